Context: an optimization exercise on an open-source flow, tuned for small area. The choices shown serve that exercise and are no tape-out recipe.
At most, simulation tests tie the RTL to the original design; equivalence was not proved.
The runs stand in the order in which they began. Some may have run side by side, so a run need not build on the results above it, and the first need not be the original design.
Some runs may be left out. An edit can pass the tests and still lose a function that they never use.
The RTL of runs 2 to 8 was laid out without a check of its function.
No activity file was given, so power comes from the tool's default toggle rates.

$ cat run.sh
#!/bin/bash
# synth_recipe.tcl (not shown) runs the flow's synth.tcl, then flattens the netlist and writes it again
# the make line also repeats each setting of config.mk as NAME=value (left out here)
make -C /OpenROAD-flow-scripts/flow DESIGN_CONFIG=/design/flow/config.mk WORK_HOME=/design/flow/orfs CLKGATE_MAP_FILE= SYNTH_SCRIPT=/design/flow/synth_recipe.tcl finish
$ cat config.mk
export PLATFORM = sky130hd
export DESIGN_NAME = response_park
export DESIGN_NICKNAME = response_park
export VERILOG_FILES = /design/flow/design.v
export SDC_FILE = /design/flow/constraint.sdc
export NUM_CORES = 4
export LEC_CHECK = 0
export CAP_MARGIN = 20
export CORE_MARGIN = 2
export CORE_UTILIZATION = 40
export SETUP_SLACK_MARGIN = 0.15
export SLEW_MARGIN = 20
$ cat constraint.sdc
create_clock -name core_clock -period 5.0 [get_ports {clk}]
set_input_delay 1.0000 -clock core_clock [delete_from_list [all_inputs] [get_ports {clk}]]
set_output_delay 1.0000 -clock core_clock [all_outputs]
set_load 0.01 [all_outputs]
$ cat design.v
package response_park_pkg;
  typedef logic [$clog2(16)-1:0] uid_t;
  typedef logic [64-1:0] data_t;
  typedef logic [2-1:0] resp_t;
  typedef logic [8-1:0] oid_t;
  typedef logic [$clog2(16):0] count_t;
  typedef struct packed {
    oid_t  oid;
    resp_t resp;
    data_t data;
  } park_resp_t;
  localparam count_t park_full_level = count_t'(16 - 1);
endpackage
`timescale 1ns/1ps
module slot_table (
  input  logic                         clk,
  input  logic                         rst,
  input  logic                         in_valid,
  input  response_park_pkg::uid_t      in_uid,
  input  response_park_pkg::park_resp_t in_payload,
  output logic                         in_ready,
  input  logic                         full,
  input  logic                         alloc_req,
  input  response_park_pkg::uid_t      alloc_uid,
  output logic                         alloc_gnt,
  output response_park_pkg::park_resp_t out_payload,
  input  logic                         free_req,
  input  response_park_pkg::uid_t      free_uid,
  output logic                         free_ack,
  output logic                         enq_accept,
  output logic                         free_accept
);
  logic [16-1:0] occupied_q;
  logic [16-1:0] occupied_d;
  logic [16-1:0] reserved_q;
  logic [16-1:0] reserved_d;
  logic [8+2+64-1:0] payload_mem [0:16-1];
  logic alloc_hit;
  assign in_ready = ~full & ~occupied_q[in_uid];
  assign enq_accept = in_valid & in_ready;
  assign alloc_hit = alloc_req & occupied_q[alloc_uid] & ~reserved_q[alloc_uid];
  assign free_accept = free_req & occupied_q[free_uid];
  always_comb begin
    occupied_d = occupied_q;
    reserved_d = reserved_q;
    if (enq_accept) begin
      occupied_d[in_uid] = 1'b1;
      reserved_d[in_uid] = 1'b0;
    end
    if (alloc_hit) begin
      reserved_d[alloc_uid] = 1'b1;
    end
    if (free_accept) begin
      occupied_d[free_uid] = 1'b0;
      reserved_d[free_uid] = 1'b0;
    end
  end
  always_ff @(posedge clk) begin
    if (rst) begin
      occupied_q <= '0;
      reserved_q <= '0;
      alloc_gnt  <= 1'b0;
      free_ack   <= 1'b0;
    end else begin
      occupied_q <= occupied_d;
      reserved_q <= reserved_d;
      alloc_gnt  <= alloc_hit;
      free_ack   <= free_accept;
    end
  end
  always_ff @(posedge clk) begin
    if (enq_accept) begin
      payload_mem[in_uid] <= in_payload;
    end
  end
  always_ff @(posedge clk) begin
    if (alloc_hit) begin
      out_payload <= payload_mem[alloc_uid];
    end
  end
endmodule
`timescale 1ns/1ps
module occupancy_tracker (
  input  logic clk,
  input  logic rst,
  input  logic enq_accept,
  input  logic free_accept,
  output logic full
);
  response_park_pkg::count_t count_q;
  always_ff @(posedge clk) begin
    if (rst) begin
      count_q <= '0;
    end else begin
      case ({enq_accept, free_accept})
        2'b10:   count_q <= count_q + response_park_pkg::count_t'(1);
        2'b01:   count_q <= count_q - response_park_pkg::count_t'(1);
        default: count_q <= count_q;
      endcase
    end
  end
  assign full = (count_q == response_park_pkg::park_full_level);
endmodule
`timescale 1ns/1ps
module response_park (
  input  logic                          clk,
  input  logic                          rst,
  input  logic                          in_valid,
  input  logic [$clog2(16)-1:0] in_uid,
  input  logic [8+2+64-1:0] in_payload,
  output logic                          in_ready,
  input  logic                          alloc_req,
  input  logic [$clog2(16)-1:0] alloc_uid,
  output logic                          alloc_gnt,
  output logic [8+2+64-1:0] out_payload,
  input  logic                          free_req,
  input  logic [$clog2(16)-1:0] free_uid,
  output logic                          free_ack,
  output logic                          full
);
  logic enq_accept;
  logic free_accept;
  slot_table u_slot_table (
    .clk         (clk),
    .rst         (rst),
    .in_valid    (in_valid),
    .in_uid      (in_uid),
    .in_payload  (in_payload),
    .in_ready    (in_ready),
    .full        (full),
    .alloc_req   (alloc_req),
    .alloc_uid   (alloc_uid),
    .alloc_gnt   (alloc_gnt),
    .out_payload (out_payload),
    .free_req    (free_req),
    .free_uid    (free_uid),
    .free_ack    (free_ack),
    .enq_accept  (enq_accept),
    .free_accept (free_accept)
  );
  occupancy_tracker u_occupancy_tracker (
    .clk         (clk),
    .rst         (rst),
    .enq_accept  (enq_accept),
    .free_accept (free_accept),
    .full        (full)
  );
endmodule
==> results of run 1 <==
-- worst max-delay path: stages --
cell	delay (ns)
clkdlybuf4s50_1	0.59
mux4_2	0.54
a22oi_1	0.23
nor4b_1	0.40
clkdlybuf4s50_1	0.63
-- synthesized netlist by cell type (all sizes together) (3+ instances only) --
library cell	number	area, sq um
edfxtp	1258	37800
mux4	372	8380
clkbuf	63	236
buf	43	169
dfxtp	39	781
a21oi	21	105
a211oi	17	128
nand3	17	85.1
a221oi	16	140
and2	16	100
ha	15	188
mux2i	15	150
inv	14	52.6
nand2	14	52.6
nor2	14	52.6
o21ai	10	50.1
nor3	8	45.0
xor2	8	70.1
nand2b	7	43.8
nor3b	7	52.6
nor2b	6	37.5
nor4	6	43.8
o41ai	6	52.6
or3	6	37.5
o221ai	4	35.0
or3b	4	35.0
xnor2	4	35.0
a21o	3	22.5
a22oi	3	22.5
a311o	3	30.0
a311oi	3	32.5
-- state kept, by name (all words and copies together) (netlist names) --
name                         count
u_slot_table.payload_mem      1184
u_slot_table.out_payload        74
u_slot_table.occupied_q         16
u_slot_table.reserved_q         16
u_occupancy_tracker.count_q      5
u_slot_table.alloc_gnt           1
u_slot_table.free_ack            1
-- cell families (layout without fill, tap and decap cells) --
kind of cell,count (synthesis),after routing,synth area share [%]
DFF,1297,1297,78.4
muxes,387,387,17.3
buffers and inverters,120,488,0.931
and+or+nand+nor,113,113,1.32
AOI/OAI and AO/OA,98,98,1.45
adders and majority gates,15,15,0.381
xor gates and xnor gates,12,12,0.214
other,0,1,0
-- worst max path at each step --
stage	startpoint	end	slack, ns	cells after the start
2_1_floorplan	in_uid[1]	u_slot_table.payload_mem[1][0]$_DFFE_PP_	-0.38	7
3_3_place_gp	in_uid[1]	u_occupancy_tracker.count_q[4]$_SDFFE_PP0P_	0.37	12
3_5_place_dp	in_uid[1]	u_occupancy_tracker.count_q[4]$_SDFFE_PP0P_	0.31	12
4_1_cts	in_uid[1]	in_ready	0.60	5
5_1_grt	in_uid[1]	in_ready	0.49	5
6_report	in_uid[1]	in_ready	0.61	5
-- metrics by stage --
| step | power, uW | hold slack (ns) |
|---|---|---|
| global placement | 13700 | 0.472 |
| CTS | 23500 | 0.487 |
| floorplan | 13100 | 0.450 |
| global route | 24000 | 0.517 |
| finish | 23300 | 0.488 |
| detailed placement | 13700 | 0.480 |
-- layout make-up --
class                           instances  area [sq um]
Fill cell                            9725         63900
Inverter                               14          52.6
Clock buffer                          172          3680
Multi-Input combinational cell        625         10300
Tap cell                             1625          2030
Antenna cell                            1          2.50
Timing Repair Buffer                  232          2720
Clock inverter                         70           646
Sequential cell                      1297         38600
-- power groups by stage --
stage | logic (uW) | registers [uW] | clock network [uW]
after floorplan | 659 | 12400 | 0
after global placement | 1280 | 12400 | 0
after detailed placement | 1300 | 12400 | 0
after CTS | 1300 | 12200 | 10000
after global routing | 1360 | 12200 | 10400
final | 1270 | 12200 | 9800
-- routing by layer --
metal	up-vias	global-route usage, %	part of all wire, %
met4	10	4.93	2.0
met3	153	4.33	7.5
met2	918	27.5	48
met5	-	0	0.049
li1	9386	-	-
met1	12100	25.2	43
-- cell usage in the layout, fill, tap and decap left out, types with 16 or more instances in the layout --
master	instances
clkdlybuf4s50_1	164
a221oi_1	16
edfxtp_1	1258
nand3_1	17
clkinv_1	28
mux4_2	372
buf_12	44
clkinv_2	20
clkbuf_16	142
clkbuf_1	29
buf_4	21
a21oi_1	21
a211oi_1	17
dfxtp_1	39
==> flow_summary.json, run 1 <==
{
  "root_buffer": "clkbuf_16",
  "setup_violations": 0,
  "hpwl_um": 64600,
  "p_seq_share_pct": 52.4,
  "grt_start_max_net_pins": 101,
  "synth_area_per_cell_sq_um": 24.1,
  "clock_sinks": 1297,
  "place_ws_ns": 0.312,
  "min-delay-start": "u_slot_table.reserved_q[2]$_SDFF_PP0_",
  "slew_viol_final": 0,
  "hold_viol": 0,
  "drive_above_1_share_pct": 27.0,
  "critPathCaptureType": "primary output",
  "grt_first_pass_wirelength_um": 163000,
  "viasPerCell": 5.60,
  "timing.final.crit_share_pct": 87.8,
  "wire_per_inst_um": 27.5,
  "cts-resized-gates": 0,
  "hold_path_end": "u_slot_table.reserved_q[2]$_SDFF_PP0_",
  "status": "no timing/DRC/antenna violations",
  "async_flop_share_pct": 0,
  "rr_worst_depth": 11,
  "worstMarginPinSlew_ns": 1.11,
  "worst_slack_ns": 0.611,
  "mappedNetlistArea_sq_mm": 0.0492,
  "intPower_uw": 18400,
  "ios": 169,
  "p_switching_uw": 4840,
  "final_area_sq_mm": 0.0580,
  "core_sq_mm": 0.122,
  "pwr_density_cell_mw_per_mm2": 401,
  "syn2layout_area_growth_pct": 17.9,
  "clk_latency_ns": 0.73,
  "num_vias": 22600,
  "pwr-share-clk_pct": 42.1,
  "cts_inserted_buffers": 135,
  "stdcell_count": 4036,
  "critPathMaxFanout": 4,
  "r2r_end": "u_occupancy_tracker.count_q[4]$_SDFFE_PP0P_",
  "first_pass_iters": 5,
  "peakVddDrop_v": 0.000344,
  "nNetsFinal": 2411,
  "ys.flop_type": "edfxtp_1",
  "cts.htree.levels": 4,
  "track_usage_pct": 17.7,
  "start_util_pct": 40.4,
  "reg2reg_slack_ns": 1.58,
  "grt.overflow.total": 0,
  "fin_setup_tns_ns": 0,
  "hold_buffers": 0,
  "placed_cells": 3793,
  "clockBufferDepth": 3,
  "p_comb_share_pct": 5.5,
  "ys_ff_latch": 1297,
  "synth_warnings": 2,
  "rsz0062_at_grt": "no",
  "drc": 0,
  "syn-num-nets": 2148,
  "fin_skew_ns": 0.0272,
  "clk_pin_slew_ns": 0.06,
  "ys_seq_area_share_pct": 78.4,
  "die_area_sq_mm": 0.126,
  "hold_class": "flop to flop",
  "portBuffers": 168,
  "grt_pass1_vias": 23700,
  "arrival_ns": 3.39,
  "start_kind": "primary input",
  "die_h_um": 355,
  "maxCapViolCount": 0,
  "p_sw_share_pct": 20.8,
  "p_leak_uw": 0.0179,
  "cts_tree": "built",
  "whs_path_depth": 2,
  "max_freq_mhz": 228,
  "gp_congestion": 0.845,
  "fin_util_pct": 47.6,
  "netlist_instances": 2042,
  "min_period_ns": 4.39,
  "synth.distinct_cells": 49,
  "ant_nets": 0,
  "rows": 128,
  "crit_type": "primary input to primary output",
  "antenna_found_initial": 9,
  "drt-total-wl_um": 111000,
  "synth_edf_count": 1258,
  "dpl_cell_area_sq_mm": 0.0537,
  "post-cts-setup-buffer-count": 0,
  "drtIter0Drc": 2563,
  "die_w_um": 355,
  "cp.required_ns": 4.00,
  "max_slew_margin_pct": 26.0,
  "timing.rr.start": "u_slot_table.occupied_q[15]$_SDFF_PP0_"
}
==> run 2: changes to the inputs <==
==> design.v (replaced) <==
package response_park_pkg;
  typedef logic [$clog2(16)-1:0] uid_t;
  typedef logic [64-1:0] data_t;
  typedef logic [2-1:0] resp_t;
  typedef logic [8-1:0] oid_t;
  typedef logic [$clog2(16):0] count_t;
  typedef struct packed {
    oid_t  oid;
    resp_t resp;
    data_t data;
  } park_resp_t;
  localparam count_t park_full_level = count_t'(16 - 1);
endpackage
`timescale 1ns/1ps
module slot_table #(
  parameter int DEPTH = 16,
  parameter int W     = 74
) (
  input  logic             clk,
  input  logic [DEPTH-1:0] we,        
  input  logic [DEPTH-1:0] hold,      
  input  logic [W-1:0]     wdata,
  input  logic [DEPTH-1:0] rsel_n,    
  output logic [W-1:0]     rdata
);
  logic [W:0] mem [DEPTH];
  logic [W:0] din;
  logic [W:0] rraw;
  assign din = {1'b0, wdata};
  always_ff @(posedge clk) begin
    for (int s = 0; s < DEPTH; s++) begin
      mem[s] <= ~((mem[s] | {(W+1){we[s]}}) & (din | {(W+1){hold[s]}}));
    end
  end
  always_comb begin
    rraw = '1;
    for (int s = 0; s < DEPTH; s++) begin
      rraw = rraw & (mem[s] | {(W+1){rsel_n[s]}});
    end
  end
  assign rdata = rraw[W-1:0] ^ {W{rraw[W]}};
endmodule
`timescale 1ns/1ps
module occupancy_tracker (
  input  logic [15:0] occupied,
  output logic        full
);
  logic [7:0] z1, m1;
  logic [3:0] z2, m2;
  logic [1:0] z3, m3;
  always_comb begin
    for (int i = 0; i < 8; i++) begin
      z1[i] = ~occupied[2*i] | ~occupied[2*i+1];
      m1[i] = ~occupied[2*i] & ~occupied[2*i+1];
    end
    for (int i = 0; i < 4; i++) begin
      z2[i] = z1[2*i] | z1[2*i+1];
      m2[i] = m1[2*i] | m1[2*i+1] | (z1[2*i] & z1[2*i+1]);
    end
    for (int i = 0; i < 2; i++) begin
      z3[i] = z2[2*i] | z2[2*i+1];
      m3[i] = m2[2*i] | m2[2*i+1] | (z2[2*i] & z2[2*i+1]);
    end
  end
  assign full = (z3[0] | z3[1]) & ~(m3[0] | m3[1] | (z3[0] & z3[1]));
endmodule
`timescale 1ns/1ps
module response_park (
  input  logic                          clk,
  input  logic                          rst,
  input  logic                          in_valid,
  input  logic [$clog2(16)-1:0] in_uid,
  input  logic [8+2+64-1:0] in_payload,
  output logic                          in_ready,
  input  logic                          alloc_req,
  input  logic [$clog2(16)-1:0] alloc_uid,
  output logic                          alloc_gnt,
  output logic [8+2+64-1:0] out_payload,
  input  logic                          free_req,
  input  logic [$clog2(16)-1:0] free_uid,
  output logic                          free_ack,
  output logic                          full
);
  localparam int DEPTH = 16;
  localparam int W     = 8 + 2 + 64;
  logic [DEPTH-1:0] occupied_q, reserved_q;
  logic [DEPTH-1:0] occupied_d, reserved_d;
  logic [DEPTH-1:0] rsel_n_q;
  logic [DEPTH-1:0] we;
  logic enq_accept, alloc_hit, free_accept;
  occupancy_tracker u_occupancy_tracker (
    .occupied (occupied_q),
    .full     (full)
  );
  assign in_ready    = ~full & ~occupied_q[in_uid];
  assign enq_accept  = in_valid & in_ready;
  assign alloc_hit   = alloc_req & occupied_q[alloc_uid] & ~reserved_q[alloc_uid];
  assign free_accept = free_req & occupied_q[free_uid];
  always_comb begin
    occupied_d = occupied_q;
    reserved_d = reserved_q;
    if (enq_accept) begin
      occupied_d[in_uid] = 1'b1;
      reserved_d[in_uid] = 1'b0;
    end
    if (alloc_hit) begin
      reserved_d[alloc_uid] = 1'b1;
    end
    if (free_accept) begin
      occupied_d[free_uid] = 1'b0;
      reserved_d[free_uid] = 1'b0;
    end
  end
  always_ff @(posedge clk) begin
    if (rst) begin
      occupied_q <= '0;
      reserved_q <= '0;
      alloc_gnt  <= 1'b0;
      free_ack   <= 1'b0;
    end else begin
      occupied_q <= occupied_d;
      reserved_q <= reserved_d;
      alloc_gnt  <= alloc_hit;
      free_ack   <= free_accept;
    end
  end
  always_ff @(posedge clk) begin
    for (int s = 0; s < DEPTH; s++) rsel_n_q[s] <= (alloc_uid != s);
  end
  always_comb begin
    for (int s = 0; s < DEPTH; s++) we[s] = enq_accept & (in_uid == s);
  end
  slot_table #(.DEPTH(DEPTH), .W(W)) u_slot_table (
    .clk   (clk),
    .we    (we),
    .hold  (~we),
    .wdata (in_payload),
    .rsel_n (rsel_n_q),
    .rdata (out_payload)
  );
endmodule
--- a/config.mk
+++ b/config.mk
@@ -10,3 +10,4 @@
 export CORE_UTILIZATION = 40
 export SETUP_SLACK_MARGIN = 0.15
 export SLEW_MARGIN = 20
+export SYNTH_HIERARCHICAL = 1
==> run 2 against run 1 <==
Against the previous run:
- critical path type is now flop to primary output
- still clean on timing, DRC and antenna
- core utilization down 1.2 points
- clock power is 4.7% lower
- total power rose by 19%
- global-route usage is 9.2 points higher
- routed wire length grew 40%
- sequential share of layout area down 16 points
==> flow_summary.json, run 2 <==
{
  "maxCapViolCount": 0,
  "rows": 120,
  "timing.final.crit_share_pct": 93.9,
  "synth.top_cell.area_share_pct": 58.2,
  "critPathLaunch": "rsel_n_q[1]$_DFF_P_",
  "wire_per_inst_um": 27.4,
  "gp_congestion": 0.826,
  "synth_area_leaders": "dfxtp_1, o22ai_1, clkbuf_1",
  "die_area_sq_mm": 0.110,
  "arrival_ns": 3.69,
  "hold_viol": 0,
  "die_h_um": 332,
  "first_pass_iters": 5,
  "async_flop_share_pct": 0,
  "drive_above_1_share_pct": 8.55,
  "cts_tree": "built",
  "clk_latency_ns": 0.72,
  "clockBufferDepth": 3,
  "peakVddDrop_v": 0.000291,
  "track_usage_pct": 26.9,
  "p_switching_uw": 7260,
  "cts_inserted_buffers": 119,
  "endpoint": "out_payload[3]",
  "final_common_cell": "o22ai_1",
  "synth_top_cells_by_count": "o22ai_1, dfxtp_1, clkbuf_1",
  "post-cts-setup-buffer-count": 0,
  "syn-num-nets": 4466,
  "ios": 169,
  "path_cells": "buf_4 -> o22ai_1 -> nor2_1 -> nand4_1 -> xor2_1 -> clkdlybuf4s50_1",
  "start_util_pct": 40.2,
  "hpwl_um": 84800,
  "yosys.area.top_type": "dfxtp_1",
  "num_vias": 37800,
  "final_area_sq_mm": 0.0496,
  "rsz0062_at_grt": "no",
  "grt_start_max_net_pins": 76,
  "multi_input_area_sq_mm": 0.0157,
  "slowest_delay_ns": 0.72,
  "p_sw_share_pct": 26.2,
  "synth_warnings": 10,
  "ff_latch_area_sq_mm": 0.0251,
  "min_period_ns": 4.69,
  "pwr-share-clk_pct": 33.7,
  "reg2reg_slack_ns": 1.00,
  "ys_seq_area_share_pct": 58.2,
  "crit_type": "flop to primary output",
  "drc": 0,
  "crit_slowest_cell": "dfxtp_4",
  "root_buffer": "clkbuf_16",
  "max_slew_margin_pct": 26.2,
  "ant_nets": 0,
  "p_comb_share_pct": 15.7,
  "drtIter0Drc": 4288,
  "drt-total-wl_um": 156000,
  "max_freq_mhz": 213,
  "setup_violations": 0,
  "netlist_instances": 4361,
  "clk_pin_slew_ns": 0.06,
  "ys.flop_type": "dfxtp_1",
  "synth_most_common_cell": "o22ai_1",
  "clock_sinks": 1250,
  "hold_class": "flop to flop",
  "slew_viol_final": 0,
  "viasPerCell": 6.65,
  "critPathMaxFanout": 29,
  "pwr_density_cell_mw_per_mm2": 558,
  "largest_register_ff_count": 1200,
  "syn2layout_area_growth_pct": 15.4,
  "antenna_found_initial": 13,
  "worstMarginPinSlew_ns": 1.11,
  "final_cell_mix": "o22ai_1, dfxtp_1, nor2_1",
  "portBuffers": 168,
  "start_kind": "flop",
  "min-delay-start": "u_slot_table.mem[14][73]$_DFF_P_",
  "fin_skew_ns": 0.0358,
  "synth.distinct_cells": 53,
  "intPower_uw": 20400,
  "critPathCaptureType": "primary output",
  "dpl_cell_area_sq_mm": 0.0455,
  "top_register": "u_slot_table.mem",
  "status": "no timing/DRC/antenna violations",
  "mappedNetlistArea_sq_mm": 0.0430,
  "core_sq_mm": 0.107,
  "nNetsFinal": 4288,
  "p_leak_uw": 0.0183,
  "hold_buffers": 0,
  "ys_ff_latch": 1250,
  "fin_setup_tns_ns": 0,
  "cts.htree.levels": 3,
  "grt.overflow.total": 0,
  "grt_first_pass_wirelength_um": 230000,
  "whs_path_depth": 1,
  "p_seq_share_pct": 50.5,
  "die_w_um": 332,
  "final.fill_count": 10100,
  "rr_worst_depth": 11,
  "cp.required_ns": 4.00,
  "grt_pass1_vias": 35400,
  "timing.rr.start": "occupied_q[6]$_SDFF_PP0_",
  "synth_edf_count": 0,
  "cts-resized-gates": 0,
  "synth_area_per_cell_sq_um": 9.86,
  "r2r_end": "u_slot_table.mem[15][32]$_DFF_P_"
}
==> run 2: cell types whose count changed in the layout (fill, tap and decap cells not counted), moves of 16 or more <==
cell	delta
mux4_2	-364
clkbuf_8	+33
dfxtp_4	+16
nand4_1	+92
clkinv_1	-28
buf_4	+47
nand2_4	+16
edfxtp_1	-1258
clkbuf_16	-22
dfxtp_1	+1195
o22ai_1	+1787
xor2_1	+70
nor2_1	+303
==> run 2: layer usage <==
metal	GRT usage, %	vias up	part of all wire, %
met5	0	-	0.049
met4	9.91	12	3.5
met1	37.3	19000	43
met3	4.65	367	8.6
li1	-	16600	-
met2	42.1	1908	45
==> run 2: how the worst min path moves through the flow <==
| stage | to | slack, ns |
|---|---|---|
| global placement | u_slot_table.mem[7][73]$_DFF_P_ | 0.43 |
| finish | u_slot_table.mem[14][73]$_DFF_P_ | 0.45 |
| detailed placement | u_slot_table.mem[9][73]$_DFF_P_ | 0.44 |
| global route | u_slot_table.mem[9][73]$_DFF_P_ | 0.46 |
| CTS | u_slot_table.mem[0][73]$_DFF_P_ | 0.45 |
| floorplan | u_slot_table.mem[10][73]$_DFF_P_ | 0.42 |
==> run 2: modules after synthesis (local to each module, per instance), a selection <==
module	copies in the design	flip-flops and latches
occupancy_tracker	1	0
response_park	1	50
==> run 2: cell type report <==
| class | count | area share, % |
|---|---|---|
| sequential | 1250 | 50.6 |
| multi-input combinational | 2525 | 31.6 |
| clock buffer | 175 | 7.15 |
| timing repair buffer | 274 | 5.95 |
| tap | 1403 | 3.54 |
| clock inverter | 43 | 1.05 |
| inverter | 13 | 0.121 |
| antenna | 5 | 0.0252 |
==> run 2: cell families after synthesis <==
logic type               Yosys count  synth area share [%]
AO/OA/AOI/OAI                   1896                  27.8
XOR/XNOR                          80                  1.63
adder cells (fa/ha/maj)           14                 0.408
buffers and inverters            586                  5.66
flip-flops                      1250                  58.2
multiplexers                      22                 0.827
AND/OR/NAND/NOR                  513                  5.43
==> run 2: critical path: cells and delay by family, from the launching register on <==
family | cells | cell delay (ns)
AO/OA/AOI/OAI | 1 | 0.17
AND/OR/NAND/NOR | 2 | 0.30
buffers and inverters | 2 | 1.19
flip-flops | 1 | 0.72
XOR/XNOR | 1 | 0.57
==> run 2: power by group through the flow <==
| stage | combinational (uW) | clock [uW] | sequential [uW] |
|---|---|---|---|
| 2_1_floorplan | 2950 | 0 | 13800 |
| 3_3_place_gp | 4210 | 0 | 14100 |
| 3_5_place_dp | 4340 | 0 | 14100 |
| 4_1_cts | 4360 | 9400 | 13900 |
| 5_1_grt | 4720 | 9830 | 14300 |
| 6_report | 4360 | 9340 | 14000 |
==> run 2: stage by stage <==
step / util (%) / power, uW / hold slack, ns / instances / setup slack, ns
finish: 46.4 / 27700 / 0.447 / 5688 / 0.306
global route: 46.4 / 28800 / 0.460 / 5688 / 0.182
CTS: 46.4 / 27700 / 0.446 / 5683 / 0.276
detailed placement: 42.6 / 18500 / 0.438 / 5465 / 0.406
global placement: 42.6 / 18300 / 0.431 / 5465 / 0.423
floorplan: - / 16800 / 0.423 / 4361 / 1.46
==> run 3: changes to the inputs <==
--- a/config.mk
+++ b/config.mk
@@ -7,7 +7,7 @@
 export LEC_CHECK = 0
 export CAP_MARGIN = 20
 export CORE_MARGIN = 2
-export CORE_UTILIZATION = 40
+export CORE_UTILIZATION = 60
 export SETUP_SLACK_MARGIN = 0.15
 export SLEW_MARGIN = 20
 export SYNTH_HIERARCHICAL = 1
==> run 3 against run 2 <==
Against the previous run:
- via count is 3.8% higher
- sequential power barely moved
- register-to-register slack gained 0.28 ns
- global-route usage up 14 points
- non-clock buffer count rose by 3
- first-iteration DRC count is 27% higher
- clock power is 3.6% lower
- fmax up 0.89%
- combinational power up 2%
- largest cell class unchanged
- largest power group unchanged
==> flow_summary.json, run 3 <==
{
  "drt-total-wl_um": 157000,
  "nNetsFinal": 4293,
  "async_flop_share_pct": 0,
  "crit_type": "flop to primary output",
  "netlist_instances": 4361,
  "grt.overflow.total": 0,
  "cp.required_ns": 4.00,
  "start_util_pct": 60.3,
  "antenna_found_initial": 9,
  "synth_top_cells_by_count": "o22ai_1, dfxtp_1, clkbuf_1",
  "critPathCaptureType": "primary output",
  "hold_buffers": 0,
  "grt_use_met2_pct": 62.9,
  "clk_pin_slew_ns": 0.06,
  "place_ws_ns": 0.404,
  "fin_util_pct": 68.9,
  "start_kind": "flop",
  "hold_viol": 0,
  "num_vias": 39300,
  "ys_ff_latch": 1250,
  "clk_latency_ns": 0.70,
  "ant_nets": 0,
  "slowest_delay_ns": 0.78,
  "wire_per_inst_um": 29.8,
  "cts.htree.levels": 3,
  "core_sq_mm": 0.0712,
  "maxCapViolCount": 0,
  "p_leak_uw": 0.0183,
  "ios": 169,
  "die_h_um": 272,
  "rows": 98,
  "top_register": "u_slot_table.mem",
  "yosys.area.top_type": "dfxtp_1",
  "grt_pass1_vias": 38400,
  "peakVddDrop_v": 0.000377,
  "syn2layout_area_growth_pct": 14.2,
  "grtUsageMet3_pct": 8.91,
  "grtUsageMet1_pct": 53.0,
  "gp_congestion": 0.862,
  "cts_tree": "built",
  "track_usage_pct": 40.5,
  "cts_inserted_buffers": 121,
  "cts-resized-gates": 0,
  "ys.flop_type": "dfxtp_1",
  "status": "no timing/DRC/antenna violations",
  "fin_skew_ns": 0.0334,
  "grt-busiest-layer": "met2",
  "worstMarginPinSlew_ns": 1.18,
  "synth.top_cell.area_share_pct": 58.2,
  "synth_most_common_cell": "o22ai_1",
  "hpwl_um": 84200,
  "mappedNetlistArea_sq_mm": 0.0430,
  "portBuffers": 168,
  "final_common_cell": "o22ai_1",
  "drtIter0Drc": 5435,
  "whs_path_depth": 1,
  "setup_violations": 0,
  "root_buffer": "clkbuf_16",
  "arrival_ns": 3.65,
  "synth_warnings": 10,
  "die_w_um": 272,
  "fin_setup_tns_ns": 0,
  "final_cell_mix": "o22ai_1, dfxtp_1, nor2_1",
  "critPathMaxFanout": 39,
  "clock_sinks": 1250,
  "path_cells": "o22ai_1 -> nor2_1 -> nand4_1 -> buf_4 -> xor2_1 -> clkdlybuf4s50_1",
  "drc": 0,
  "clockBufferDepth": 3,
  "max_freq_mhz": 215,
  "die_area_sq_mm": 0.0738,
  "first_pass_iters": 8,
  "synth.distinct_cells": 53,
  "rsz0062_at_grt": "no",
  "synth_area_leaders": "dfxtp_1, o22ai_1, clkbuf_1",
  "ys_seq_area_share_pct": 58.2,
  "post-cts-setup-buffer-count": 0,
  "grt_start_max_net_pins": 76,
  "final.fill_count": 5335,
  "timing.final.crit_share_pct": 93.1,
  "largest_register_ff_count": 1200,
  "slew_viol_final": 0,
  "crit_slowest_cell": "dfxtp_4",
  "final_area_sq_mm": 0.0491,
  "synth_edf_count": 0,
  "rr_worst_depth": 10,
  "grt_first_pass_wirelength_um": 231000,
  "hold_class": "flop to flop",
  "synth_area_per_cell_sq_um": 9.86,
  "syn-num-nets": 4466,
  "worst_slack_ns": 0.347,
  "min_period_ns": 4.65,
  "viasPerCell": 7.49,
  "dpl_cell_area_sq_mm": 0.0451,
  "pwr_density_cell_mw_per_mm2": 561,
  "max_slew_margin_pct": 21.1,
  "drive_above_1_share_pct": 8.35
}
## run 3: worst paths after layout
| path | slack (ns) | startpoint | end |
|---|---|---|---|
| max reg2reg | 1.28 | occupied_q[4]$_SDFF_PP0_ | u_slot_table.mem[0][48]$_DFF_P_ |
| min | 0.45 | u_slot_table.mem[4][73]$_DFF_P_ | u_slot_table.mem[4][73]$_DFF_P_ |
| max | 0.35 | rsel_n_q[6]$_DFF_P_ | out_payload[8] |
| min reg2reg | 0.45 | u_slot_table.mem[4][73]$_DFF_P_ | u_slot_table.mem[4][73]$_DFF_P_ |
## run 3: kinds of logic after synthesis
| kind of cell | synth area share [%] |
|---|---|
| mux | 0.827 |
| compound gates | 27.8 |
| fa+ha+maj | 0.408 |
| buf+inv | 5.66 |
| flops | 58.2 |
| simple gates | 5.43 |
| xor+xnor | 1.63 |
## run 3: final cells by class
type / instances / area [sq um] / area share (%)
timing repair buffer: 277 / 3110 / 6.33
antenna: 8 / 20.0 / 0.0408
tap: 950 / 1190 / 2.42
sequential: 1250 / 25100 / 51.1
inverter: 13 / 60.1 / 0.122
clock inverter: 33 / 315 / 0.642
clock buffer: 188 / 3620 / 7.38
multi-input combinational: 2525 / 15700 / 31.9
## run 3: critical path: cells and delay by family (launching register included)
family          cells  cell delay (ns)
buf+inv             2             1.07
flops               1             0.78
xor+xnor            1             0.54
simple gates        2             0.32
compound gates      1             0.21
## run 3: metrics by stage
step | total power, uW | instances | hold slack [ns]
finish | 27500 | 5244 | 0.446
global route | 28500 | 5240 | 0.467
CTS | 27400 | 5236 | 0.447
detailed placement | 18600 | 5015 | 0.438
global placement | 18200 | 5015 | 0.430
floorplan | 16800 | 4361 | 0.423
## run 3: where the power goes
part	leakage (uW)	switching [uW]	internal [uW]
logic	0.00580	2000	2430
clock network	0.00195	3840	5160
registers	0.0106	1470	12600
## run 3: Yosys stat by module (local to each module, per instance), a selection
module	cell area, sq um	flip-flops and latches	cells	times used
occupancy_tracker	140	0	23	1
response_park	3120	50	349	1
## run 3: metal layers
metal	wire length, um	vias up
met1	59800	19300
li1	-	16600
met3	18400	603
met5	105	-
met4	8410	8
met2	69800	2845
==> run 4: changes to the inputs <==
--- a/design.v
+++ b/design.v
@@ -85,7 +85,7 @@
   localparam int W     = 8 + 2 + 64;
   logic [DEPTH-1:0] occupied_q, reserved_q;
   logic [DEPTH-1:0] occupied_d, reserved_d;
-  logic [DEPTH-1:0] rsel_n_q;
+  logic [DEPTH-1:0] rsel_n;
   logic [DEPTH-1:0] we;
   logic enq_accept, alloc_hit, free_accept;
   occupancy_tracker u_occupancy_tracker (
@@ -124,8 +124,12 @@
       free_ack   <= free_accept;
     end
   end
+  logic [$clog2(DEPTH)-1:0] ruid_q;
   always_ff @(posedge clk) begin
-    for (int s = 0; s < DEPTH; s++) rsel_n_q[s] <= (alloc_uid != s);
+    ruid_q <= alloc_uid;
+  end
+  always_comb begin
+    for (int s = 0; s < DEPTH; s++) rsel_n[s] = (ruid_q != s);
   end
   always_comb begin
     for (int s = 0; s < DEPTH; s++) we[s] = enq_accept & (in_uid == s);
@@ -135,7 +139,7 @@
     .we    (we),
     .hold  (~we),
     .wdata (in_payload),
-    .rsel_n (rsel_n_q),
+    .rsel_n (rsel_n),
     .rdata (out_payload)
   );
 endmodule
--- a/config.mk
+++ b/config.mk
@@ -7,7 +7,7 @@
 export LEC_CHECK = 0
 export CAP_MARGIN = 20
 export CORE_MARGIN = 2
-export CORE_UTILIZATION = 60
+export CORE_UTILIZATION = 40
 export SETUP_SLACK_MARGIN = 0.15
 export SLEW_MARGIN = 20
 export SYNTH_HIERARCHICAL = 1
==> run 4 against run 3 <==
Against the previous run:
- largest cell class unchanged
- synthesized cell count shrank 0.18%
- routed wire length shrank 0.37%
- fmax shrank 1.3%
- clock-buffer cell count shrank 16
- first-iteration DRC count shrank 32%
- die area grew 48%
- sequential power is essentially flat
- still clean
- via count shrank 4.1%
- sequential share of layout area shrank 1.2 points
- design area grew 1.2%
- largest power group unchanged
==> flow_summary.json, run 4 <==
{
  "drtIter0Drc": 3679,
  "num_vias": 37700,
  "track_usage_pct": 27.3,
  "mappedNetlistArea_sq_mm": 0.0426,
  "cts_tree": "built",
  "die_area_sq_mm": 0.109,
  "reg_top3": "u_slot_table.mem (1200), occupied_q (16), reserved_q (16)",
  "status": "no timing/DRC/antenna violations",
  "drt-total-wl_um": 156000,
  "synth_area_leaders": "dfxtp_1, o22ai_1, clkbuf_1",
  "maxCapViolCount": 0,
  "r2r_end": "u_slot_table.mem[5][46]$_DFF_P_",
  "timing.rr.start": "occupied_q[5]$_SDFF_PP0_",
  "netlist_instances": 4353,
  "ys.flop_type": "dfxtp_1",
  "ys_ff_latch": 1238,
  "root_buffer": "clkbuf_16",
  "synth_most_common_cell": "o22ai_1",
  "setup_violations": 0,
  "ant_nets": 0,
  "die_w_um": 330,
  "fin_skew_ns": 0.0303,
  "multi_input_area_sq_mm": 0.0156,
  "synth_area_per_cell_sq_um": 9.78,
  "crit_type": "flop to primary output",
  "synth_warnings": 10,
  "final_cell_mix": "o22ai_1, dfxtp_1, nor2_1",
  "peakVddDrop_v": 0.000344,
  "critPathMaxFanout": 19,
  "top_register": "u_slot_table.mem",
  "crit_slowest_cell": "clkdlybuf4s50_1",
  "ios": 169,
  "cts.htree.levels": 3,
  "reg2reg_slack_ns": 0.94,
  "nNetsFinal": 4306,
  "wl_met3_um": 13200,
  "p_leak_uw": 0.0182,
  "synth_top_cells_by_count": "o22ai_1, dfxtp_1, clkbuf_1",
  "rsz0062_at_grt": "no",
  "hpwl_um": 86500,
  "syn2layout_area_growth_pct": 16.6,
  "grt.overflow.total": 0,
  "drive_above_1_share_pct": 8.90,
  "hold_class": "flop to flop",
  "max_freq_mhz": 212,
  "final.fill_count": 9834,
  "yosys.area.top_type": "dfxtp_1",
  "largest_register_ff_count": 1200,
  "clockBufferDepth": 3,
  "rows": 119,
  "ys_seq_area_share_pct": 58.2,
  "wire_per_inst_um": 27.3,
  "start_util_pct": 40.4,
  "die_h_um": 330,
  "met2_length_um": 71000,
  "ff_latch_area_sq_mm": 0.0248,
  "hold_buffers": 0,
  "slowest_delay_ns": 0.56,
  "cp_common_cell": "buf_4",
  "async_flop_share_pct": 0,
  "critPathCaptureType": "primary output",
  "timing.final.crit_share_pct": 94.3,
  "synth.distinct_cells": 62,
  "first_pass_iters": 16,
  "max_slew_margin_pct": 40.4,
  "drc": 0,
  "gp_congestion": 0.839,
  "start_kind": "flop",
  "top_layer": "met5",
  "clk_pin_slew_ns": 0.06,
  "core_sq_mm": 0.105,
  "grt_pass1_vias": 35700,
  "slew_viol_final": 0,
  "hold_viol": 0,
  "pwr_density_cell_mw_per_mm2": 558,
  "antenna_found_initial": 9,
  "clock_sinks": 1238,
  "final_common_cell": "o22ai_1",
  "min_period_ns": 4.72,
  "endpoint": "out_payload[55]",
  "fin_setup_tns_ns": 0,
  "synth_edf_count": 0,
  "placed_cells": 5468,
  "rr_worst_depth": 11,
  "viasPerCell": 6.61,
  "arrival_ns": 3.72,
  "grt_start_max_net_pins": 76,
  "stdcell_count": 5703,
  "synth.top_cell.area_share_pct": 58.2,
  "portBuffers": 168,
  "critPathLaunch": "ruid_q[1]$_DFF_P_",
  "cp.required_ns": 4.00,
  "cts_inserted_buffers": 120,
  "m1WireLength_um": 65500,
  "worstMarginPinSlew_ns": 0.895,
  "grt_first_pass_wirelength_um": 229000,
  "path_cells": "nor2b_1 -> buf_4 -> nand3_4 -> o22ai_1 -> nor2_1 -> nand4_1 -> buf_4 -> buf_6 -> xor2_1 -> clkdlybuf4s50_1",
  "clk_latency_ns": 0.72,
  "syn-num-nets": 4456
}
## run 4: cell types whose count changed after synthesis, sizes merged, moves of 12 or more
cell	delta
a211oi	-15
a21oi	+26
a221oi	-14
a31oi	-16
and2	-12
buf	-13
dfxtp	-12
inv	+28
nand2	-24
nand3	+22
nor2	+15
o31ai	-14
## run 4: cell families after synthesis
| family | Yosys count | synth area share [%] |
|---|---|---|
| mux | 10 | 0.473 |
| compound gates | 1881 | 27.7 |
| simple gates | 533 | 5.89 |
| fa+ha+maj | 12 | 0.353 |
| flops | 1238 | 58.2 |
| xor+xnor | 80 | 1.65 |
| buf+inv | 599 | 5.78 |
## run 4: how the worst min path moves through the flow
stage | start | end | depth (start not counted)
detailed placement | u_slot_table.mem[6][73]$_DFF_P_ | u_slot_table.mem[6][73]$_DFF_P_ | 1
floorplan | u_slot_table.mem[10][73]$_DFF_P_ | u_slot_table.mem[10][73]$_DFF_P_ | 1
global placement | u_slot_table.mem[5][73]$_DFF_P_ | u_slot_table.mem[5][73]$_DFF_P_ | 1
finish | u_slot_table.mem[3][73]$_DFF_P_ | u_slot_table.mem[3][73]$_DFF_P_ | 1
global route | u_slot_table.mem[6][73]$_DFF_P_ | u_slot_table.mem[6][73]$_DFF_P_ | 1
CTS | u_slot_table.mem[6][73]$_DFF_P_ | u_slot_table.mem[6][73]$_DFF_P_ | 1
## run 4: timing repair
action,CTS,global route
hold endpoints to repair,0,0
endpoints found under the setup margin,74,22
gates cloned,0,2
resized for setup,18,3
setup buffers,0,2
pin swaps,0,1
## run 4: critical path: cells and delay by family (launching register included)
kind	cells	cell delay, ns
AOI/OAI and AO/OA	1	0.23
xor gates and xnor gates	1	0.20
buffers and inverters	4	1.27
DFF	1	0.50
and+or+nand+nor	4	0.75
## run 4: power breakdown
group | leakage, uW | internal [uW] | switching, uW | total [uW]
registers | 0.0105 | 12600 | 1360 | 13900
logic | 0.00574 | 2460 | 2000 | 4460
clock network | 0.00202 | 5420 | 3950 | 9370
## run 4: layer usage
layer	global-route usage (%)	vias up
li1	-	16600
met1	36.6	18900
met2	44.0	1877
met3	4.70	376
met4	10.6	2
met5	0	-
## run 4: area by class of cell
type,count,share of cell area [%]
clock buffer,172,7.03
inverter,40,0.383
antenna,7,0.0353
multi-input combinational,2517,31.5
sequential,1238,49.9
tap,1391,3.50
timing repair buffer,286,6.45
clock inverter,52,1.23
## run 4: through the flow
stage | setup WS (ns) | util (%) | hold WS (ns) | area [sq um] | total power (uW)
6_report | 0.285 | 47.1 | 0.449 | 49700 | 27700
5_1_grt | 0.206 | 47.1 | 0.459 | 49700 | 28800
4_1_cts | 0.191 | 47.1 | 0.447 | 49600 | 27700
3_5_place_dp | 0.487 | 43.1 | 0.438 | 45500 | 18400
3_3_place_gp | 0.545 | 43.1 | 0.431 | 45500 | 18200
2_1_floorplan | 1.53 | - | 0.423 | 42600 | 16700
## run 4: Yosys stat by module, one instance, submodules excluded, excerpt
module | cell area, sq um | cells inside | copies in the design
response_park | 2720 | 341 | 1
occupancy_tracker | 140 | 23 | 1
==> run 5: changes to the inputs <==
==> flow/run.sh (new file) <==
#!/bin/bash
# Standard layout, with plain buf_1 port buffers and no CTS dummy loads
cp standard.sh standard.sh.txt
export BUFFER_PORTS_ARGS="-buffer_cell sky130_fd_sc_hd__buf_1"
export CTS_ARGS="-sink_clustering_enable -repair_clock_nets -dont_use_dummy_load"
bash standard.sh > standard.log 2>&1
==> standard.sh (new file) <==
#!/bin/bash
# synth_recipe.tcl (not shown) runs the flow's synth.tcl, then flattens the netlist and writes it again
# the make line also repeats each setting of config.mk as NAME=value (left out here)
make -C /OpenROAD-flow-scripts/flow DESIGN_CONFIG=/design/flow/config.mk WORK_HOME=/design/flow/orfs CLKGATE_MAP_FILE= SYNTH_SCRIPT=/design/flow/synth_recipe.tcl "${@:-finish}"
removed: run.sh
==> run 5 against run 4 <==
Against the previous run:
- still clean on timing, DRC and antenna
- total power decreased by 8.0%
- non-clock buffer count is 9 lower
- design area decreased by 4.9%
- worst setup slack improved by 0.047 ns
- routed wire length is 0.17% lower
- via count shrank 0.85%
- flip-flop and latch count is the same
- synthesized area unchanged
- final cell count fell by 2.0%
- critical path depth decreased by 2
- clock power shrank 18%
- register-to-register slack got worse by 0.06 ns
- critical path type unchanged
- critical endpoint is now out_payload[42]
==> flow_summary.json, run 5 <==
{
  "status": "no timing/DRC/antenna violations",
  "critPathMaxFanout": 35,
  "final_common_cell": "o22ai_1",
  "ys_seq_area_share_pct": 58.2,
  "stdcell_count": 5587,
  "first_pass_iters": 19,
  "min_period_ns": 4.67,
  "top_register": "u_slot_table.mem",
  "p_leak_uw": 0.0171,
  "root_buffer": "clkbuf_16",
  "gp_congestion": 0.818,
  "ys.flop_type": "dfxtp_1",
  "wire_per_inst_um": 27.9,
  "portBuffers": 168,
  "rsz0062_at_grt": "no",
  "clockBufferDepth": 3,
  "clk_latency_ns": 0.72,
  "synth_most_common_cell": "o22ai_1",
  "clock_sinks": 1238,
  "die_h_um": 330,
  "hold_viol": 0,
  "drive_above_1_share_pct": 6.94,
  "p_seq_share_pct": 54.5,
  "drtIter0Drc": 3823,
  "critPathCaptureType": "primary output",
  "die_w_um": 330,
  "core_sq_mm": 0.105,
  "viasPerCell": 6.69,
  "cp.required_ns": 4.00,
  "maxCapViolCount": 0,
  "hold_buffers": 0,
  "top_layer": "met5",
  "synth_top_cells_by_count": "o22ai_1, dfxtp_1, clkbuf_1",
  "grt_pass1_vias": 35600,
  "fin_skew_ns": 0.0470,
  "intPower_uw": 18700,
  "ys_ff_latch": 1238,
  "synth.top_cell.area_share_pct": 58.2,
  "drc": 0,
  "synth.distinct_cells": 62,
  "pwr-share-clk_pct": 30.1,
  "die_area_sq_mm": 0.109,
  "worstMarginPinSlew_ns": 1.03,
  "syn2layout_area_growth_pct": 10.9,
  "m1WireLength_um": 65300,
  "max_freq_mhz": 214,
  "synth_area_leaders": "dfxtp_1, o22ai_1, clkbuf_1",
  "critPathLaunch": "ruid_q[1]$_DFF_P_",
  "mappedNetlistArea_sq_mm": 0.0426,
  "p_comb_share_pct": 15.4,
  "arrival_ns": 3.67,
  "synth_edf_count": 0,
  "reg_top3": "u_slot_table.mem (1200), occupied_q (16), reserved_q (16)",
  "placed_cells": 5462,
  "r2r_end": "u_slot_table.mem[0][65]$_DFF_P_",
  "fin_setup_tns_ns": 0,
  "track_usage_pct": 27.6,
  "syn-num-nets": 4456,
  "antenna_found_initial": 6,
  "hpwl_um": 85200,
  "max_slew_margin_pct": 31.6,
  "hold_class": "flop to flop",
  "pwr_density_cell_mw_per_mm2": 540,
  "num_vias": 37400,
  "largest_register_ff_count": 1200,
  "final.fill_count": 10100,
  "peakVddDrop_v": 0.000321,
  "cts-resized-gates": 7,
  "endpoint": "out_payload[42]",
  "final_cell_mix": "o22ai_1, dfxtp_1, nor2_1",
  "start_kind": "flop",
  "slew_viol_final": 0,
  "rows": 119,
  "synth_warnings": 10,
  "rr_worst_depth": 11,
  "whs_ns": 0.447,
  "start_util_pct": 40.4,
  "p_sw_share_pct": 26.8,
  "timing.final.crit_share_pct": 93.4,
  "yosys.area.top_type": "dfxtp_1",
  "fin_util_pct": 44.8,
  "clk_pin_slew_ns": 0.05,
  "async_flop_share_pct": 0,
  "post-cts-setup-buffer-count": 0,
  "timing.rr.start": "occupied_q[5]$_SDFF_PP0_",
  "reg2reg_slack_ns": 0.88,
  "crit_type": "flop to primary output",
  "drt-total-wl_um": 156000,
  "synth_area_per_cell_sq_um": 9.78,
  "cts_inserted_buffers": 120,
  "ios": 169,
  "p_switching_uw": 6840,
  "wl_met3_um": 14500,
  "nNetsFinal": 4296,
  "ant_nets": 0,
  "cts.htree.levels": 3,
  "grt_start_max_net_pins": 76,
  "grt_first_pass_wirelength_um": 230000,
  "setup_violations": 0,
  "cts_tree": "built",
  "grt.overflow.total": 0,
  "met2_length_um": 70200,
  "netlist_instances": 4353
}
-- run 5: critical path, cell delays in order (launching register included) --
cell     delay (ns)
dfxtp_1        0.60
nor2b_2        0.52
nand2_4        0.33
o22ai_1        0.27
nor2_1         0.06
nand4_1        0.28
buf_6          0.51
xor2_1         0.21
buf_1          0.17
-- run 5: worst min-delay path by stage --
stage	start	end	slack (ns)	depth (start not counted)
finish	u_slot_table.mem[4][73]$_DFF_P_	u_slot_table.mem[4][73]$_DFF_P_	0.45	1
CTS	u_slot_table.mem[3][73]$_DFF_P_	u_slot_table.mem[3][73]$_DFF_P_	0.45	1
global placement	u_slot_table.mem[12][73]$_DFF_P_	u_slot_table.mem[12][73]$_DFF_P_	0.43	1
global route	u_slot_table.mem[6][73]$_DFF_P_	u_slot_table.mem[6][73]$_DFF_P_	0.45	1
detailed placement	u_slot_table.mem[9][73]$_DFF_P_	u_slot_table.mem[9][73]$_DFF_P_	0.44	1
floorplan	u_slot_table.mem[10][73]$_DFF_P_	u_slot_table.mem[10][73]$_DFF_P_	0.42	1
-- run 5: logic make-up after synthesis --
kind of cell             synth area share [%]
flip-flops                               58.2
buffers and inverters                    5.78
XOR/XNOR                                 1.65
AND/OR/NAND/NOR                          5.89
AO/OA/AOI/OAI                            27.7
adder cells (fa/ha/maj)                 0.353
multiplexers                            0.473
-- run 5: power groups by stage --
| stage | Clock [uW] | Combinational [uW] | Sequential, uW |
|---|---|---|---|
| 6_report | 7690 | 3920 | 13900 |
| 5_1_grt | 8160 | 4290 | 14200 |
| 4_1_cts | 7770 | 3910 | 13900 |
| 3_5_place_dp | 0 | 3900 | 14000 |
| 3_3_place_gp | 0 | 3770 | 14000 |
| 2_1_floorplan | 0 | 2950 | 13700 |
-- run 5: metrics by stage --
stage | instance area [sq um] | setup slack (ns) | power (uW)
5_1_grt | 47200 | 0.144 | 26600
3_3_place_gp | 44200 | 0.627 | 17800
6_report | 47200 | 0.332 | 25500
4_1_cts | 47200 | 0.222 | 25500
2_1_floorplan | 42600 | 1.53 | 16700
3_5_place_dp | 44200 | 0.605 | 17900
-- run 5: routing by layer --
| layer | track usage (%) | vias to the layer above |
|---|---|---|
| met5 | 0 | - |
| met4 | 10.3 | 2 |
| met3 | 5.90 | 352 |
| met2 | 43.7 | 1905 |
| met1 | 36.9 | 18700 |
| li1 | - | 16400 |
-- run 5: Yosys stat by module (local to each module, per instance), a selection --
module | cells inside | area (sq um)
response_park | 341 | 2720
occupancy_tracker | 23 | 140
-- run 5: cell type report --
| cell class | instances | area (sq um) | share of cell area, % |
|---|---|---|---|
| sequential | 1238 | 24800 | 52.5 |
| timing repair buffer | 277 | 1890 | 4.00 |
| tap | 1391 | 1740 | 3.69 |
| multi-input combinational | 2516 | 15600 | 33.0 |
| clock buffer | 120 | 3000 | 6.36 |
| inverter | 40 | 190 | 0.403 |
| antenna | 5 | 12.5 | 0.0265 |
==> run 6: changes to the inputs <==
==> flow/run.sh (replaced) <==
#!/bin/bash
# Standard layout with plain buf_1 port buffers, no CTS dummy loads and smaller clock buffers
export BUFFER_PORTS_ARGS="-buffer_cell sky130_fd_sc_hd__buf_1"
export CTS_ARGS="-sink_clustering_enable -repair_clock_nets -dont_use_dummy_load -sink_clustering_size 30 -sink_clustering_max_diameter 60 -buf_list {sky130_fd_sc_hd__clkbuf_16}"
bash standard.sh > standard.log 2>&1
==> run 6 against run 5 <==
Against the previous run:
- global-route usage decreased by 0.15 points
- fmax decreased by 0.42%
- sequential power about the same
- sequential share of layout area increased by 0.74 points
- largest cell class unchanged
==> flow_summary.json, run 6 <==
{
  "peakVddDrop_v": 0.000246,
  "rows": 119,
  "yosys.area.top_type": "dfxtp_1",
  "async_flop_share_pct": 0,
  "rsz0062_at_grt": "yes",
  "nNetsFinal": 4270,
  "cts_tree": "built",
  "syn-num-nets": 4456,
  "cts_inserted_buffers": 93,
  "synth_warnings": 10,
  "grt_first_pass_wirelength_um": 228000,
  "ys_seq_area_share_pct": 58.2,
  "antenna_found_initial": 7,
  "clk_latency_ns": 0.73,
  "synth_most_common_cell": "o22ai_1",
  "critPathCaptureType": "primary output",
  "largest_register_ff_count": 1200,
  "synth_top_cells_by_count": "o22ai_1, dfxtp_1, clkbuf_1",
  "min_period_ns": 4.69,
  "first_pass_iters": 18,
  "crit_type": "flop to primary output",
  "synth_area_per_cell_sq_um": 9.78,
  "die_w_um": 330,
  "worst_slack_ns": 0.313,
  "drc": 0,
  "worstMarginPinSlew_ns": 1.03,
  "maxCapViolCount": 0,
  "ant_nets": 0,
  "final_common_cell": "o22ai_1",
  "core_sq_mm": 0.105,
  "start_util_pct": 40.4,
  "p_leak_uw": 0.0168,
  "slew_viol_final": 0,
  "grt.overflow.total": 0,
  "max_freq_mhz": 213,
  "fin_setup_tns_ns": 0,
  "final_cell_mix": "o22ai_1, dfxtp_1, nor2_1",
  "hpwl_um": 85200,
  "clockBufferDepth": 3,
  "hold_viol": 0,
  "portBuffers": 168,
  "clk_pin_slew_ns": 0.07,
  "syn2layout_area_growth_pct": 9.34,
  "top_register": "u_slot_table.mem",
  "die_area_sq_mm": 0.109,
  "fin_skew_ns": 0.107,
  "die_h_um": 330,
  "arrival_ns": 3.69,
  "mappedNetlistArea_sq_mm": 0.0426,
  "clock_sinks": 1238,
  "synth_edf_count": 0,
  "synth.top_cell.area_share_pct": 58.2,
  "fin_util_pct": 44.2,
  "synth.distinct_cells": 62,
  "place_ws_ns": 0.605,
  "ys_ff_latch": 1238,
  "drt-total-wl_um": 155000,
  "gp_congestion": 0.818,
  "timing.final.crit_share_pct": 93.7,
  "track_usage_pct": 27.4,
  "critPathMaxFanout": 35,
  "max_slew_margin_pct": 31.6,
  "hold_class": "flop to flop",
  "reg_top3": "u_slot_table.mem (1200), occupied_q (16), reserved_q (16)",
  "cts.htree.levels": 3,
  "num_vias": 37200,
  "viasPerCell": 6.69,
  "post-cts-setup-buffer-count": 0,
  "grt_start_max_net_pins": 76,
  "ys.flop_type": "dfxtp_1",
  "netlist_instances": 4353,
  "setup_violations": 0,
  "ios": 169,
  "drtIter0Drc": 3865,
  "wire_per_inst_um": 27.9,
  "root_buffer": "clkbuf_16",
  "cp.required_ns": 4.00,
  "synth_area_leaders": "dfxtp_1, o22ai_1, clkbuf_1",
  "start_kind": "flop",
  "drive_above_1_share_pct": 6.31,
  "status": "no timing/DRC/antenna violations",
  "pwr_density_cell_mw_per_mm2": 524,
  "grt_pass1_vias": 35400
}
[run 6: cell counts after synthesis]
No cell type changed its count.
[run 6: area by class of cell]
class                   count  area (sq um)
fillers                 10200         58900
flip-flops and latches   1238         24800
multi-input cells        2516         15600
clock buffers              93          2330
repair buffers            278          1910
well taps                1391          1740
inverters                  40           190
diodes                      6          15.0
[run 6: metal layers]
metal | wire length (um) | GRT usage (%)
met2 | 69900 | 43.5
met3 | 14800 | 5.63
met5 | 13 | 0
met1 | 64600 | 36.8
met4 | 5590 | 10.2
[run 6: where the power goes]
part	total [uW]	internal, uW	switching (uW)
registers	13900	12500	1350
clock network	6590	3270	3320
logic	3920	1950	1960
[run 6: timing repair]
action	4_1_cts	5_1_grt
cloned	0	0
hold buffers	0	0
setup endpoints to repair	45	45
resized for setup	5	5
[run 6: worst paths after layout]
check / start / to / slack [ns] / cells after the start
worst max-delay path: ruid_q[3]$_DFF_P_ / out_payload[42] / 0.31 / 8
worst max register to register: occupied_q[5]$_SDFF_PP0_ / u_slot_table.mem[0][59]$_DFF_P_ / 0.85 / 11
worst min register to register: u_slot_table.mem[2][73]$_DFF_P_ / u_slot_table.mem[2][73]$_DFF_P_ / 0.45 / 1
worst min-delay path: u_slot_table.mem[2][73]$_DFF_P_ / u_slot_table.mem[2][73]$_DFF_P_ / 0.45 / 1
[run 6: worst max-delay path, stage by stage (launching register included)]
cell and delay [ns]:
dfxtp_1 0.45, nor2_1 0.64, nand2_4 0.37, o22ai_1 0.29, nor2_1 0.07, nand4_1 0.29
buf_6 0.51, xor2_1 0.20, buf_1 0.17
[run 6: per-stage QoR]
step / hold slack, ns / power, uW / std cells / cell area [sq um]
6_report: 0.446 / 24400 / 5562 / 46600
5_1_grt: 0.455 / 25500 / 5559 / 46600
4_1_cts: 0.446 / 24400 / 5555 / 46500
3_5_place_dp: 0.438 / 17900 / 5462 / 44200
3_3_place_gp: 0.430 / 17800 / 5462 / 44200
2_1_floorplan: 0.423 / 16700 / 4353 / 42600
[run 6: per-module statistics from Yosys, one instance, submodules excluded, excerpt]
module | flops+latches | times used | cell area [sq um] | cells
occupancy_tracker | 0 | 1 | 140 | 23
response_park | 38 | 1 | 2720 | 341
[run 6: logic make-up after synthesis]
group                    count (synthesis)  share of synthesized area (%)
AO/OA/AOI/OAI                         1881                           27.7
buffers and inverters                  599                           5.78
AND/OR/NAND/NOR                        533                           5.89
XOR/XNOR                                80                           1.65
flip-flops                            1238                           58.2
adder cells (fa/ha/maj)                 12                          0.353
multiplexers                            10                          0.473
==> run 7: changes to the inputs <==
==> flow/run.sh (replaced) <==
#!/bin/bash
# Standard layout with plain buf_1 port buffers, no CTS dummy loads and smaller clock buffers
export BUFFER_PORTS_ARGS="-buffer_cell sky130_fd_sc_hd__buf_1"
export CTS_ARGS="-sink_clustering_enable -repair_clock_nets -dont_use_dummy_load -sink_clustering_size 20 -sink_clustering_max_diameter 50 -buf_list {sky130_fd_sc_hd__clkbuf_8}"
bash standard.sh > standard.log 2>&1
==> run 7 against run 6 <==
Against the previous run:
- still clean on timing, DRC and antenna
- first-iteration DRC count is 3.3% higher
- core utilization fell by 0.72 points
- largest cell class unchanged
- sequential power hardly changed
- clock skew decreased by 0.012 ns
- sequential share of layout area increased by 0.88 points
- clock power down 22%
- critical endpoint is now out_payload[11]
- hold slack better by 0.0013 ns
- final cell count rose by 0.36%
- register-to-register slack improved by 0.03 ns
==> flow_summary.json, run 7 <==
{
  "gp_congestion": 0.818,
  "ys.flop_type": "dfxtp_1",
  "min-delay-start": "u_slot_table.mem[4][73]$_DFF_P_",
  "setup_violations": 0,
  "whs_path_depth": 1,
  "antenna_found_initial": 7,
  "post-cts-setup-buffer-count": 0,
  "mappedNetlistArea_sq_mm": 0.0426,
  "track_usage_pct": 27.4,
  "hold_buffers": 0,
  "fin_skew_ns": 0.0944,
  "root_buffer": "clkbuf_8",
  "min_period_ns": 4.69,
  "pwr_density_cell_mw_per_mm2": 502,
  "ys_ff_latch": 1238,
  "drtIter0Drc": 3993,
  "critPathMaxFanout": 21,
  "worstMarginPinSlew_ns": 1.09,
  "viasPerCell": 6.67,
  "power_uw": 23000,
  "synth_top_cells_by_count": "o22ai_1, dfxtp_1, clkbuf_1",
  "yosys.area.top_type": "dfxtp_1",
  "hpwl_um": 85200,
  "grt.overflow.total": 0,
  "timing.final.crit_share_pct": 93.8,
  "slowest_delay_ns": 0.61,
  "die_w_um": 330,
  "slew_viol_final": 0,
  "p_leak_uw": 0.0165,
  "syn-num-nets": 4456,
  "cp_top_family": "simple AND/OR/NAND/NOR gates",
  "cp.required_ns": 4.00,
  "final_cell_mix": "o22ai_1, dfxtp_1, nor2_1",
  "drive_above_1_share_pct": 6.79,
  "hold_path_end": "u_slot_table.mem[4][73]$_DFF_P_",
  "start_util_pct": 40.4,
  "grt_pass1_vias": 35400,
  "synth.top_cell.area_share_pct": 58.2,
  "start_kind": "flop",
  "synth_area_per_cell_sq_um": 9.78,
  "drt-total-wl_um": 155000,
  "reg2reg_slack_ns": 0.88,
  "timing.rr.start": "occupied_q[5]$_SDFF_PP0_",
  "core_sq_mm": 0.105,
  "portBuffers": 168,
  "arrival_ns": 3.69,
  "peakVddDrop_v": 0.000220,
  "final_common_cell": "o22ai_1",
  "max_freq_mhz": 213,
  "maxCapViolCount": 0,
  "clk_pin_slew_ns": 0.06,
  "whs_ns": 0.447,
  "fin_setup_tns_ns": 0,
  "ios": 169,
  "die_h_um": 330,
  "synth_area_leaders": "dfxtp_1, o22ai_1, clkbuf_1",
  "r2r_end": "u_slot_table.mem[12][29]$_DFF_P_",
  "first_pass_iters": 17,
  "stdcell_count": 5582,
  "status": "no timing/DRC/antenna violations",
  "crit_type": "flop to primary output",
  "synth.distinct_cells": 62,
  "max_slew_margin_pct": 27.2,
  "largest_register_ff_count": 1200,
  "syn2layout_area_growth_pct": 7.55,
  "ant_nets": 0,
  "crit_buf_inv": 2,
  "critPathCaptureType": "primary output",
  "cts_inserted_buffers": 112,
  "cts_tree": "built",
  "nNetsFinal": 4289,
  "placed_cells": 5462,
  "clk_latency_ns": 0.83,
  "async_flop_share_pct": 0,
  "ff_latch_area_sq_mm": 0.0248,
  "grt_first_pass_wirelength_um": 228000,
  "num_vias": 37200,
  "rows": 119,
  "netlist_instances": 4353,
  "multi_input_area_sq_mm": 0.0156,
  "ys_seq_area_share_pct": 58.2,
  "crit_slowest_cell": "dfxtp_1",
  "synth_most_common_cell": "o22ai_1",
  "rr_worst_depth": 11,
  "clockBufferDepth": 3,
  "hold_class": "flop to flop",
  "path_cells": "nor2b_2 -> nand2_4 -> o22ai_1 -> nor2_1 -> nand4_1 -> buf_4 -> xor2_1 -> buf_1",
  "synth_warnings": 10,
  "rsz0062_at_grt": "no",
  "final.fill_count": 10300,
  "reg_top3": "u_slot_table.mem (1200), occupied_q (16), reserved_q (16)",
  "clock_sinks": 1238,
  "drc": 0,
  "cts.htree.levels": 3,
  "top_register": "u_slot_table.mem",
  "wire_per_inst_um": 27.8,
  "synth_edf_count": 0,
  "hold_viol": 0,
  "grt_start_max_net_pins": 76,
  "die_area_sq_mm": 0.109
}
run 7: kinds of logic (layout without fill, tap and decap cells):
logic type                 Yosys count  in the layout  synth area share, %
DFF                               1238           1238                 58.2
buffers and inverters              599            430                 5.78
other                                0              7                    0
AOI/OAI and AO/OA                 1881           1881                 27.7
and+or+nand+nor                    533            533                 5.89
muxes                               10             10                0.473
xor gates and xnor gates            80             80                 1.65
adders and majority gates           12             12                0.353
run 7: timing repair:
| item | in CTS | in global routing |
|---|---|---|
| pin swaps | 0 | 0 |
| cloned | 0 | 0 |
| gates resized for setup | 8 | 8 |
| setup endpoints to repair | 68 | 55 |
run 7: per-module statistics from Yosys, one instance, submodules excluded, excerpt:
module,cells,area [sq um]
occupancy_tracker,23,140
response_park,341,2720
run 7: metrics by stage:
stage | cell area (sq um) | worst slack (ns) | utilization (%)
2_1_floorplan | 42600 | 1.53 | -
5_1_grt | 45800 | 0.152 | 43.4
3_5_place_dp | 44200 | 0.605 | 41.9
3_3_place_gp | 44200 | 0.627 | 41.9
6_report | 45800 | 0.309 | 43.5
4_1_cts | 45700 | 0.139 | 43.4
run 7: area by class of cell:
cell class / count / area share, %
Inverter: 40 / 0.415
Sequential cell: 1238 / 54.1
Multi-Input combinational cell: 2516 / 34.1
Tap cell: 1391 / 3.80
Antenna cell: 7 / 0.0382
Clock buffer: 112 / 3.37
Timing Repair Buffer: 278 / 4.19
run 7: power by group:
part | internal, uW | total, uW | switching, uW | leakage, uW
Combinational | 1960 | 3920 | 1960 | 0.00519
Clock | 1980 | 5170 | 3190 | 0.000805
Sequential | 12500 | 13900 | 1350 | 0.0105
Total | 16500 | 23000 | 6500 | 0.0165
run 7: worst register-to-register path, delay by kind of cell, from the launching register on:
family | cells | cell delay [ns]
buffers and inverters | 4 | 1.64
AND/OR/NAND/NOR | 4 | 1.02
AO/OA/AOI/OAI | 3 | 0.76
flip-flops | 1 | 0.54
run 7: metal layers:
metal / up-vias / track usage (%) / wire, um
met5: - / 0 / 13
met4: 2 / 10.1 / 5550
met3: 371 / 5.61 / 14600
met2: 1919 / 43.7 / 70000
met1: 18600 / 36.7 / 65000
li1: 16400 / - / -
run 7: worst max path at each step:
stage	slack (ns)	from	cells after the start	endpoint
after floorplan	1.53	in_uid[0]	11	u_slot_table.mem[13][23]$_DFF_P_
after global placement	0.63	ruid_q[0]$_DFF_P_	8	out_payload[20]
after detailed placement	0.60	in_uid[0]	9	u_slot_table.mem[7][17]$_DFF_P_
after CTS	0.14	ruid_q[0]$_DFF_P_	8	out_payload[20]
after global routing	0.15	ruid_q[1]$_DFF_P_	8	out_payload[20]
final	0.31	ruid_q[1]$_DFF_P_	8	out_payload[11]
==> run 8: changes to the inputs <==
--- a/config.mk
+++ b/config.mk
@@ -7,7 +7,8 @@
 export LEC_CHECK = 0
 export CAP_MARGIN = 20
 export CORE_MARGIN = 2
-export CORE_UTILIZATION = 40
+export CORE_UTILIZATION = 65
+export PLACE_DENSITY = 0.75
 export SETUP_SLACK_MARGIN = 0.15
 export SLEW_MARGIN = 20
 export SYNTH_HIERARCHICAL = 1
==> run 8 against run 7 <==
Against the previous run:
- core utilization grew 26 points
- clock power fell by 8.3%
- worst setup slack lost 0.070 ns
- via count rose by 2.4%
- highest routed layer unchanged
- fmax fell by 1.5%
- combinational power is essentially flat
- synthesized area did not move
- hold slack gained 0.0056 ns
- global-route usage increased by 14 points
==> flow_summary.json, run 8 <==
{
  "status": "no timing/DRC/antenna violations",
  "synth.top_cell.area_share_pct": 58.2,
  "cp_num_cells": 9,
  "wl_met3_um": 18400,
  "fin_setup_tns_ns": 0,
  "crit_type": "flop to primary output",
  "place_ws_ns": 0.696,
  "ios": 169,
  "nNetsFinal": 4255,
  "post-cts-setup-buffer-count": 0,
  "track_usage_pct": 41.1,
  "synth_area_per_cell_sq_um": 9.78,
  "ys_ff_latch": 1238,
  "path_cells": "nor2b_1 -> nand3_4 -> buf_4 -> buf_12 -> o22ai_1 -> nor2_1 -> nand4_1 -> xor2_1 -> buf_1",
  "synth_most_common_cell": "o22ai_1",
  "drive_above_1_share_pct": 5.95,
  "ys.flop_type": "dfxtp_1",
  "critPathCaptureType": "primary output",
  "clockBufferDepth": 3,
  "drtIter0Drc": 5042,
  "grt.overflow.total": 0,
  "reg_top3": "u_slot_table.mem (1200), occupied_q (16), reserved_q (16)",
  "clk_pin_slew_ns": 0.10,
  "min_period_ns": 4.76,
  "ys_seq_area_share_pct": 58.2,
  "num_vias": 38100,
  "cts_inserted_buffers": 95,
  "hpwl_um": 76500,
  "syn-num-nets": 4456,
  "drt-total-wl_um": 144000,
  "syn2layout_area_growth_pct": 4.85,
  "pwr_density_cell_mw_per_mm2": 505,
  "die_area_sq_mm": 0.0676,
  "setup_violations": 0,
  "p_leak_uw": 0.0162,
  "netlist_instances": 4353,
  "max_freq_mhz": 210,
  "cts.htree.levels": 3,
  "wire_per_inst_um": 28.8,
  "portBuffers": 168,
  "largest_register_ff_count": 1200,
  "yosys.area.top_type": "dfxtp_1",
  "crit_slowest_cell": "nor2b_1",
  "synth_edf_count": 0,
  "final_cell_mix": "o22ai_1, dfxtp_1, nor2_1",
  "slew_viol_final": 0,
  "synth_top_cells_by_count": "o22ai_1, dfxtp_1, clkbuf_1",
  "start_util_pct": 65.9,
  "cp_top_family": "simple AND/OR/NAND/NOR gates",
  "die_h_um": 260,
  "crit_buf_inv": 3,
  "async_flop_share_pct": 0,
  "grt_pass1_vias": 35500,
  "start_kind": "flop",
  "met2_length_um": 63000,
  "cp.required_ns": 4.00,
  "grt_first_pass_wirelength_um": 215000,
  "rr_worst_depth": 12,
  "worstMarginPinSlew_ns": 1.18,
  "viasPerCell": 7.61,
  "hold_class": "flop to flop",
  "grt_start_max_net_pins": 76,
  "antenna_found_initial": 6,
  "rows": 93,
  "r2r_end": "u_slot_table.mem[14][42]$_DFF_P_",
  "top_register": "u_slot_table.mem",
  "max_slew_margin_pct": 21.6,
  "clock_sinks": 1238,
  "ant_nets": 0,
  "gp_congestion": 0.889,
  "critPathLaunch": "ruid_q[2]$_DFF_P_",
  "maxCapViolCount": 0,
  "hold_viol": 0,
  "slowest_delay_ns": 0.68,
  "die_w_um": 260,
  "arrival_ns": 3.76,
  "critPathMaxFanout": 39,
  "endpoint": "out_payload[69]",
  "root_buffer": "clkbuf_8",
  "timing.rr.start": "occupied_q[10]$_SDFF_PP0_",
  "cts_tree": "built",
  "rsz0062_at_grt": "no",
  "synth_warnings": 10,
  "hold_buffers": 0,
  "synth_area_leaders": "dfxtp_1, o22ai_1, clkbuf_1",
  "m1WireLength_um": 55600,
  "mappedNetlistArea_sq_mm": 0.0426,
  "worst_slack_ns": 0.239,
  "timing.final.crit_share_pct": 95.2,
  "reg2reg_slack_ns": 1.15,
  "whs_ns": 0.453,
  "synth.distinct_cells": 62,
  "top_layer": "met5",
  "clk_latency_ns": 0.78,
  "final_common_cell": "o22ai_1",
  "peakVddDrop_v": 0.000318,
  "fin_skew_ns": 0.0602,
  "first_pass_iters": 6,
  "core_sq_mm": 0.0646,
  "drc": 0
}
run 8: area by class of cell:
| cell class | instances | area (sq um) |
|---|---|---|
| sequential | 1238 | 24800 |
| tap | 855 | 1070 |
| antenna | 4 | 10.0 |
| fill | 5202 | 19900 |
| inverter | 40 | 190 |
| multi-input combinational | 2516 | 15600 |
| clock buffer | 95 | 1310 |
| timing repair buffer | 261 | 1680 |
run 8: report_power, final:
group	switching [uW]	internal (uW)	total, uW
clock	3040	1700	4740
combinational	1950	1950	3900
sequential	1390	12500	13900
total	6380	16200	22600
run 8: cells by family after synthesis:
kind of cell,synth area share (%)
compound gates,27.7
flops,58.2
buf+inv,5.78
simple gates,5.89
xor+xnor,1.65
fa+ha+maj,0.353
mux,0.473
run 8: through the flow:
| step | power, uW | utilization (%) | cell area [sq um] | instances |
|---|---|---|---|---|
| floorplan | 16700 | - | 42600 | 4353 |
| global placement | 17700 | 67.0 | 43300 | 4909 |
| detailed placement | 17900 | 67.0 | 43300 | 4909 |
| CTS | 22400 | 69.0 | 44600 | 5004 |
| global route | 23400 | 69.1 | 44600 | 5008 |
| finish | 22600 | 69.1 | 44700 | 5009 |
run 8: worst reg2reg max path: stages, from the launching register on:
cell and delay, ns:
dfxtp_1 0.56, nand4_1 0.18, nand2_1 0.09, or4b_1 0.43, a21oi_1 0.20, inv_1 0.07, o211ai_1 0.20, nor3_4 0.12
buf_4 0.21, nand4_1 0.17, buf_4 0.54, buf_4 0.72, o22ai_1 0.20
run 8: worst min path at each step:
stage                                     start                               end  slack [ns]  cells after the start
3_5_place_dp    u_slot_table.mem[8][73]$_DFF_P_   u_slot_table.mem[8][73]$_DFF_P_        0.44                      1
5_1_grt          u_slot_table.mem[8][0]$_DFF_P_    u_slot_table.mem[8][0]$_DFF_P_        0.47                      1
6_report        u_slot_table.mem[2][73]$_DFF_P_   u_slot_table.mem[2][73]$_DFF_P_        0.45                      1
3_3_place_gp    u_slot_table.mem[5][73]$_DFF_P_   u_slot_table.mem[5][73]$_DFF_P_        0.43                      1
2_1_floorplan  u_slot_table.mem[10][73]$_DFF_P_  u_slot_table.mem[10][73]$_DFF_P_        0.42                      1
4_1_cts         u_slot_table.mem[7][73]$_DFF_P_   u_slot_table.mem[7][73]$_DFF_P_        0.45                      1
run 8: Yosys stat by module (local to each module, per instance), a selection:
module,flip-flops and latches,cells inside,times used
occupancy_tracker,0,23,1
response_park,38,341,1
run 8: layer usage:
layer	GRT usage (%)	vias to the layer above
li1	-	16300
met1	56.0	18500
met2	62.7	2756
met3	8.98	566
met4	18.6	4
met5	0	-
run 8: what timing repair did:
item,4_1_cts,5_1_grt
cloned,0,0
setup endpoints to repair,21,36
gates resized for setup,4,7
endpoints found under the hold margin,0,0
==> run 9: changes to the inputs <==
--- a/design.v
+++ b/design.v
@@ -92,25 +92,24 @@
     .occupied (occupied_q),
     .full     (full)
   );
-  assign in_ready    = ~full & ~occupied_q[in_uid];
-  assign enq_accept  = in_valid & in_ready;
-  assign alloc_hit   = alloc_req & occupied_q[alloc_uid] & ~reserved_q[alloc_uid];
-  assign free_accept = free_req & occupied_q[free_uid];
+  logic [DEPTH-1:0] dec_in, dec_al, dec_fr;
+  logic [DEPTH-1:0] al_s, fr_s;
   always_comb begin
-    occupied_d = occupied_q;
-    reserved_d = reserved_q;
-    if (enq_accept) begin
-      occupied_d[in_uid] = 1'b1;
-      reserved_d[in_uid] = 1'b0;
-    end
-    if (alloc_hit) begin
-      reserved_d[alloc_uid] = 1'b1;
-    end
-    if (free_accept) begin
-      occupied_d[free_uid] = 1'b0;
-      reserved_d[free_uid] = 1'b0;
+    for (int s = 0; s < DEPTH; s++) begin
+      dec_in[s] = (in_uid == s);
+      dec_al[s] = (alloc_uid == s);
+      dec_fr[s] = (free_uid == s);
     end
   end
+  assign in_ready    = ~full & ~|(occupied_q & dec_in);
+  assign enq_accept  = in_valid & in_ready;
+  assign al_s = {DEPTH{alloc_req}} & dec_al & occupied_q & ~reserved_q;
+  assign fr_s = {DEPTH{free_req}} & dec_fr & occupied_q;
+  assign alloc_hit   = |al_s;
+  assign free_accept = |fr_s;
+  assign we         = {DEPTH{enq_accept}} & dec_in;
+  assign occupied_d = (occupied_q | we) & ~fr_s;
+  assign reserved_d = (reserved_q | al_s) & ~fr_s;
   always_ff @(posedge clk) begin
     if (rst) begin
       occupied_q <= '0;
@@ -131,9 +130,6 @@
   always_comb begin
     for (int s = 0; s < DEPTH; s++) rsel_n[s] = (ruid_q != s);
   end
-  always_comb begin
-    for (int s = 0; s < DEPTH; s++) we[s] = enq_accept & (in_uid == s);
-  end
   slot_table #(.DEPTH(DEPTH), .W(W)) u_slot_table (
     .clk   (clk),
     .we    (we),
--- a/config.mk
+++ b/config.mk
@@ -7,8 +7,8 @@
 export LEC_CHECK = 0
 export CAP_MARGIN = 20
 export CORE_MARGIN = 2
-export CORE_UTILIZATION = 65
-export PLACE_DENSITY = 0.75
+export CORE_UTILIZATION = 80
+export PLACE_DENSITY = 0.85
 export SETUP_SLACK_MARGIN = 0.15
 export SLEW_MARGIN = 20
 export SYNTH_HIERARCHICAL = 1
==> run 9 against run 8 <==
Against the previous run:
- clock power down 5.5%
- global-route usage up 11 points
- register-to-register slack worse by 0.10 ns
- combinational power down 1%
- hold slack better by 0.0051 ns
- via count up 5.1%
- synthesized cell count down 0.94%
- synthesized area down 1.0%
- sequential power about the same
==> flow_summary.json, run 9 <==
{
  "min_period_ns": 4.86,
  "synth_edf_count": 0,
  "drc": 0,
  "maxCapViolCount": 0,
  "synth_most_common_cell": "o22ai_1",
  "cts_tree": "built",
  "syn-num-nets": 4403,
  "fin_util_pct": 83.5,
  "mappedNetlistArea_sq_mm": 0.0422,
  "fin_skew_ns": 0.0876,
  "synth.top_cell.area_share_pct": 58.8,
  "top_register": "u_slot_table.mem",
  "clockBufferDepth": 3,
  "clk_pin_slew_ns": 0.11,
  "place_ws_ns": 0.861,
  "peakVddDrop_v": 0.000467,
  "grt.overflow.total": 0,
  "ys_ff_latch": 1238,
  "clock_sinks": 1238,
  "final_area_sq_mm": 0.0437,
  "multi_input_area_sq_mm": 0.0153,
  "dpl_cell_area_sq_mm": 0.0425,
  "die_w_um": 234,
  "portBuffers": 168,
  "first_pass_iters": 14,
  "gp_congestion": 0.908,
  "cp.required_ns": 4.00,
  "hold_viol": 0,
  "synth_top_cells_by_count": "o22ai_1, dfxtp_1, clkbuf_1",
  "critPathMaxFanout": 47,
  "drive_above_1_share_pct": 5.57,
  "final_common_cell": "o22ai_1",
  "cts-resized-gates": 1,
  "grt_start_max_net_pins": 77,
  "rsz0062_at_grt": "no",
  "die_area_sq_mm": 0.0545,
  "cts.htree.levels": 3,
  "reg_top3": "u_slot_table.mem (1200), occupied_q (16), reserved_q (16)",
  "hold_buffers": 0,
  "setup_violations": 0,
  "async_flop_share_pct": 0,
  "rows": 84,
  "root_buffer": "clkbuf_8",
  "hold_class": "flop to flop",
  "antenna_found_initial": 6,
  "synth.distinct_cells": 52,
  "post-cts-setup-buffer-count": 0,
  "fin_setup_tns_ns": 0,
  "cts_inserted_buffers": 84,
  "placed_cells": 4694,
  "pwr_density_cell_mw_per_mm2": 510,
  "final_cell_mix": "o22ai_1, dfxtp_1, nor2_1",
  "synth_area_per_cell_sq_um": 9.78,
  "status": "no timing/DRC/antenna violations",
  "syn2layout_area_growth_pct": 3.69,
  "max_slew_margin_pct": 12.2,
  "grt_first_pass_wirelength_um": 217000,
  "synth_warnings": 10,
  "start_kind": "flop",
  "die_h_um": 234,
  "track_usage_pct": 51.9,
  "crit_type": "flop to primary output",
  "ff_latch_area_sq_mm": 0.0248,
  "largest_register_ff_count": 1200,
  "netlist_instances": 4312,
  "num_vias": 40100,
  "arrival_ns": 3.86,
  "p_leak_uw": 0.0160,
  "whs_path_depth": 1,
  "ant_nets": 0,
  "ys.flop_type": "dfxtp_1",
  "drtIter0Drc": 6956,
  "worstMarginPinSlew_ns": 1.32,
  "core_sq_mm": 0.0523,
  "grt_pass1_vias": 38400,
  "clk_latency_ns": 0.77,
  "rr_worst_depth": 10,
  "wire_per_inst_um": 31.0,
  "ys_seq_area_share_pct": 58.8,
  "stdcell_count": 4785,
  "critPathCaptureType": "primary output",
  "viasPerCell": 8.37,
  "drt-total-wl_um": 148000,
  "max_freq_mhz": 206,
  "slew_viol_final": 0,
  "final.fill_count": 3035,
  "worst_slack_ns": 0.142,
  "synth_area_leaders": "dfxtp_1, o22ai_1, clkbuf_1",
  "timing.final.crit_share_pct": 97.2,
  "start_util_pct": 80.5,
  "ios": 169,
  "nNetsFinal": 4183,
  "hpwl_um": 77200,
  "yosys.area.top_type": "dfxtp_1"
}
run 9: path summary, 6_finish.rpt:
kind,endpoint,slack [ns],startpoint
worst min register to register,u_slot_table.mem[9][73]$_DFF_P_,0.46,u_slot_table.mem[9][73]$_DFF_P_
worst max-delay path,out_payload[70],0.14,ruid_q[1]$_DFF_P_
worst min-delay path,u_slot_table.mem[9][73]$_DFF_P_,0.46,u_slot_table.mem[9][73]$_DFF_P_
worst max register to register,u_slot_table.mem[12][23]$_DFF_P_,1.05,occupied_q[10]$_SDFF_PP0_
run 9: final cells by class:
type / count / share of cell area [%]
inverters: 20 / 0.229
repair buffers: 250 / 3.51
clock buffers: 84 / 2.64
flip-flops and latches: 1238 / 56.7
diodes: 7 / 0.0401
well taps: 688 / 1.97
multi-input cells: 2498 / 34.9
run 9: Yosys stat by module, one instance, submodules excluded, excerpt:
module	area (sq um)	cells	flops+latches
response_park	2290	300	38
occupancy_tracker	140	23	0
run 9: cell families after synthesis:
kind of cell,synth area share [%]
AOI/OAI and AO/OA,27.8
DFF,58.8
buffers and inverters,5.67
and+or+nand+nor,6.11
xor gates and xnor gates,1.54
muxes,0.125
run 9: per-layer routing:
metal	part of all wire [%]	global-route usage, %	routed length [um]	vias to the layer above
met2	43	78.0	63300	4164
met4	8.8	40.1	13100	6
met5	0.036	0	54	-
met1	33	63.0	48900	18600
met3	16	15.0	23000	1240
li1	-	-	-	16100
run 9: through the flow:
stage	total power, uW	hold WS [ns]
6_report	22300	0.458
5_1_grt	22900	0.464
4_1_cts	22000	0.454
3_5_place_dp	17700	0.438
3_3_place_gp	17300	0.431
2_1_floorplan	16500	0.423
run 9: power by group:
| group | internal [uW] | switching [uW] |
|---|---|---|
| Sequential | 12500 | 1480 |
| Combinational | 1880 | 1970 |
| Clock | 1510 | 2970 |
| Total | 15800 | 6420 |
run 9: worst max-delay path, stage by stage, from the launching register on:
cell and delay (ns):
dfxtp_1 0.62, nor2_2 0.22, nand2_4 0.45, buf_4 0.75, o22ai_1 0.19, nor2_1 0.12, nand4_1 0.28, xor2_1 0.28
buf_1 0.18
==> run 10: changes to the inputs <==
--- a/config.mk
+++ b/config.mk
@@ -5,10 +5,10 @@
 export SDC_FILE = /design/flow/constraint.sdc
 export NUM_CORES = 4
 export LEC_CHECK = 0
-export CAP_MARGIN = 20
+export CAP_MARGIN = 0
 export CORE_MARGIN = 2
 export CORE_UTILIZATION = 80
 export PLACE_DENSITY = 0.85
 export SETUP_SLACK_MARGIN = 0.15
-export SLEW_MARGIN = 20
+export SLEW_MARGIN = 0
 export SYNTH_HIERARCHICAL = 1
==> run 10 against run 9 <==
Against the previous run:
- still clean
- sequential share of layout area rose by 0.10 points
- hold slack lost 0.0084 ns
- flip-flop and latch count did not move
- synthesized cell count is the same
- first-iteration DRC count grew 4.0%
- via count down 0.75%
- design area is 0.18% lower
- clock-buffer cell count unchanged
- synthesized area unchanged
- clock skew shrank 0.017 ns
- sequential power is essentially flat
==> flow_summary.json, run 10 <==
{
  "grtUsageMet1_pct": 63.7,
  "slowest_delay_ns": 0.99,
  "maxCapViolCount": 0,
  "die_w_um": 234,
  "path_cells": "nor2b_2 -> nand3_4 -> buf_4 -> o22ai_1 -> nor2_1 -> nand4_1 -> xor2_1 -> buf_1",
  "max_slew_margin_pct": 5.12,
  "grt.overflow.total": 0,
  "cts.htree.levels": 3,
  "clockBufferDepth": 3,
  "p_leak_uw": 0.0159,
  "num_vias": 39800,
  "synth_top_cells_by_count": "o22ai_1, dfxtp_1, clkbuf_1",
  "netlist_instances": 4312,
  "track_usage_pct": 52.0,
  "status": "no timing/DRC/antenna violations",
  "p_comb_share_pct": 17.3,
  "wire_per_inst_um": 30.8,
  "reg_top3": "u_slot_table.mem (1200), occupied_q (16), reserved_q (16)",
  "arrival_ns": 3.93,
  "grt-busiest-layer": "met2",
  "critPathMaxFanout": 74,
  "first_pass_iters": 9,
  "yosys.area.top_type": "dfxtp_1",
  "rsz0062_at_grt": "no",
  "synth_area_leaders": "dfxtp_1, o22ai_1, clkbuf_1",
  "hold_class": "flop to flop",
  "max_freq_mhz": 203,
  "cts_inserted_buffers": 84,
  "viasPerCell": 8.32,
  "die_h_um": 234,
  "grt_start_max_net_pins": 77,
  "p_seq_share_pct": 62.6,
  "placed_cells": 4692,
  "synth_most_common_cell": "o22ai_1",
  "drtIter0Drc": 7233,
  "synth_warnings": 10,
  "syn-num-nets": 4403,
  "intPower_uw": 15800,
  "ios": 169,
  "synth_edf_count": 0,
  "multi_input_area_sq_mm": 0.0153,
  "grt_use_met2_pct": 77.2,
  "ys_ff_latch": 1238,
  "ff_latch_area_sq_mm": 0.0248,
  "clock_sinks": 1238,
  "setup_violations": 0,
  "top_register": "u_slot_table.mem",
  "timing.final.crit_share_pct": 98.5,
  "antenna_found_initial": 6,
  "hold_viol": 0,
  "p_switching_uw": 6410,
  "pwr_density_cell_mw_per_mm2": 510,
  "gp_congestion": 0.908,
  "start_util_pct": 80.5,
  "critPathCaptureType": "primary output",
  "start_kind": "flop",
  "rows": 84,
  "slew_viol_final": 0,
  "stdcell_count": 4781,
  "largest_register_ff_count": 1200,
  "drc": 0,
  "async_flop_share_pct": 0,
  "clk_latency_ns": 0.76,
  "grt_first_pass_wirelength_um": 217000,
  "final_common_cell": "o22ai_1",
  "drive_above_1_share_pct": 5.50,
  "portBuffers": 168,
  "cp.required_ns": 4.00,
  "worstMarginPinSlew_ns": 1.42,
  "min_period_ns": 4.93,
  "p_sw_share_pct": 28.8,
  "ant_nets": 0,
  "fin_skew_ns": 0.0703,
  "final_cell_mix": "o22ai_1, dfxtp_1, nor2_1",
  "grt_pass1_vias": 38100,
  "fin_setup_tns_ns": 0,
  "peakVddDrop_v": 0.000419,
  "post-cts-setup-buffer-count": 0,
  "die_area_sq_mm": 0.0545,
  "core_sq_mm": 0.0523,
  "root_buffer": "clkbuf_8",
  "synth.distinct_cells": 52,
  "cts_tree": "built",
  "ys_seq_area_share_pct": 58.8,
  "synth.top_cell.area_share_pct": 58.8,
  "crit_type": "flop to primary output",
  "crit_slowest_cell": "buf_4",
  "ys.flop_type": "dfxtp_1",
  "syn2layout_area_growth_pct": 3.51,
  "clk_pin_slew_ns": 0.09,
  "synth_area_per_cell_sq_um": 9.78,
  "hpwl_um": 76400,
  "mappedNetlistArea_sq_mm": 0.0422,
  "nNetsFinal": 4181,
  "grtUsageMet3_pct": 16.1,
  "drt-total-wl_um": 147000,
  "final.fill_count": 2983,
  "pwr-share-clk_pct": 20.1
}
run 10: per-module statistics from Yosys (local to each module, per instance), excerpt:
| module | cell area [sq um] | flops+latches | cells | times used |
|---|---|---|---|---|
| response_park | 2290 | 38 | 300 | 1 |
| occupancy_tracker | 140 | 0 | 23 | 1 |
run 10: routing by layer:
layer  routed length (um)  share of wire [%]
met5                   60              0.041
met4                12400                8.4
met2                62700                 43
met3                23400                 16
met1                48800                 33
run 10: cell type report:
cell class              instances  area share, %
flip-flops and latches       1238           56.8
multi-input cells            2498           35.0
repair buffers                248           3.35
clock buffers                  84           2.65
well taps                     688           1.97
inverters                      20          0.229
diodes                          5         0.0287
run 10: power groups by stage:
stage          Sequential (uW)  Clock (uW)  Combinational, uW
2_1_floorplan            13600           0               2850
3_3_place_gp             13800           0               3490
3_5_place_dp             14000           0               3730
4_1_cts                  13800        4380               3740
5_1_grt                  14100        4720               4100
6_report                 13900        4470               3850
run 10: repair_timing:
item                       4_1_cts  5_1_grt
setup endpoints to repair        2       64
pin swaps                        0        0
gates resized for setup          1        5
hold buffers                     0        0
run 10: worst max-delay path, delay by kind of cell, from the launching register on:
kind | cells | cell delay, ns
buffers and inverters | 2 | 1.16
flip-flops | 1 | 0.60
XOR/XNOR | 1 | 0.26
AO/OA/AOI/OAI | 1 | 0.26
AND/OR/NAND/NOR | 4 | 0.90
run 10: cells by family after synthesis:
logic type,Yosys count,share of synthesized area (%)
flops,1238,58.8
compound gates,1869,27.8
xor+xnor,74,1.54
buf+inv,576,5.67
simple gates,550,6.11
mux,5,0.125
run 10: path summary, 6_finish.rpt:
path                                   start                          endpoint  slack (ns)  cells past startpoint
max                        ruid_q[3]$_DFF_P_                   out_payload[70]        0.07                      8
min          u_slot_table.mem[0][73]$_DFF_P_   u_slot_table.mem[0][73]$_DFF_P_        0.45                      1
max reg2reg         occupied_q[8]$_SDFF_PP0_  u_slot_table.mem[12][52]$_DFF_P_        1.03                     10
min reg2reg  u_slot_table.mem[0][73]$_DFF_P_   u_slot_table.mem[0][73]$_DFF_P_        0.45                      1
run 10: per-stage QoR:
step	area, sq um	setup slack, ns	hold WS, ns	power (uW)	util (%)
detailed placement	42400	0.877	0.438	17700	81.1
CTS	43600	0.218	0.448	21900	83.3
global route	43600	0.153	0.469	22900	83.4
floorplan	42200	1.69	0.423	16500	-
global placement	42400	1.00	0.431	17300	81.1
finish	43600	0.0745	0.450	22300	83.4
==> run 11: changes to the inputs <==
==> flow/run.sh (replaced) <==
#!/bin/bash
# Standard layout with plain buf_1 port buffers, no CTS dummy loads and smaller clock buffers
export BUFFER_PORTS_ARGS="-buffer_cell sky130_fd_sc_hd__buf_1"
export CTS_ARGS="-sink_clustering_enable -repair_clock_nets -dont_use_dummy_load -sink_clustering_size 28 -sink_clustering_max_diameter 45 -buf_list {sky130_fd_sc_hd__clkbuf_16}"
bash standard.sh > standard.log 2>&1
==> run 11 against run 10 <==
Against the previous run:
- still clean on timing, DRC and antenna
- non-clock buffer count did not move
- design area up 3.2%
- first-iteration DRC count increased by 7.2%
- register-to-register slack worse by 0.07 ns
- total power up 12%
- clock-buffer cell count increased by 18
- hold slack worse by 0.0034 ns
- clock skew increased by 0.027 ns
- critical endpoint is now out_payload[69]
- highest routed layer unchanged
==> flow_summary.json, run 11 <==
{
  "max_slew_margin_pct": 3.91,
  "ys_seq_area_share_pct": 58.8,
  "hold_buffers": 0,
  "start_util_pct": 80.5,
  "clk_latency_ns": 0.71,
  "cts_inserted_buffers": 102,
  "grt_first_pass_wirelength_um": 226000,
  "cts_tree": "built",
  "setup_violations": 0,
  "drc": 0,
  "timing.final.crit_share_pct": 97.8,
  "max_freq_mhz": 205,
  "synth_area_leaders": "dfxtp_1, o22ai_1, clkbuf_1",
  "worst_slack_ns": 0.112,
  "top_register": "u_slot_table.mem",
  "final_area_sq_mm": 0.0450,
  "die_area_sq_mm": 0.0545,
  "rsz0062_at_grt": "no",
  "synth_comb_area_leader": "compound AO/OA/AOI/OAI gates",
  "place_ws_ns": 0.877,
  "syn2layout_area_growth_pct": 6.80,
  "post-cts-setup-buffer-count": 0,
  "final_cell_mix": "o22ai_1, dfxtp_1, nor2_1",
  "synth.top_cell.area_share_pct": 58.8,
  "ios": 169,
  "synth_area_per_cell_sq_um": 9.78,
  "synth.distinct_cells": 52,
  "critPathMaxFanout": 47,
  "track_usage_pct": 54.2,
  "min_period_ns": 4.89,
  "antenna_found_initial": 3,
  "hpwl_um": 76400,
  "rr_worst_depth": 10,
  "mappedNetlistArea_sq_mm": 0.0422,
  "synthMuxAreaShare_pct": 0.125,
  "worstMarginPinSlew_ns": 1.44,
  "fin_util_pct": 86.0,
  "crit_type": "flop to primary output",
  "hold_class": "flop to flop",
  "peakVddDrop_v": 0.000464,
  "synth-simple-area-share_pct": 6.11,
  "crit_buf_inv": 2,
  "die_h_um": 234,
  "stdcell_count": 4798,
  "p_leak_uw": 0.0166,
  "reg_top3": "u_slot_table.mem (1200), occupied_q (16), reserved_q (16)",
  "fin_setup_tns_ns": 0,
  "slowest_delay_ns": 0.78,
  "crit_slowest_cell": "buf_4",
  "path_cells": "nor2_1 -> nand2_4 -> buf_4 -> o22ai_1 -> nor2_1 -> nand4_1 -> xor2_1 -> buf_1",
  "pwr_density_cell_mw_per_mm2": 552,
  "synth_warnings": 10,
  "gp_congestion": 0.908,
  "synth-compound-area-share_pct": 27.8,
  "synth-xor-area-share_pct": 1.54,
  "ys.flop_type": "dfxtp_1",
  "synthAdderAreaFrac_pct": 0,
  "first_pass_iters": 9,
  "grt_pass1_vias": 39700,
  "largest_register_ff_count": 1200,
  "cp_top_family": "simple AND/OR/NAND/NOR gates",
  "netlist_instances": 4312,
  "core_sq_mm": 0.0523,
  "critPathCaptureType": "primary output",
  "status": "no timing/DRC/antenna violations",
  "rows": 84,
  "yosys.area.top_type": "dfxtp_1",
  "ys_ff_latch": 1238,
  "cts.htree.levels": 3,
  "viasPerCell": 8.53,
  "dpl_cell_area_sq_mm": 0.0424,
  "clockBufferDepth": 3,
  "drtIter0Drc": 7751,
  "slew_viol_final": 0,
  "placed_cells": 4692,
  "maxCapViolCount": 0,
  "fin_skew_ns": 0.0970,
  "cp_common_cell": "nor2_1",
  "cp.required_ns": 4.00,
  "cts-resized-gates": 0,
  "wire_per_inst_um": 32.2,
  "clock_sinks": 1238,
  "whs_path_depth": 1,
  "syn-num-nets": 4403,
  "final_common_cell": "o22ai_1",
  "grt_start_max_net_pins": 77,
  "synth_edf_count": 0,
  "start_kind": "flop",
  "nNetsFinal": 4199,
  "hold_viol": 0,
  "async_flop_share_pct": 0,
  "root_buffer": "clkbuf_16",
  "synth_most_common_cell": "o22ai_1",
  "grt.overflow.total": 0,
  "num_vias": 40900,
  "cp_num_cells": 8,
  "die_w_um": 234,
  "ant_nets": 0,
  "drive_above_1_share_pct": 5.89,
  "clk_pin_slew_ns": 0.06,
  "synth_top_cells_by_count": "o22ai_1, dfxtp_1, clkbuf_1",
  "arrival_ns": 3.89,
  "portBuffers": 168,
  "drt-total-wl_um": 154000
}
run 11: cell count changes in the layout (fill, tap and decap cells not counted):
cell and delta:
clkbuf_16 +102, buf_6 -1, clkbuf_8 -84, nor2_2 -1
nor2_1 +1, diode_2 -1, buf_4 +1
run 11: modules after synthesis (local to each module, per instance), excerpt:
| module | cell area [sq um] | cells | copies in the design | flip-flops and latches |
|---|---|---|---|---|
| occupancy_tracker | 140 | 23 | 1 | 0 |
| response_park | 2290 | 300 | 1 | 38 |
run 11: kinds of logic after synthesis:
group | after synthesis
AO/OA/AOI/OAI | 1869
flip-flops | 1238
buffers and inverters | 576
AND/OR/NAND/NOR | 550
XOR/XNOR | 74
multiplexers | 5
run 11: worst paths after layout:
path                                   start                                to  slack, ns
max reg2reg        occupied_q[10]$_SDFF_PP0_  u_slot_table.mem[12][23]$_DFF_P_       0.96
min reg2reg  u_slot_table.mem[9][73]$_DFF_P_   u_slot_table.mem[9][73]$_DFF_P_       0.45
max                        ruid_q[1]$_DFF_P_                   out_payload[69]       0.11
min          u_slot_table.mem[9][73]$_DFF_P_   u_slot_table.mem[9][73]$_DFF_P_       0.45
run 11: layout make-up:
type	instances	area [sq um]
sequential	1238	24800
multi-input combinational	2498	15300
fill	2655	7320
clock buffer	102	2550
timing repair buffer	248	1460
tap	688	861
inverter	20	100
antenna	4	10.0
run 11: layer usage:
metal	global-route usage, %	share of wire [%]	wire length, um	vias up
met5	0	0.069	107	-
li1	-	-	-	16200
met2	79.7	42	64800	4562
met3	19.2	16	25400	1496
met1	64.5	32	49200	18700
met4	42.8	9.6	14800	2
run 11: metrics by stage:
| stage | hold WS (ns) | power [uW] |
|---|---|---|
| after floorplan | 0.423 | 16500 |
| after global placement | 0.431 | 17300 |
| after detailed placement | 0.438 | 17700 |
| after CTS | 0.447 | 24500 |
| after global routing | 0.462 | 25500 |
| final | 0.446 | 24800 |
run 11: where the power goes:
group	switching, uW	total [uW]	internal, uW
Sequential	1550	14000	12500
Clock	3330	6900	3570
Combinational	2040	3920	1870
Total	6920	24800	17900
==> run 12: changes to the inputs <==
--- a/design.v
+++ b/design.v
@@ -12,6 +12,13 @@
   localparam count_t park_full_level = count_t'(16 - 1);
 endpackage
 `timescale 1ns/1ps
+module slot_read8 (
+  input  logic [7:0] q,
+  input  logic [7:0] sel_n,
+  output logic       y_n
+);
+  assign y_n = ~&(q | sel_n);
+endmodule
 module slot_table #(
   parameter int DEPTH = 16,
   parameter int W     = 74
@@ -32,12 +39,22 @@
       mem[s] <= ~((mem[s] | {(W+1){we[s]}}) & (din | {(W+1){hold[s]}}));
     end
   end
-  always_comb begin
-    rraw = '1;
-    for (int s = 0; s < DEPTH; s++) begin
-      rraw = rraw & (mem[s] | {(W+1){rsel_n[s]}});
-    end
+  logic [W:0] rlo_n, rhi_n;
+  for (genvar b = 0; b <= W; b++) begin : g_col
+    slot_read8 u_lo (
+      .q     ({mem[7][b], mem[6][b], mem[5][b], mem[4][b],
+               mem[3][b], mem[2][b], mem[1][b], mem[0][b]}),
+      .sel_n (rsel_n[7:0]),
+      .y_n   (rlo_n[b])
+    );
+    slot_read8 u_hi (
+      .q     ({mem[15][b], mem[14][b], mem[13][b], mem[12][b],
+               mem[11][b], mem[10][b], mem[9][b], mem[8][b]}),
+      .sel_n (rsel_n[15:8]),
+      .y_n   (rhi_n[b])
+    );
   end
+  assign rraw = ~(rlo_n | rhi_n);
   assign rdata = rraw[W-1:0] ^ {W{rraw[W]}};
 endmodule
 `timescale 1ns/1ps
==> flow/run.sh (replaced) <==
#!/bin/bash
# Standard layout with plain buf_1 port buffers, no CTS dummy loads and smaller clock buffers
export BUFFER_PORTS_ARGS="-buffer_cell sky130_fd_sc_hd__buf_1"
export CTS_ARGS="-sink_clustering_enable -repair_clock_nets -dont_use_dummy_load -sink_clustering_size 20 -sink_clustering_max_diameter 50 -buf_list {sky130_fd_sc_hd__clkbuf_8}"
bash standard.sh > standard.log 2>&1
--- a/config.mk
+++ b/config.mk
@@ -5,10 +5,10 @@
 export SDC_FILE = /design/flow/constraint.sdc
 export NUM_CORES = 4
 export LEC_CHECK = 0
-export CAP_MARGIN = 0
+export CAP_MARGIN = 20
 export CORE_MARGIN = 2
 export CORE_UTILIZATION = 80
 export PLACE_DENSITY = 0.85
 export SETUP_SLACK_MARGIN = 0.15
-export SLEW_MARGIN = 0
+export SLEW_MARGIN = 20
 export SYNTH_HIERARCHICAL = 1
==> run 12 against run 11 <==
Against the previous run:
- still clean
- routed wire length is 4.1% lower
- core utilization down 1.4 points
- critical path depth unchanged
- total power is 11% lower
- via count fell by 2.5%
==> flow_summary.json, run 12 <==
{
  "status": "no timing/DRC/antenna violations",
  "top_register": "u_slot_table.mem",
  "synth_area_per_cell_sq_um": 10.3,
  "synthMuxAreaShare_pct": 0.126,
  "root_buffer": "clkbuf_8",
  "endpoint": "out_payload[8]",
  "yosys.area.top_type": "dfxtp_1",
  "critPathCaptureType": "primary output",
  "ant_nets": 0,
  "ios": 169,
  "arrival_ns": 3.82,
  "antenna_found_initial": 6,
  "synth-xor-area-share_pct": 1.55,
  "netlist_instances": 4034,
  "track_usage_pct": 52.2,
  "ys.flop_type": "dfxtp_1",
  "p_switching_uw": 6530,
  "synth.top_cell.area_share_pct": 59.4,
  "clk_latency_ns": 0.75,
  "synth.distinct_cells": 55,
  "setup_violations": 0,
  "grt_start_max_net_pins": 77,
  "max_slew_margin_pct": 15.7,
  "start_util_pct": 81.2,
  "timing.final.crit_share_pct": 96.5,
  "fin_setup_tns_ns": 0,
  "largest_register_ff_count": 1200,
  "cts_inserted_buffers": 82,
  "grt.overflow.total": 0,
  "peakVddDrop_v": 0.000359,
  "hpwl_um": 77400,
  "die_area_sq_mm": 0.0540,
  "reg_top3": "u_slot_table.mem (1200), occupied_q (16), reserved_q (16)",
  "wire_per_inst_um": 32.0,
  "synth-simple-area-share_pct": 5.73,
  "reg2reg_slack_ns": 0.91,
  "start_kind": "flop",
  "hold_class": "flop to flop",
  "p_leak_uw": 0.0164,
  "worstMarginPinSlew_ns": 1.27,
  "ys_ff_latch": 1238,
  "viasPerCell": 8.62,
  "fin_util_pct": 84.6,
  "critPathMaxFanout": 48,
  "rows": 83,
  "timing.rr.start": "occupied_q[14]$_SDFF_PP0_",
  "mappedNetlistArea_sq_mm": 0.0417,
  "rsz0062_at_grt": "no",
  "critPathLaunch": "ruid_q[1]$_DFF_P_",
  "clockBufferDepth": 3,
  "drc": 0,
  "drive_above_1_share_pct": 5.84,
  "fin_skew_ns": 0.0975,
  "synth_area_leaders": "dfxtp_1, o22ai_1, buf_2",
  "final_common_cell": "o22ai_1",
  "hold_viol": 0,
  "final_cell_mix": "o22ai_1, dfxtp_1, buf_1",
  "cts_tree": "built",
  "pwr_density_cell_mw_per_mm2": 508,
  "syn2layout_area_growth_pct": 4.28,
  "portBuffers": 168,
  "min-delay-start": "u_slot_table.mem[15][37]$_DFF_P_",
  "p_comb_share_pct": 16.5,
  "num_vias": 39900,
  "max_freq_mhz": 207,
  "pwr-share-clk_pct": 20.1,
  "p_sw_share_pct": 29.5,
  "rr_worst_depth": 11,
  "synth_most_common_cell": "o22ai_1",
  "drt-total-wl_um": 148000,
  "slew_viol_final": 0,
  "cp.required_ns": 4.00,
  "grt_pass1_vias": 38900,
  "async_flop_share_pct": 0,
  "maxCapViolCount": 0,
  "cts.htree.levels": 3,
  "gp_congestion": 0.903,
  "synthAdderAreaFrac_pct": 0,
  "clk_pin_slew_ns": 0.10,
  "hold_buffers": 0,
  "core_sq_mm": 0.0514,
  "synth-compound-area-share_pct": 28.1,
  "syn-num-nets": 4125,
  "die_w_um": 232,
  "p_seq_share_pct": 63.4,
  "drtIter0Drc": 8564,
  "whs_path_depth": 1,
  "die_h_um": 232,
  "intPower_uw": 15600,
  "synth_edf_count": 0,
  "r2r_end": "u_slot_table.mem[5][61]$_DFF_P_",
  "min_period_ns": 4.82,
  "synth_warnings": 10,
  "grt_first_pass_wirelength_um": 219000,
  "nNetsFinal": 4030,
  "first_pass_iters": 14,
  "clock_sinks": 1238,
  "synth_comb_area_leader": "compound AO/OA/AOI/OAI gates",
  "synth_top_cells_by_count": "o22ai_1, dfxtp_1, buf_2",
  "crit_type": "flop to primary output",
  "ys_seq_area_share_pct": 59.4
}
[run 12: cell types whose count changed in the layout (fill, tap and decap cells not counted), moves of 6 or more]
cell and delta:
buf_4 -13, buf_6 +8, clkbuf_16 -102, clkbuf_8 +82, diode_2 +6, nand4_1 -75
nor2_1 -227, or4_1 +150
[run 12: logic make-up after synthesis]
group	count (synthesis)
and+or+nand+nor	400
xor gates and xnor gates	74
buffers and inverters	448
muxes	5
AOI/OAI and AO/OA	1869
DFF	1238
[run 12: how the worst min path moves through the flow]
stage | endpoint | slack, ns
6_report | u_slot_table.mem[15][37]$_DFF_P_ | 0.45
4_1_cts | u_slot_table.mem[5][74]$_DFF_P_ | 0.44
3_5_place_dp | u_slot_table.mem[9][74]$_DFF_P_ | 0.43
3_3_place_gp | u_slot_table.mem[6][74]$_DFF_P_ | 0.42
2_1_floorplan | u_slot_table.mem[12][74]$_DFF_P_ | 0.41
5_1_grt | u_slot_table.mem[14][28]$_DFF_P_ | 0.46
[run 12: per-module statistics from Yosys (local to each module, per instance), a selection]
module | cells inside | cell area [sq um] | flip-flops and latches
occupancy_tracker | 23 | 140 | 0
response_park | 300 | 2290 | 38
slot_read8 | 5 | 32.5 | 0
[run 12: layout make-up]
| cell class | count | area [sq um] |
|---|---|---|
| repair buffers | 246 | 1510 |
| fillers | 2834 | 7890 |
| multi-input cells | 2351 | 15100 |
| inverters | 20 | 95.1 |
| diodes | 10 | 25.0 |
| flip-flops and latches | 1238 | 24800 |
| well taps | 680 | 851 |
| clock buffers | 82 | 1130 |
[run 12: worst max-delay path: stages, from the launching register on]
cell and delay (ns):
dfxtp_2 0.41, nor2b_2 0.30, nand2_4 0.37, o22ai_1 0.17, or4_1 0.62, nor2_4 0.19
buf_12 0.39, xor2_1 0.45, buf_1 0.20
[run 12: timing repair]
item | in CTS | in global routing
gates resized for setup | 1 | 18
pin swaps | 0 | 3
endpoints found under the setup margin | 1 | 60
setup buffers | 0 | 0
cloned | 0 | 3
[run 12: per-stage QoR]
step                      power, uW  hold slack, ns  std cells  instance area (sq um)  setup slack [ns]
after global placement        17100           0.423       4532                  42300              1.00
final                         22100           0.446       4627                  43500             0.175
after floorplan               16200           0.412       4034                  41700             0.755
after detailed placement      17500           0.431       4532                  42300             0.843
after CTS                     21700           0.445       4614                  43400             0.154
after global routing          22700           0.458       4620                  43500             0.267
[run 12: routing by layer]
layer	vias to the layer above	track usage, %	part of all wire [%]
met5	-	0	0
met4	0	35.6	7.7
met3	1188	17.7	17
met2	4567	75.6	41
met1	18400	66.1	34
li1	15800	-	-
[run 12: power groups by stage]
stage / sequential (uW) / combinational, uW / clock [uW]
global placement: 13900 / 3240 / 0
detailed placement: 14000 / 3500 / 0
floorplan: 13600 / 2610 / 0
finish: 14000 / 3650 / 4440
CTS: 13900 / 3510 / 4350
global route: 14200 / 3860 / 4690
==> run 13: changes to the inputs <==
==> flow/run.sh (replaced) <==
#!/bin/bash
# Standard layout with plain buf_1 port buffers, no CTS dummy loads and smaller clock buffers
export BUFFER_PORTS_ARGS="-buffer_cell sky130_fd_sc_hd__buf_1"
export CTS_ARGS="-sink_clustering_enable -repair_clock_nets -dont_use_dummy_load -sink_clustering_size 16 -sink_clustering_max_diameter 40 -buf_list {sky130_fd_sc_hd__clkbuf_8}"
bash standard.sh > standard.log 2>&1
==> run 13 against run 12 <==
Against the previous run:
- worst setup slack improved by 0.019 ns
- via count increased by 1.4%
- non-clock buffer count increased by 1
- core utilization increased by 1.4 points
==> flow_summary.json, run 13 <==
{
  "ys.flop_type": "dfxtp_1",
  "worstMarginPinSlew_ns": 1.28,
  "final_common_cell": "o22ai_1",
  "rows": 83,
  "hold_path_end": "u_slot_table.mem[5][74]$_DFF_P_",
  "die_h_um": 232,
  "syn2layout_area_growth_pct": 6.02,
  "final.fill_count": 2705,
  "largest_register_ff_count": 1200,
  "antenna_found_initial": 8,
  "hpwl_um": 77400,
  "whs_path_depth": 1,
  "worst_slack_ns": 0.194,
  "critPathCaptureType": "primary output",
  "ff_latch_area_sq_mm": 0.0248,
  "yosys.area.top_type": "dfxtp_1",
  "critPathLaunch": "ruid_q[1]$_DFF_P_",
  "setup_violations": 0,
  "crit_type": "flop to primary output",
  "cts_inserted_buffers": 130,
  "nNetsFinal": 4079,
  "async_flop_share_pct": 0,
  "ys_ff_latch": 1238,
  "wire_per_inst_um": 32.3,
  "peakVddDrop_v": 0.000413,
  "r2r_end": "u_slot_table.mem[5][1]$_DFF_P_",
  "ios": 169,
  "ys_seq_area_share_pct": 59.4,
  "synthMuxAreaShare_pct": 0.126,
  "hold_class": "flop to flop",
  "grt_pass1_vias": 39600,
  "root_buffer": "clkbuf_8",
  "top_register": "u_slot_table.mem",
  "netlist_instances": 4034,
  "cts.htree.levels": 4,
  "pwr_density_cell_mw_per_mm2": 525,
  "grt.overflow.total": 0,
  "die_area_sq_mm": 0.0540,
  "synth_comb_area_leader": "compound AO/OA/AOI/OAI gates",
  "synth-compound-area-share_pct": 28.1,
  "fin_skew_ns": 0.0792,
  "rr_worst_depth": 11,
  "reg_top3": "u_slot_table.mem (1200), occupied_q (16), reserved_q (16)",
  "start_util_pct": 81.2,
  "critPathMaxFanout": 48,
  "grt_first_pass_wirelength_um": 223000,
  "track_usage_pct": 53.6,
  "syn-num-nets": 4125,
  "synth.top_cell.area_share_pct": 59.4,
  "drive_above_1_share_pct": 7.05,
  "maxCapViolCount": 0,
  "rsz0062_at_grt": "no",
  "synth_edf_count": 0,
  "grt_start_max_net_pins": 77,
  "clk_latency_ns": 0.82,
  "p_leak_uw": 0.0168,
  "clk_pin_slew_ns": 0.08,
  "drc": 0,
  "drt-total-wl_um": 151000,
  "fin_setup_tns_ns": 0,
  "cts_tree": "built",
  "portBuffers": 168,
  "clockBufferDepth": 3,
  "mappedNetlistArea_sq_mm": 0.0417,
  "synth_top_cells_by_count": "o22ai_1, dfxtp_1, buf_2",
  "viasPerCell": 8.65,
  "status": "no timing/DRC/antenna violations",
  "multi_input_area_sq_mm": 0.0151,
  "num_vias": 40400,
  "final_cell_mix": "o22ai_1, dfxtp_1, buf_1",
  "first_pass_iters": 10,
  "synth_area_leaders": "dfxtp_1, o22ai_1, buf_2",
  "max_freq_mhz": 208,
  "hold_viol": 0,
  "start_kind": "flop",
  "max_slew_margin_pct": 14.9,
  "min-delay-start": "u_slot_table.mem[5][74]$_DFF_P_",
  "core_sq_mm": 0.0514,
  "synth.distinct_cells": 55,
  "slew_viol_final": 0,
  "place_ws_ns": 0.843,
  "synthAdderAreaFrac_pct": 0,
  "ant_nets": 0,
  "gp_congestion": 0.903,
  "synth-simple-area-share_pct": 5.73,
  "clock_sinks": 1238,
  "timing.final.crit_share_pct": 96.1,
  "cp.required_ns": 4.00,
  "synth_area_per_cell_sq_um": 10.3,
  "die_w_um": 232,
  "min_period_ns": 4.81,
  "arrival_ns": 3.81,
  "drtIter0Drc": 8211,
  "synth-xor-area-share_pct": 1.55,
  "timing.rr.start": "occupied_q[14]$_SDFF_PP0_",
  "synth_most_common_cell": "o22ai_1",
  "synth_warnings": 10,
  "reg2reg_slack_ns": 0.81
}
[run 13: cell counts after synthesis]
No cell type changed its count.
[run 13: report_power, final]
group	internal (uW)	switching [uW]
combinational	1640	2040
clock	2310	3180
sequential	12500	1580
[run 13: layout make-up]
class,instances,area share (%)
multi-input combinational,2351,34.2
clock buffer,130,4.04
tap,680,1.92
inverter,20,0.215
sequential,1238,56.0
antenna,9,0.0509
timing repair buffer,247,3.52
[run 13: through the flow]
stage	hold WS, ns	area, sq um	util [%]	instances	total power, uW
global placement	0.423	42300	82.2	4532	17100
global route	0.454	44200	86.0	4669	23900
floorplan	0.412	41700	-	4034	16200
finish	0.443	44200	86.1	4675	23200
detailed placement	0.431	42300	82.2	4532	17500
CTS	0.442	44100	85.8	4665	22800
[run 13: timing repair]
action                     in CTS  in global routing
pin swaps                       3                  0
resized for setup               8                 20
setup buffers                   0                  0
hold buffers                    0                  0
gates cloned                    3                  0
setup endpoints to repair      16                 44
[run 13: how the worst max path moves through the flow]
stage               slack [ns]                              end  cells past startpoint
floorplan                 0.76                  out_payload[13]                      8
detailed placement        0.84   u_slot_table.mem[5][1]$_DFF_P_                      8
global placement          1.00  u_slot_table.mem[5][72]$_DFF_P_                      8
finish                    0.19                   out_payload[4]                      8
global route              0.23                  out_payload[14]                      8
CTS                       0.16                  out_payload[58]                      8
[run 13: cells by family (layout without fill, tap and decap cells)]
logic type | Yosys count | count (layout)
compound gates | 1869 | 1869
xor+xnor | 74 | 74
buf+inv | 448 | 397
flops | 1238 | 1238
mux | 5 | 5
other cells | 0 | 9
simple gates | 400 | 403
[run 13: Yosys stat by module (local to each module, per instance), excerpt]
| module | cell area (sq um) | times used | cells | flops+latches |
|---|---|---|---|---|
| occupancy_tracker | 140 | 1 | 23 | 0 |
| response_park | 2290 | 1 | 300 | 38 |
| slot_read8 | 32.5 | 150 | 5 | 0 |
[run 13: critical path, cell delays in order (launching register included)]
cell,delay [ns]
dfxtp_2,0.42
nor2b_2,0.30
nand2_4,0.34
o22ai_1,0.16
or4_1,0.59
nor2_4,0.16
buf_12,0.40
xor2_1,0.42
buf_1,0.21
[run 13: metal layers]
metal | share of wire, % | GRT usage, % | up-vias
met3 | 18 | 21.4 | 1283
met2 | 41 | 76.7 | 4766
li1 | - | - | 15900
met1 | 33 | 65.6 | 18500
met4 | 7.9 | 38.4 | 2
met5 | 0.0053 | 0 | -

afterwards: timing with drivers on the ports:
How much do the figures lean on ideal ports? The routed layouts below were timed once more, with nothing changed but the port constraints. Step 1 assumes that a clkbuf_16 drives the clock port and a buf_2 every other input. Step 2 adds t to the input delays and takes it off the output delays; t is the mean of the earliest and latest rising clock arrival at the registers after step 1. Input paths then give back, and output paths get back, about the clock's delay inside the block. Three values: ideal, step 1, step 2; two values: the first two.
run | shift t [ns] | setup slack, ns | worst setup path at the end | worst register clock-pin slew, ns
run 1 | 0.788 | 0.611 / 0.575 / 0.252 | input to register | 0.06 / 0.06
run 2 | 0.780 | 0.306 / 0.233 / 0.357 | input to output | 0.07 / 0.07
run 3 | 0.760 | 0.347 / 0.274 / 0.303 | input to register | 0.07 / 0.07
run 4 | 0.782 | 0.285 / 0.208 / 0.439 | input to register | 0.07 / 0.07
run 5 | 0.774 | 0.332 / 0.254 / 0.459 | input to register | 0.07 / 0.07
run 6 | 0.752 | 0.313 / 0.238 / 0.421 | input to register | 0.10 / 0.10
run 7 | 0.847 | 0.309 / 0.242 / 0.463 | input to register | 0.12 / 0.12
run 8 | 0.796 | 0.239 / 0.169 / 0.606 | input to register | 0.12 / 0.12
run 9 | 0.788 | 0.142 / 0.075 / 0.863 | register to output | 0.12 / 0.12
run 10 | 0.787 | 0.075 / 0.007 / 0.754 | input to register | 0.12 / 0.12
run 11 | 0.733 | 0.112 / 0.041 / 0.658 | input to register | 0.09 / 0.09
run 12 | 0.767 | 0.175 / 0.110 / 0.597 | input to register | 0.12 / 0.12
run 13 | 0.847 | 0.194 / 0.128 / 0.489 | input to register | 0.10 / 0.10
After both steps every run listed still meets setup and hold. For run 1, which loses most, drivers alone change the setup slack by -0.036 ns; drivers and shift together by -0.359 ns.
